Background: an optimization exercise with open tools, aiming at a short achievable clock period and few clock cycles. Do not read the settings as production practice.
RTL that was checked went through simulation tests only; none was proved equivalent to the original.
The runs stand in the order in which they began. Some may have run side by side, so a run need not build on the results above it, and the first need not be the original design.
The series may have gaps, and a smaller design here may also do less where the tests do not look.
Function not checked in runs 2 to 4: the RTL went through the layout flow alone.
No activity file was given, so power comes from the tool's default toggle rates.

<file path="flow/config.mk">
export PLATFORM = sky130hd
export DESIGN_NAME = dfs_topological_sort_engine_core
export DESIGN_NICKNAME = dfs_topological_sort_engine_core
export VERILOG_FILES = /design/flow/design.v
export SDC_FILE = /design/flow/constraint.sdc
export NUM_CORES = 8
export LEC_CHECK = 0
export CAP_MARGIN = 20
export CORE_MARGIN = 2
export CORE_UTILIZATION = 40
export SLEW_MARGIN = 20
</file>
<file path="flow/constraint.sdc">
create_clock -name core_clock -period 8.5 [get_ports {clk}]
set_input_delay 1.7000 -clock core_clock [delete_from_list [all_inputs] [get_ports {clk}]]
set_output_delay 1.7000 -clock core_clock [all_outputs]
set_load 0.01 [all_outputs]
</file>
<file path="flow/run.sh">
#!/bin/bash
# synth_recipe.tcl (not shown) runs the flow's synth.tcl, then flattens the netlist and writes it again
# the make line also repeats each setting of config.mk as NAME=value (left out here)
make -C /OpenROAD-flow-scripts/flow DESIGN_CONFIG=/design/flow/config.mk WORK_HOME=/design/flow/orfs CLKGATE_MAP_FILE= SYNTH_SCRIPT=/design/flow/synth_recipe.tcl finish
</file>
<file path="flow/design.v">
`default_nettype none
package dfs_pkg;
    localparam int MAX_NODES = 32;
    typedef enum logic [2:0] {
        OP_ADD  = 3'd0,
        OP_REM  = 3'd1,
        OP_TEST = 3'd2,
        OP_FULL = 3'd3,
        OP_DEP  = 3'd4
    } op_t;
    typedef enum logic [2:0] {
        K_DONE  = 3'd0,
        K_EDGE  = 3'd1,
        K_NODE  = 3'd2,
        K_CYCLE = 3'd3,
        K_ERROR = 3'd4
    } kind_t;
    typedef enum logic [1:0] {
        COL_WHITE = 2'd0,
        COL_GRAY  = 2'd1,
        COL_BLACK = 2'd2
    } colour_t;
    typedef enum logic [3:0] {
        ST_IDLE,
        ST_CLEAR,
        ST_ROOT,
        ST_LOAD,
        ST_SCAN,
        ST_CHECK,
        ST_EMIT,
        ST_DONE
    } state_t;
endpackage
`default_nettype wire
`default_nettype none
module dfs_scan #(
    parameter int N  = 32,
    parameter int IW = 5
) (
    input  wire logic [N-1:0]  row,
    input  wire logic [IW-1:0] from_idx,
    input  wire logic [IW:0]   limit,
    output logic               found,
    output logic [IW-1:0]      idx
);
    logic [N-1:0] masked;
    always_comb
    begin
        for (int i = 0; i < N; i++)
        begin
            masked[i] = row[i] && (i >= int'(from_idx)) && (i < int'(limit));
        end
        found = 1'b0;
        idx   = '0;
        for (int i = N - 1; i >= 0; i--)
        begin
            if (masked[i])
            begin
                found = 1'b1;
                idx   = IW'(i);
            end
        end
    end
endmodule
`default_nettype wire
`default_nettype none
module dfs_topological_sort_engine_core (
    input  wire logic       clk,
    input  wire logic       rst_n,
    input  wire logic       start,
    output logic            busy,
    input  wire logic [2:0] op,
    input  wire logic [4:0] from_node,
    input  wire logic [4:0] to_node,
    input  wire logic       cfg_we,
    input  wire logic [5:0] cfg_wdata,
    output logic            out_valid,
    output logic [2:0]      kind,
    output logic [4:0]      node,
    output logic            edge_present,
    output logic            last
);
    localparam int MAX_NODES = dfs_pkg::MAX_NODES;
    localparam int IW = $clog2(MAX_NODES);
    localparam int CW = IW + 1;
    logic [MAX_NODES-1:0] adj_mem [MAX_NODES];
    logic [1:0]           col_mem [MAX_NODES];
    logic [IW-1:0]        stk_node [MAX_NODES];
    logic [CW-1:0]        stk_next [MAX_NODES];
    logic [IW-1:0]        ord_mem [MAX_NODES];
    dfs_pkg::state_t state_reg, state_next;
    logic [CW-1:0] ncount_reg;
    logic [2:0]    op_reg;
    logic [IW-1:0] from_reg, to_reg;
    logic [CW-1:0] sp_reg, sp_next;
    logic [CW-1:0] emit_reg, emit_next;
    logic [CW-1:0] idx_reg, idx_next;
    logic [CW-1:0] root_reg, root_next;
    logic [IW-1:0] v_reg, v_next;
    logic [CW-1:0] k_reg, k_next;
    logic [MAX_NODES-1:0] row_reg;
    logic          cand_reg;
    logic [IW-1:0] w_reg;
    logic          sc_found;
    logic [IW-1:0] sc_idx;
    logic [5:0]    cfg_clamped;
    logic          from_ok, to_ok;
    logic       ov_reg;
    logic [2:0] kind_reg;
    logic [4:0] node_reg;
    logic       ep_reg, last_reg;
    assign from_ok = {1'b0, from_reg} < ncount_reg;
    assign to_ok   = {1'b0, to_reg} < ncount_reg;
    dfs_scan #(.N(MAX_NODES), .IW(IW)) u_scan (
        .row      (row_reg),
        .from_idx (k_reg[IW-1:0]),
        .limit    ((k_reg >= CW'(MAX_NODES)) ? CW'(0) : ncount_reg),
        .found    (sc_found),
        .idx      (sc_idx)
    );
    always_comb
    begin
        if (cfg_wdata == 6'd0)
            cfg_clamped = 6'd1;
        else if (int'(cfg_wdata) > MAX_NODES)
            cfg_clamped = 6'(MAX_NODES);
        else
            cfg_clamped = cfg_wdata;
    end
    always_ff @(posedge clk or negedge rst_n)
    begin
        if (!rst_n)
            ncount_reg <= CW'(MAX_NODES);
        else if (cfg_we)
            ncount_reg <= CW'(cfg_clamped);
    end
    always_ff @(posedge clk or negedge rst_n)
    begin
        if (!rst_n)
        begin
            for (int i = 0; i < MAX_NODES; i++)
            begin
                adj_mem[i] <= '0;
            end
        end
        else if (state_reg == dfs_pkg::ST_DONE && from_ok && to_ok)
        begin
            if (op_reg == dfs_pkg::OP_ADD)
                adj_mem[from_reg][to_reg] <= 1'b1;
            else if (op_reg == dfs_pkg::OP_REM)
                adj_mem[from_reg][to_reg] <= 1'b0;
        end
    end
    always_ff @(posedge clk or negedge rst_n)
    begin
        if (!rst_n)
        begin
            state_reg <= dfs_pkg::ST_IDLE;
            sp_reg    <= '0;
            emit_reg  <= '0;
            idx_reg   <= '0;
            root_reg  <= '0;
            v_reg     <= '0;
            k_reg     <= '0;
        end
        else
        begin
            state_reg <= state_next;
            sp_reg    <= sp_next;
            emit_reg  <= emit_next;
            idx_reg   <= idx_next;
            root_reg  <= root_next;
            v_reg     <= v_next;
            k_reg     <= k_next;
        end
    end
    always_ff @(posedge clk)
    begin
        if (start && !busy)
        begin
            op_reg   <= op;
            from_reg <= from_node;
            to_reg   <= to_node;
        end
    end
    always_ff @(posedge clk)
    begin
        unique case (state_reg)
            dfs_pkg::ST_CLEAR:
            begin
                col_mem[idx_reg[IW-1:0]] <= dfs_pkg::COL_WHITE;
            end
            dfs_pkg::ST_ROOT:
            begin
                if (state_next == dfs_pkg::ST_LOAD)
                begin
                    col_mem[root_reg[IW-1:0]] <= dfs_pkg::COL_GRAY;
                    stk_node[0] <= root_reg[IW-1:0];
                    stk_next[0] <= '0;
                end
            end
            dfs_pkg::ST_LOAD:
            begin
                row_reg <= adj_mem[stk_node[sp_reg[IW-1:0] - IW'(1)]];
            end
            dfs_pkg::ST_SCAN:
            begin
                cand_reg <= sc_found;
                w_reg    <= sc_idx;
            end
            dfs_pkg::ST_CHECK:
            begin
                if (!cand_reg)
                begin
                    col_mem[v_reg] <= dfs_pkg::COL_BLACK;
                    if (int'(emit_reg) < MAX_NODES)
                        ord_mem[emit_reg[IW-1:0]] <= v_reg;
                end
                else if (col_mem[w_reg] == dfs_pkg::COL_WHITE)
                begin
                    stk_next[sp_reg[IW-1:0] - IW'(1)] <= CW'(w_reg) + CW'(1);
                    col_mem[w_reg] <= dfs_pkg::COL_GRAY;
                    stk_node[sp_reg[IW-1:0]] <= w_reg;
                    stk_next[sp_reg[IW-1:0]] <= '0;
                end
            end
            default:
            begin
            end
        endcase
    end
    always_comb
    begin
        state_next = state_reg;
        sp_next    = sp_reg;
        emit_next  = emit_reg;
        idx_next   = idx_reg;
        root_next  = root_reg;
        v_next     = v_reg;
        k_next     = k_reg;
        unique case (state_reg)
            dfs_pkg::ST_IDLE:
            begin
                if (start && !busy)
                begin
                    idx_next  = '0;
                    emit_next = '0;
                    sp_next   = '0;
                    root_next = (op == dfs_pkg::OP_DEP) ? CW'(from_node) : '0;
                    if (op == dfs_pkg::OP_FULL
                        || (op == dfs_pkg::OP_DEP && {1'b0, from_node} < ncount_reg))
                        state_next = dfs_pkg::ST_CLEAR;
                    else
                        state_next = dfs_pkg::ST_DONE;
                end
            end
            dfs_pkg::ST_CLEAR:
            begin
                idx_next = idx_reg + CW'(1);
                if (int'(idx_reg) == MAX_NODES - 1)
                begin
                    idx_next = '0;
                    state_next = dfs_pkg::ST_ROOT;
                end
            end
            dfs_pkg::ST_ROOT:
            begin
                if (op_reg == dfs_pkg::OP_DEP)
                begin
                    if (idx_reg != '0)
                    begin
                        idx_next = '0;
                        state_next = dfs_pkg::ST_EMIT;
                    end
                    else
                    begin
                        idx_next = CW'(1);
                        sp_next  = CW'(1);
                        state_next = dfs_pkg::ST_LOAD;
                    end
                end
                else if (root_reg >= ncount_reg)
                begin
                    idx_next = '0;
                    state_next = (emit_reg == ncount_reg) ? dfs_pkg::ST_EMIT
                                                          : dfs_pkg::ST_DONE;
                end
                else if (col_mem[root_reg[IW-1:0]] == dfs_pkg::COL_WHITE)
                begin
                    sp_next = CW'(1);
                    state_next = dfs_pkg::ST_LOAD;
                end
                else
                    root_next = root_reg + CW'(1);
            end
            dfs_pkg::ST_LOAD:
            begin
                v_next = stk_node[sp_reg[IW-1:0] - IW'(1)];
                k_next = stk_next[sp_reg[IW-1:0] - IW'(1)];
                state_next = dfs_pkg::ST_SCAN;
            end
            dfs_pkg::ST_SCAN:
            begin
                state_next = dfs_pkg::ST_CHECK;
            end
            dfs_pkg::ST_CHECK:
            begin
                if (cand_reg && col_mem[w_reg] == dfs_pkg::COL_BLACK)
                begin
                    k_next = CW'(w_reg) + CW'(1);
                    state_next = dfs_pkg::ST_SCAN;
                end
                else if (cand_reg && col_mem[w_reg] == dfs_pkg::COL_WHITE)
                begin
                    sp_next = sp_reg + CW'(1);
                    state_next = dfs_pkg::ST_LOAD;
                end
                else
                begin
                    if (!cand_reg && int'(emit_reg) < MAX_NODES)
                        emit_next = emit_reg + CW'(1);
                    sp_next = sp_reg - CW'(1);
                    if (sp_reg == CW'(1))
                    begin
                        state_next = dfs_pkg::ST_ROOT;
                        if (op_reg != dfs_pkg::OP_DEP)
                            root_next = root_reg + CW'(1);
                    end
                    else
                        state_next = dfs_pkg::ST_LOAD;
                end
            end
            dfs_pkg::ST_EMIT:
            begin
                if (idx_reg == emit_reg)
                    state_next = dfs_pkg::ST_IDLE;
                else
                    idx_next = idx_reg + CW'(1);
            end
            dfs_pkg::ST_DONE:
            begin
                state_next = dfs_pkg::ST_IDLE;
            end
            default:
            begin
                state_next = dfs_pkg::ST_IDLE;
            end
        endcase
    end
    always_ff @(posedge clk or negedge rst_n)
    begin
        if (!rst_n)
            ov_reg <= 1'b0;
        else
            ov_reg <= (state_reg == dfs_pkg::ST_EMIT) || (state_reg == dfs_pkg::ST_DONE);
    end
    always_ff @(posedge clk)
    begin
        kind_reg <= dfs_pkg::K_DONE;
        node_reg <= '0;
        ep_reg   <= 1'b0;
        last_reg <= 1'b1;
        if (state_reg == dfs_pkg::ST_EMIT)
        begin
            if (idx_reg != emit_reg)
            begin
                kind_reg <= dfs_pkg::K_NODE;
                node_reg <= 5'(ord_mem[idx_reg[IW-1:0]]);
                last_reg <= 1'b0;
            end
        end
        else if (state_reg == dfs_pkg::ST_DONE)
        begin
            if (op_reg == dfs_pkg::OP_FULL)
                kind_reg <= dfs_pkg::K_CYCLE;
            else if (op_reg > dfs_pkg::OP_TEST || !from_ok || !to_ok)
                kind_reg <= dfs_pkg::K_ERROR;
            else if (op_reg == dfs_pkg::OP_TEST)
            begin
                kind_reg <= dfs_pkg::K_EDGE;
                ep_reg   <= adj_mem[from_reg][to_reg];
            end
        end
    end
    assign busy         = (state_reg != dfs_pkg::ST_IDLE) || ov_reg;
    assign out_valid    = ov_reg;
    assign kind         = kind_reg;
    assign node         = node_reg;
    assign edge_present = ep_reg;
    assign last         = last_reg;
endmodule
`default_nettype wire
</file>
==> key figures, run 1 <==
Status
  • Status: no timing/DRC/antenna violations

Finish
  • Filler cells: 19,300
  • Final Core Density: between 40 and 50%
  • Share of cells above drive strength 1: 11.4%
  • Area Growth Syn to Fin: 11.4%
  • Nets@finish: 7,785

STA
  • Slew Viols, Final: 0
  • Tcrit/Tclk final: 79.6%
  • Worst Max-Slew Pin Slew: 1330 ps
  • Fin crit period: 6770 ps
  • Slew margin rel.: 11.7%
  • Unrepaired setup endpoints after global routing: false
  • Setup Skew: ~70 ps
  • Fmax achieved: 148 MHz
  • Final Hold Vio Count: 0
  • Final setup vio count: 0
  • Worst setup margin: around 1700 ps
  • Setup TNS Final: 0 ps

Synthesis
  • Post-synth top cells: o21ai_0 (1,117), dfrtp_1 (1,069), o31ai_1 (1,034)
  • Cell taking the most area after synthesis: dfrtp_1
  • Synth Cell Area: 0.0839 sq mm
  • Combinational family with the most area after synthesis: compound AO/OA/AOI/OAI gates
  • Post-synth top area share: 31.9%
  • Synth area leaders: dfrtp_1 (32%), edfxtp_1 (16%), o31ai_1 (9.2%)
  • Top-count cell post-synth: o21ai_0
  • Mapped Nets: 8,198
  • Simple-gate area share of the yosys netlist: 9.08%
  • Sequential share of the synthesized area: 52.3%
  • Post-synthesis adder-cell area fraction: 0.507%
  • Post-synthesis xor/xnor area fraction: 0.301%
  • Syn Inst Count: 8,141
  • Post-synthesis cell type count: 89
  • Synth Warn #: 3
  • Seq cells post-synth: roughly 1,700
  • EDFF count, synth: about 440
  • Synthesized area per cell: 10.3 sq um
  • Post-synthesis compound-gate area fraction: 28.4%
  • Async set or reset register ratio after synthesis: 62.7%
  • Post-synthesis mux area share: 5.16%
  • Post-synth top flop: dfrtp_1

Pwr
  • Psw: 11,700 uW
  • Int Power: 15,300 uW
  • VDD IR max: 0.000856 V
  • Power per cell area: between 200 and 300 mW/mm^2
  • Switching Fraction: 43.5%
  • Flop pwr share: 33.1%
  • P_leak: between 0.03 and 0.04 uW
  • Clock group share of total power: a little under a third
  • Comb pwr share: 36.0%

Setup path
  • Worst-path maximum fanout: 63
  • Worst Path Arrival: 7480 ps
  • CP cell instances: inv_1, ha_4, buf_4, mux4_2, mux2i_1, a32oi_1, nand2_1, nor2_1, buf_4, and2_2, a22oi_1, and4b_1, a21oi_1
  • Crit path kind: reg -> reg
  • Highest cell delay on the worst timing path: 1090 ps
  • Slowest cell on crit path: and2_2
  • Worst Path Required: about 9000 ps
  • CP most frequent cell: buf_4
  • CP Launch Type: flip-flop
  • Setup crit end kind: flip-flop

Clock network
  • Clock Sink Count: 1,707
  • TritonCTS clock tree: done
  • Clock-pin slew on the worst setup and hold paths: 70 ps
  • Clock root cell: clkbuf_16
  • Maximum clock path buffer count: 3
  • # resized after CTS: 0
  • Total CTS buffers: 184
  • Worst skew pair latency: 900 ps
  • Cts-stage hold buffer count: 0
  • Post-CTS Setup Bufs: 0
  • CTS H-Tree Depth: 4

Routing
  • DRC viols: 0
  • Detailed-route via count: 77,700
  • Via-to-Cell Ratio: between 7 and 8
  • 1st-iter DRT viols: 15,000
  • Post-DR wirelength/cell: 36.0 um
  • Routed Antenna Nets: 0
  • Drt pass-1 iters: 15
  • Drt total wl: 386,000 um

Global route
  • Initial antenna violation count: 38
  • First-pass GRT wire length: 538,000 um
  • Aggregate global-route resource usage: a little over a third
  • Congestion Overflow GR: 0
  • Largest net degree at the start of global routing: 195
  • Vias in the first global route: 70,300

Placement
  • Place WS: 1890 ps
  • Post-DP HPWL: ~230,000 um
  • Routability cong.: 1.01
  • I/O Buffers: 34

Floorplan
  • Ports: 35
  • Row count: 168
  • Die Ht: 462 um
  • Area of the core: between 0.2 and 0.25 sq mm
  • Die area: 0.213 sq mm
  • Width of the chip: 462 um
  • Initial Util: between 40% and 50%

Hold path
  • HP Class: reg -> reg

Run
  • Max Cap Violations: 0
-- kinds of logic after synthesis --
group | after synthesis
AOI/OAI and AO/OA | 3577
DFF | 1707
and+or+nand+nor | 1675
buffers and inverters | 902
muxes | 217
adders and majority gates | 34
xor gates and xnor gates | 28
other | 1
-- area by class of cell --
cell class                 instances  area, sq um  area share (%)
sequential                      1707        43900            46.9
clock buffer                     277         5510            5.89
inverter                          45          170           0.182
tap                             2805         3510            3.75
clock inverter                    68          732           0.783
antenna                           23         57.6          0.0615
timing repair buffer             258         2250            2.40
multi-input combinational       5532        37400            40.0
-- layer usage --
metal | part of all wire (%) | global-route usage (%)
met1 | 37 | 46.6
met2 | 39 | 47.3
met3 | 16 | 15.5
met4 | 7.2 | 19.0
met5 | 0.15 | 0.566
-- power by group through the flow --
stage	Sequential (uW)	Clock [uW]	Combinational (uW)
2_1_floorplan	8960	0	4310
3_3_place_gp	9100	0	8630
3_5_place_dp	9100	0	8720
4_1_cts	8940	8330	8740
5_1_grt	8960	8670	9310
6_report	8950	8330	9720
-- cells in the final DEF, fill, tap and decap left out, types with 189 or more instances in the layout --
| cell type | synthesis | layout |
|---|---|---|
| nor2_1 | 342 | 314 |
| dfrtp_1 | 1069 | 1066 |
| a22oi_1 | 713 | 713 |
| edfxtp_1 | 435 | 435 |
| clkbuf_16 | 0 | 189 |
| o21ai_0 | 1117 | 1113 |
| dfxtp_1 | 202 | 202 |
| nand2_1 | 756 | 693 |
| buf_4 | 11 | 203 |
| o31ai_1 | 1034 | 1034 |
| a21oi_1 | 280 | 280 |
-- worst max-delay path, delay by kind of cell, from the launching register on --
kind            cells  cell delay (ps)
simple gates        4             2390
buf+inv             3             1180
fa+ha+maj           1              960
flops               1              900
compound gates      3              630
mux                 2              420
-- stage by stage --
step / total power, uW / cells / area, sq um / hold WS (ps)
floorplan: 13300 / 8141 / 83900 / 429
global placement: 17700 / 10300 / 86900 / 437
detailed placement: 17800 / 10300 / 87000 / 443
CTS: 26000 / 10700 / 93200 / 452
global route: 26900 / 10700 / 93500 / 466
finish: 27000 / 10700 / 93500 / 453
-- path summary, 6_finish.rpt --
kind,end,slack [ps],from,cells after the start
max in group asynchronous,asynchronous set/reset pin,5580,rst_n,3
setup reg to reg,row_reg[24],1730,sp_reg[0],13
setup / recovery,row_reg[24],1730,sp_reg[0],13
hold reg to reg,stk_next[29][1],450,stk_next[29][1],2
min in group asynchronous,asynchronous set/reset pin,830,rst_n,1
hold / removal,stk_next[29][1],450,stk_next[29][1],2
Testbench counts, summed over its fixed seeds: cycles 112,206.
==> inputs of run 2 (changes only) <==
==> flow/design.v (replaced) <==
`default_nettype none
package dfs_pkg;
    localparam int MAX_NODES = 32;
    typedef enum logic [2:0] {
        OP_ADD  = 3'd0,
        OP_REM  = 3'd1,
        OP_TEST = 3'd2,
        OP_FULL = 3'd3,
        OP_DEP  = 3'd4
    } op_t;
    typedef enum logic [2:0] {
        K_DONE  = 3'd0,
        K_EDGE  = 3'd1,
        K_NODE  = 3'd2,
        K_CYCLE = 3'd3,
        K_ERROR = 3'd4
    } kind_t;
endpackage
`default_nettype wire
`default_nettype none
module dfs_scan #(
    parameter int N = 32
) (
    input  wire logic [N-1:0] row,
    output logic [N-1:0]      first,   
    output logic [N-1:0]      rest,    
    output logic              any
);
    localparam int LG = $clog2(N);
    logic [N-1:0] pre [LG+1];
    logic [N-1:0] below;
    always_comb
    begin
        pre[0] = row;
        for (int s = 0; s < LG; s++)
        begin
            for (int i = 0; i < N; i++)
            begin
                if (i >= (1 << s))
                    pre[s+1][i] = pre[s][i] | pre[s][i - (1 << s)];
                else
                    pre[s+1][i] = pre[s][i];
            end
        end
        below = {pre[LG][N-2:0], 1'b0};
        first = row & ~below;
        rest  = row & below;
        any   = pre[LG][N-1];
    end
endmodule
`default_nettype wire
`default_nettype none
module dfs_topological_sort_engine_core (
    input  wire logic       clk,
    input  wire logic       rst_n,
    input  wire logic       start,
    output logic            busy,
    input  wire logic [2:0] op,
    input  wire logic [4:0] from_node,
    input  wire logic [4:0] to_node,
    input  wire logic       cfg_we,
    input  wire logic [5:0] cfg_wdata,
    output logic            out_valid,
    output logic [2:0]      kind,
    output logic [4:0]      node,
    output logic            edge_present,
    output logic            last
);
    localparam int N  = dfs_pkg::MAX_NODES;
    localparam int IW = $clog2(N);
    localparam int SD = N + 1;               
    localparam int FD = 64;                  
    localparam int FW = $clog2(FD);
    localparam logic [2:0] K_DONE  = 3'd0;
    localparam logic [2:0] K_EDGE  = 3'd1;
    localparam logic [2:0] K_NODE  = 3'd2;
    localparam logic [2:0] K_CYCLE = 3'd3;
    localparam logic [2:0] K_ERROR = 3'd4;
    function automatic logic [IW-1:0] enc(input logic [N-1:0] oh);
        logic [IW-1:0] r;
        r = '0;
        for (int i = 0; i < N; i++)
            if (oh[i])
                r = r | IW'(i);
        enc = r;
    endfunction
    function automatic logic [N-1:0] dec(input logic [IW-1:0] b);
        dec = N'(1) << b;
    endfunction
    logic [N-1:0] ltn;
    logic [5:0]   cfg_clamped;
    always_comb
    begin
        if (cfg_wdata == 6'd0)
            cfg_clamped = 6'd1;
        else if (int'(cfg_wdata) > N)
            cfg_clamped = 6'(N);
        else
            cfg_clamped = cfg_wdata;
    end
    always_ff @(posedge clk or negedge rst_n)
    begin
        if (!rst_n)
            ltn <= '1;
        else if (cfg_we)
            for (int i = 0; i < N; i++)
                ltn[i] <= (i < int'(cfg_clamped));
    end
    logic [N-1:0] adj [N];
    logic          c_valid;
    logic [2:0]    c_op;
    logic [IW-1:0] c_from, c_to;
    logic          take, fire, fire_walk;
    logic          from_ok, to_ok, c_walk, c_full;
    logic [IW-1:0] c_root;
    logic [7:0]    fifo [FD];
    logic [FW:0]   wr, rd, hold_ptr;
    logic          hold;
    logic [FW:0]   occ;
    logic          walk_active, cycw, w_full, bogus, peel_on;
    logic [N-1:0]  rem [N];                  
    logic [IW-1:0] lv_b  [SD];               
    logic [N-1:0]  lv_oh [3];                
    logic [SD-1:0] lvv;
    logic [N-1:0]  black, gray, peel_r;
    assign take      = start && !busy;
    assign from_ok   = ltn[c_from];
    assign to_ok     = ltn[c_to];
    assign c_full    = (c_op == dfs_pkg::OP_FULL);
    assign c_walk    = c_full || (c_op == dfs_pkg::OP_DEP && from_ok);
    assign c_root    = c_full ? '0 : c_from;
    assign occ       = wr - rd;
    assign fire      = c_valid && !walk_active
                       && (c_walk ? (occ <= (FW+1)'(FD - 36)) : (occ <= (FW+1)'(FD - 4)));
    assign fire_walk = fire && c_walk;
    assign busy      = c_valid && !fire;
    always_ff @(posedge clk or negedge rst_n)
    begin
        if (!rst_n)
            c_valid <= 1'b0;
        else
            c_valid <= take || (c_valid && !fire);
    end
    always_ff @(posedge clk)
    begin
        if (take)
        begin
            c_op   <= op;
            c_from <= from_node;
            c_to   <= to_node;
        end
    end
    always_ff @(posedge clk or negedge rst_n)
    begin
        if (!rst_n)
        begin
            for (int i = 0; i < N; i++)
                adj[i] <= '0;
        end
        else if (fire && from_ok && to_ok)
        begin
            if (c_op == dfs_pkg::OP_ADD)
                adj[c_from][c_to] <= 1'b1;
            else if (c_op == dfs_pkg::OP_REM)
                adj[c_from][c_to] <= 1'b0;
        end
    end
    logic [N-1:0] ca [N];
    logic [N-1:0] cb [N];
    logic [N-1:0] oha [N];
    logic [N-1:0] ohb [N];
    logic [N-1:0] resta [N];
    logic [N-1:0] restb [N];
    logic [N-1:0] hasa, hasb;
    for (genvar gi = 0; gi < N; gi++)
    begin : g_node
        assign ca[gi] = rem[gi] & ~black;
        assign cb[gi] = rem[gi] & ~black & ~lv_oh[0];
        dfs_scan #(.N(N)) u_sa (.row(ca[gi]), .first(oha[gi]), .rest(resta[gi]), .any(hasa[gi]));
        dfs_scan #(.N(N)) u_sb (.row(cb[gi]), .first(ohb[gi]), .rest(restb[gi]), .any(hasb[gi]));
    end
    logic          step;
    logic [N-1:0]  oh0, oh1, oh2, ohr, rest_r;
    logic          has0, has1, has2, hasr;
    logic [N-1:0]  white;
    logic          d1, d2;
    logic          pop0, pop1, push0, push1, push2, pushr, any_push, kid_push;
    logic          done_now, emit0, emit1;
    logic [N-1:0]  sel;
    logic [1:0]    shift;        
    assign step  = walk_active && !cycw;
    assign white = ~black & ~gray & ltn;
    assign d1    = lvv[1];
    assign d2    = lvv[2];
    dfs_scan #(.N(N)) u_sr (.row(white), .first(ohr), .rest(rest_r), .any(hasr));
    always_comb
    begin
        oh0  = '0;
        oh1  = '0;
        oh2  = '0;
        has0 = 1'b0;
        has1 = 1'b0;
        has2 = 1'b0;
        for (int i = 0; i < N; i++)
        begin
            if (lv_oh[0][i])
            begin
                oh0  = oh0 | oha[i];
                has0 = has0 | hasa[i];
            end
            if (lv_oh[1][i])
            begin
                oh1  = oh1 | oha[i];
                has1 = has1 | hasa[i];
            end
            if (lv_oh[2][i])
            begin
                oh2  = oh2 | ohb[i];
                has2 = has2 | hasb[i];
            end
        end
    end
    always_comb
    begin
        pop0  = !bogus && !has0;
        pop1  = pop0 && d1 && !has1;
        push0 = !bogus && has0;
        push1 = pop0 && d1 && has1;
        push2 = pop1 && d2 && has2;
        pushr = w_full && hasr && ((pop0 && !d1) || (pop1 && !d2));
        kid_push = push0 || push1 || push2;
        any_push = kid_push || pushr;
        emit0 = pop0;
        emit1 = pop1;
        if (w_full)
            done_now = !hasr && ((pop0 && !d1) || (pop1 && !d2));
        else
            done_now = (pop0 && !d1) || (pop1 && !d2) || (bogus && !lvv[2]);
        if (push0)
            sel = oh0;
        else if (push1)
            sel = oh1;
        else if (push2)
            sel = oh2;
        else
            sel = ohr;
        if (push0)
            shift = 2'd0;
        else if (push1)
            shift = 2'd1;
        else if (push2)
            shift = 2'd2;
        else
            shift = 2'd3;
    end
    logic [N-1:0] peel_next;
    logic         peel_acyc, peel_stuck;
    logic         has_succ, has_pred;
    always_comb
    begin
        has_succ = 1'b0;
        has_pred = 1'b0;
        for (int i = 0; i < N; i++)
        begin
            has_succ = |(adj[i] & peel_r);
            has_pred = 1'b0;
            for (int j = 0; j < N; j++)
                has_pred = has_pred | (adj[j][i] & peel_r[j]);
            peel_next[i] = peel_r[i] && has_succ && has_pred;
        end
        peel_acyc  = (peel_next == '0);
        peel_stuck = (peel_next == peel_r);
    end
    logic cyc_now;
    assign cyc_now = step && w_full && (bogus || (peel_on && peel_stuck && !peel_acyc));
    always_ff @(posedge clk)
    begin
        for (int i = 0; i < N; i++)
        begin
            if (fire_walk)
                rem[i] <= adj[i] & ltn;
            else if (step)
            begin
                if (push0 && lv_oh[0][i])
                    rem[i] <= resta[i];
                else if ((push1 && lv_oh[1][i]) || (push2 && lv_oh[2][i]))
                    rem[i] <= restb[i];
            end
        end
    end
    always_ff @(posedge clk)
    begin
        if (fire_walk)
        begin
            lv_b[0]  <= c_root;
            lv_oh[0] <= dec(c_root);
        end
        else if (step)
        begin
            if (any_push)
            begin
                lv_b[0]  <= enc(sel);
                lv_oh[0] <= sel;
            end
            else
            begin
                lv_b[0]  <= lv_b[2];
                lv_oh[0] <= lv_oh[2];
            end
            if (push0)
            begin
                lv_b[1]  <= lv_b[0];
                lv_oh[1] <= lv_oh[0];
            end
            else if (push1)
            begin
            end
            else if (push2)
            begin
                lv_b[1]  <= lv_b[2];
                lv_oh[1] <= lv_oh[2];
            end
            else
            begin
                lv_b[1]  <= lv_b[3];
                lv_oh[1] <= dec(lv_b[3]);
            end
            unique case (shift)
                2'd0:    lv_oh[2] <= lv_oh[1];
                2'd1:    lv_oh[2] <= lv_oh[2];
                2'd2:    lv_oh[2] <= dec(lv_b[3]);
                default: lv_oh[2] <= dec(lv_b[4]);
            endcase
            for (int i = 2; i < SD; i++)
            begin
                unique case (shift)
                    2'd0:
                        lv_b[i] <= lv_b[i-1];
                    2'd1:
                    begin
                    end
                    2'd2:
                        if (i + 1 < SD)
                            lv_b[i] <= lv_b[i+1];
                    default:
                        if (i + 2 < SD)
                            lv_b[i] <= lv_b[i+2];
                endcase
            end
        end
    end
    always_ff @(posedge clk)
    begin
        if (fire_walk)
        begin
            lvv    <= SD'(1);
            black  <= '0;
            gray   <= dec(c_root);
            bogus  <= 1'b0;
            w_full <= c_full;
            peel_r <= ltn;
        end
        else if (step)
        begin
            if (push0)
                lvv <= {lvv[SD-2:0], 1'b1};
            else if (push1)
                lvv <= lvv;
            else if (push2)
                lvv <= {1'b0, lvv[SD-1:1]};
            else if (pushr)
                lvv <= SD'(1);
            else
                lvv <= {2'b00, lvv[SD-1:2]};
            black <= black | (emit0 ? lv_oh[0] : '0) | (emit1 ? lv_oh[1] : '0);
            if (any_push)
                gray <= gray | sel;
            bogus  <= kid_push && |(sel & gray);
            peel_r <= peel_next;
        end
    end
    logic       we0, we1, we2;
    logic [7:0] wd0, wd1, wd2;
    logic [7:0] ex_beat;
    logic [FW:0] lim;
    always_comb
    begin
        if (c_op > dfs_pkg::OP_DEP || !from_ok
            || (c_op <= dfs_pkg::OP_TEST && !to_ok))
            ex_beat = {K_ERROR, 5'd0};
        else if (c_op == dfs_pkg::OP_TEST)
            ex_beat = {K_EDGE, 4'd0, adj[c_from][c_to]};
        else
            ex_beat = {K_DONE, 5'd0};
        we0 = 1'b0;
        we1 = 1'b0;
        we2 = 1'b0;
        wd0 = {K_DONE, 5'd0};
        wd1 = {K_DONE, 5'd0};
        wd2 = {K_DONE, 5'd0};
        if (step)
        begin
            we0 = 1'b1;
            we1 = 1'b1;
            we2 = 1'b1;
            if (emit0)
                wd0 = {K_NODE, lv_b[0]};
            if (emit1)
                wd1 = {K_NODE, lv_b[1]};
        end
        else if (cycw)
        begin
            we0 = 1'b1;
            wd0 = {K_CYCLE, 5'd0};
        end
        else if (fire && !c_walk)
        begin
            we0 = 1'b1;
            wd0 = ex_beat;
        end
    end
    always_ff @(posedge clk)
    begin
        if (we0)
            fifo[wr[FW-1:0]] <= wd0;
        if (we1)
            fifo[wr[FW-1:0] + FW'(1)] <= wd1;
        if (we2)
            fifo[wr[FW-1:0] + FW'(2)] <= wd2;
    end
    always_ff @(posedge clk or negedge rst_n)
    begin
        if (!rst_n)
        begin
            walk_active <= 1'b0;
            cycw        <= 1'b0;
            hold        <= 1'b0;
            peel_on     <= 1'b0;
            wr          <= '0;
        end
        else if (fire_walk)
        begin
            walk_active <= 1'b1;
            hold        <= c_full;
            peel_on     <= c_full;
        end
        else if (fire)
            wr <= wr + (FW+1)'(1);
        else if (cycw)
        begin
            wr          <= wr + (FW+1)'(1);
            cycw        <= 1'b0;
            walk_active <= 1'b0;
        end
        else if (step)
        begin
            if (cyc_now)
            begin
                wr      <= hold_ptr;
                cycw    <= 1'b1;
                hold    <= 1'b0;
                peel_on <= 1'b0;
            end
            else
            begin
                wr <= wr + (FW+1)'(emit0) + (FW+1)'(emit1) + (FW+1)'(done_now);
                if (done_now)
                begin
                    walk_active <= 1'b0;
                    hold        <= 1'b0;
                    peel_on     <= 1'b0;
                end
                else if (peel_on && peel_acyc)
                begin
                    hold    <= 1'b0;
                    peel_on <= 1'b0;
                end
            end
        end
    end
    always_ff @(posedge clk)
    begin
        if (fire_walk)
            hold_ptr <= wr;
    end
    logic [7:0] rbeat;
    assign lim   = hold ? hold_ptr : wr;
    assign rbeat = fifo[rd[FW-1:0]];
    always_ff @(posedge clk or negedge rst_n)
    begin
        if (!rst_n)
        begin
            rd        <= '0;
            out_valid <= 1'b0;
        end
        else if (rd != lim)
        begin
            rd        <= rd + (FW+1)'(1);
            out_valid <= 1'b1;
        end
        else
            out_valid <= 1'b0;
    end
    always_ff @(posedge clk)
    begin
        kind         <= rbeat[7:5];
        node         <= (rbeat[7:5] == K_NODE) ? rbeat[4:0] : 5'd0;
        edge_present <= (rbeat[7:5] == K_EDGE) ? rbeat[0] : 1'b0;
        last         <= (rbeat[7:5] != K_NODE);
    end
endmodule
`default_nettype wire
--- a/flow/config.mk
+++ b/flow/config.mk
@@ -7,5 +7,7 @@
 export LEC_CHECK = 0
 export CAP_MARGIN = 20
 export CORE_MARGIN = 2
-export CORE_UTILIZATION = 40
+export CORE_UTILIZATION = 30
+export PLACE_DENSITY = 0.45
+export SETUP_SLACK_MARGIN = 3
 export SLEW_MARGIN = 20
==> run 2 against run 1 <==
The flow now stops in global routing. Synthesized cell count rose to 3.4 times the previous value. Synthesized area grew to 2.7 times the previous value.
==> key figures, run 2 <==
Clock network
  • CTS H-Tree Depth: 5
  • Maximum clock path buffer count: 4
  • Total CTS buffers: roughly 400
  • Clock root cell: clkbuf_16
  • Clock Sink Count: 3,033
  • Cts-stage hold buffer count: 0

Floorplan
  • Initial Util: 30.1%
  • Row count: 318
  • Ports: 35
  • Die Ht: 871 um
  • Width of the chip: ~870 um

Placement
  • Routability cong.: 1.54
  • Post-DP HPWL: roughly 2,400,000 um
  • I/O Buffers: 34
  • Placed Cells incl. Taps: between 30,000 and 40,000
  • Place WS: -716 ps

Synthesis
  • Seq cells post-synth: 3,033
  • Synth Cell Area: about 0.23 sq mm
  • Top-count cell post-synth: nand2_1
  • Post-synth top flop: edfxtp_1
  • Cell taking the most area after synthesis: edfxtp_1
  • Synthesized area per cell: 8.12 sq um
  • Mapped Nets: 27,800
  • Async set or reset register ratio after synthesis: between 30 and 40%
  • Synth Warn #: 19
  • Post-synth top cells: nand2_1 (2,747), o21ai_0 (2,228), clkbuf_1 (2,210)
  • Post-synth top area share: 18.2%
  • Sequential share of the synthesized area: 35.4%
  • Syn Inst Count: around 28,000
  • Post-synthesis cell type count: 132
  • Synth area leaders: edfxtp_1 (18%), dfrtp_1 (12%), dfxtp_1 (5.2%)
  • EDFF count, synth: ~1,400

Global route
  • Aggregate global-route resource usage: 88.9%
  • Congestion Overflow GR: 9,338
  • First-pass GRT wire length: 4,610,000 um
  • Vias in the first global route: 375,000
  • Largest net degree at the start of global routing: 192

Status
  • First error: [ERROR GRT-0116] Global routing finished with congestion. Check the congestion regions in the DRC Viewer.
  • Last step reached: global routing
  • Status: stopped before the end
run 2: cells by family after synthesis:
kind of cell	synth area share (%)
buffers and inverters	4.96
adder cells (fa/ha/maj)	0.104
AND/OR/NAND/NOR	27.7
AO/OA/AOI/OAI	29.2
flip-flops	35.4
XOR/XNOR	0.124
multiplexers	2.44
run 2: layer usage:
layer,overflow,track usage [%]
met4,2133,83.3
met1,1222,89.8
met3,1258,83.2
met2,4593,96.8
met5,132,70.5
run 2: timing repair:
action                     in CTS
pin swaps                     128
setup buffers                 345
cloned                         24
resized for setup             630
setup endpoints to repair    4301
run 2: per-stage QoR:
stage	instance area, sq um	TNS, ps	total power [uW]
floorplan	226000	0	42700
global placement	264000	-3990	77700
detailed placement	265000	-3780	77800
CTS	285000	0	98400
run 2: power by group through the flow:
stage / clock [uW] / combinational [uW] / sequential (uW)
after floorplan: 0 / 22100 / 20700
after global placement: 0 / 55000 / 22800
after detailed placement: 0 / 55100 / 22700
after CTS: 18600 / 57600 / 22200
run 2: worst min-delay path by stage:
stage	from	to	slack (ps)	cells after the start
after CTS	fifo[2][6]	fifo[2][6]	450	2
after detailed placement	fifo[51][3]	fifo[51][3]	440	2
after global placement	fifo[17][2]	fifo[17][2]	440	2
after floorplan	fifo[10][6]	fifo[10][6]	430	2
==> inputs of run 3 (changes only) <==
--- a/flow/design.v
+++ b/flow/design.v
@@ -87,6 +87,12 @@
     function automatic logic [N-1:0] dec(input logic [IW-1:0] b);
         dec = N'(1) << b;
     endfunction
+    function automatic logic [N-1:0] above(input logic [IW-1:0] b);
+        logic [N-1:0] r;
+        for (int i = 0; i < N; i++)
+            r[i] = (i > int'(b));
+        above = r;
+    endfunction
     logic [N-1:0] ltn;
     logic [5:0]   cfg_clamped;
     always_comb
@@ -118,11 +124,13 @@
     logic          hold;
     logic [FW:0]   occ;
     logic          walk_active, cycw, w_full, bogus, peel_on;
-    logic [N-1:0]  rem [N];                  
+    logic          fresh;                    
+    logic [IW-1:0] lastc;                    
     logic [IW-1:0] lv_b  [SD];               
     logic [N-1:0]  lv_oh [3];                
     logic [SD-1:0] lvv;
-    logic [N-1:0]  black, gray, peel_r;
+    logic [N-1:0]  avail, gray, peel_r, gray_chk;    
+    logic          kid_pushed;
     assign take      = start && !busy;
     assign from_ok   = ltn[c_from];
     assign to_ok     = ltn[c_to];
@@ -165,61 +173,44 @@
                 adj[c_from][c_to] <= 1'b0;
         end
     end
-    logic [N-1:0] ca [N];
-    logic [N-1:0] cb [N];
-    logic [N-1:0] oha [N];
-    logic [N-1:0] ohb [N];
-    logic [N-1:0] resta [N];
-    logic [N-1:0] restb [N];
-    logic [N-1:0] hasa, hasb;
-    for (genvar gi = 0; gi < N; gi++)
-    begin : g_node
-        assign ca[gi] = rem[gi] & ~black;
-        assign cb[gi] = rem[gi] & ~black & ~lv_oh[0];
-        dfs_scan #(.N(N)) u_sa (.row(ca[gi]), .first(oha[gi]), .rest(resta[gi]), .any(hasa[gi]));
-        dfs_scan #(.N(N)) u_sb (.row(cb[gi]), .first(ohb[gi]), .rest(restb[gi]), .any(hasb[gi]));
-    end
     logic          step;
-    logic [N-1:0]  oh0, oh1, oh2, ohr, rest_r;
+    logic [N-1:0]  row0, row1, row2;
+    logic [N-1:0]  oh0, oh1, oh2, ohr;
+    logic [N-1:0]  rest0, rest1, rest2, rest_r;
     logic          has0, has1, has2, hasr;
     logic [N-1:0]  white;
     logic          d1, d2;
     logic          pop0, pop1, push0, push1, push2, pushr, any_push, kid_push;
     logic          done_now, emit0, emit1;
-    logic [N-1:0]  sel;
+    logic [N-1:0]  sel, blacken;
     logic [1:0]    shift;        
     assign step  = walk_active && !cycw;
-    assign white = ~black & ~gray & ltn;
+    assign white = avail & ~gray;
     assign d1    = lvv[1];
     assign d2    = lvv[2];
-    dfs_scan #(.N(N)) u_sr (.row(white), .first(ohr), .rest(rest_r), .any(hasr));
+    assign bogus = kid_pushed && |(lv_oh[0] & gray_chk);
     always_comb
     begin
-        oh0  = '0;
-        oh1  = '0;
-        oh2  = '0;
-        has0 = 1'b0;
-        has1 = 1'b0;
-        has2 = 1'b0;
+        row0 = '0;
+        row1 = '0;
+        row2 = '0;
         for (int i = 0; i < N; i++)
         begin
             if (lv_oh[0][i])
-            begin
-                oh0  = oh0 | oha[i];
-                has0 = has0 | hasa[i];
-            end
+                row0 = row0 | adj[i];
             if (lv_oh[1][i])
-            begin
-                oh1  = oh1 | oha[i];
-                has1 = has1 | hasa[i];
-            end
+                row1 = row1 | adj[i];
             if (lv_oh[2][i])
-            begin
-                oh2  = oh2 | ohb[i];
-                has2 = has2 | hasb[i];
-            end
+                row2 = row2 | adj[i];
         end
-    end
+        row0 = row0 & avail & (fresh ? '1 : above(lastc));
+        row1 = row1 & avail & above(lv_b[0]);
+        row2 = row2 & avail & above(lv_b[1]) & ~lv_oh[0];
+    end
+    dfs_scan #(.N(N)) u_s0 (.row(row0),  .first(oh0), .rest(rest0),  .any(has0));
+    dfs_scan #(.N(N)) u_s1 (.row(row1),  .first(oh1), .rest(rest1),  .any(has1));
+    dfs_scan #(.N(N)) u_s2 (.row(row2),  .first(oh2), .rest(rest2),  .any(has2));
+    dfs_scan #(.N(N)) u_sr (.row(white), .first(ohr), .rest(rest_r), .any(hasr));
     always_comb
     begin
         pop0  = !bogus && !has0;
@@ -273,27 +264,14 @@
     end
     logic cyc_now;
     assign cyc_now = step && w_full && (bogus || (peel_on && peel_stuck && !peel_acyc));
-    always_ff @(posedge clk)
-    begin
-        for (int i = 0; i < N; i++)
-        begin
-            if (fire_walk)
-                rem[i] <= adj[i] & ltn;
-            else if (step)
-            begin
-                if (push0 && lv_oh[0][i])
-                    rem[i] <= resta[i];
-                else if ((push1 && lv_oh[1][i]) || (push2 && lv_oh[2][i]))
-                    rem[i] <= restb[i];
-            end
-        end
-    end
+    assign blacken = (emit0 ? lv_oh[0] : '0) | (emit1 ? lv_oh[1] : '0);
     always_ff @(posedge clk)
     begin
         if (fire_walk)
         begin
             lv_b[0]  <= c_root;
             lv_oh[0] <= dec(c_root);
+            fresh    <= 1'b1;
         end
         else if (step)
         begin
@@ -301,11 +279,14 @@
             begin
                 lv_b[0]  <= enc(sel);
                 lv_oh[0] <= sel;
+                fresh    <= 1'b1;
             end
             else
             begin
                 lv_b[0]  <= lv_b[2];
                 lv_oh[0] <= lv_oh[2];
+                fresh    <= 1'b0;
+                lastc    <= lv_b[1];
             end
             if (push0)
             begin
@@ -354,9 +335,9 @@
         if (fire_walk)
         begin
             lvv    <= SD'(1);
-            black  <= '0;
+            avail  <= ltn;
             gray   <= dec(c_root);
-            bogus  <= 1'b0;
+            kid_pushed <= 1'b0;
             w_full <= c_full;
             peel_r <= ltn;
         end
@@ -372,10 +353,11 @@
                 lvv <= SD'(1);
             else
                 lvv <= {2'b00, lvv[SD-1:2]};
-            black <= black | (emit0 ? lv_oh[0] : '0) | (emit1 ? lv_oh[1] : '0);
+            avail <= avail & ~blacken;
             if (any_push)
                 gray <= gray | sel;
-            bogus  <= kid_push && |(sel & gray);
+            gray_chk   <= gray;
+            kid_pushed <= kid_push;
             peel_r <= peel_next;
         end
     end
--- a/flow/config.mk
+++ b/flow/config.mk
@@ -7,7 +7,6 @@
 export LEC_CHECK = 0
 export CAP_MARGIN = 20
 export CORE_MARGIN = 2
-export CORE_UTILIZATION = 30
-export PLACE_DENSITY = 0.45
+export CORE_UTILIZATION = 40
 export SETUP_SLACK_MARGIN = 3
 export SLEW_MARGIN = 20
==> run 3 against run 2 <==
The run again fails in global routing. Synthesized area is 43% lower. Synthesized cell count is 49% lower.
==> key figures, run 3 <==
Global route
  • Congestion Overflow GR: 3,006
  • First-pass GRT wire length: 2,050,000 um
  • Aggregate global-route resource usage: 91.3%
  • Largest net degree at the start of global routing: 212
  • Vias in the first global route: about 190k

Synthesis
  • Synthesized area per cell: 9.09 sq um
  • Post-synthesis cell type count: 97
  • Post-synth top cells: a22oi_1 (2,694), o21ai_0 (1,201), clkbuf_1 (1,196)
  • Synth Warn #: 6
  • Post-synth top flop: dfrtp_1
  • Sequential share of the synthesized area: 39.6%
  • Synth Cell Area: ~0.13 sq mm
  • Syn Inst Count: 14,100
  • Synth area leaders: dfrtp_1 (20%), a22oi_1 (16%), edfxtp_1 (9.8%)
  • Top-count cell post-synth: a22oi_1
  • Async set or reset register ratio after synthesis: a little over half
  • Mapped Nets: 14,100
  • Seq cells post-synth: 2,047
  • Post-synth top area share: 20.4%
  • EDFF count, synth: 415
  • Cell taking the most area after synthesis: dfrtp_1

Placement
  • Routability cong.: about 1.4
  • Post-DP HPWL: 947,000 um
  • I/O Buffers: 34

Clock network
  • Maximum clock path buffer count: 4
  • Clock Sink Count: 2,047
  • Clock root cell: clkbuf_16
  • Total CTS buffers: 231
  • CTS H-Tree Depth: 4

Floorplan
  • Ports: 35
  • Row count: a little over 200
  • Initial Util: 40.2%
  • Width of the chip: 569 um
  • Die Ht: 569 um

Status
  • First error: [ERROR GRT-0116] Global routing finished with congestion. Check the congestion regions in the DRC Viewer.
  • Status: stopped before the end
  • Last step reached: global routing
-- run 3: changes by cell type after synthesis, moves of 363 or more --
cell and change:
nand2_1 -1653, a21oi_1 -816, nand2b_1 -524, nor3b_1 -420
nor2_1 -1162, clkbuf_1 -1014, edfxtp_1 -955, nand4_1 -413
nand3_1 -1599, nor2b_1 -891, o21ai_0 -1027, nor3_1 -785
and3_1 -363, a22oi_1 +1615
-- run 3: through the flow --
stage / instances / worst slack, ps / cell area, sq um / hold WS, ps
4_1_cts: 18600 / 2810 / 150000 / 465
3_5_place_dp: 17900 / 1230 / 138000 / 448
2_1_floorplan: 14100 / 2700 / 128000 / 424
3_3_place_gp: 17900 / 930 / 138000 / 445
-- run 3: routing by layer --
| metal | track usage (%) | overflow |
|---|---|---|
| met2 | 97.6 | 1349 |
| met4 | 87.7 | 983 |
| met5 | 73.0 | 48 |
| met1 | 92.0 | 274 |
| met3 | 86.4 | 352 |
-- run 3: cell families after synthesis --
kind of cell / synth area share, %
compound gates: 37.6
xor+xnor: 0.185
fa+ha+maj: 0.184
buf+inv: 5.30
flops: 39.6
mux: 5.21
simple gates: 12.0
-- run 3: power by group through the flow --
| stage | clock network (uW) | logic, uW | registers, uW |
|---|---|---|---|
| floorplan | 0 | 9140 | 12400 |
| global placement | 0 | 19200 | 13700 |
| detailed placement | 0 | 19300 | 13700 |
| CTS | 10700 | 21300 | 13000 |
-- run 3: how the worst min path moves through the flow --
stage | end | slack, ps | start | cells past startpoint
2_1_floorplan | lastc[3] | 420 | lv_b[1][3] | 0
3_3_place_gp | gray_chk[16] | 450 | gray[16] | 0
3_5_place_dp | gray_chk[16] | 450 | gray[16] | 0
4_1_cts | gray_chk[16] | 460 | gray[16] | 0
-- run 3: what timing repair did --
action / in CTS
setup buffers: 247
resized for setup: 280
pin swaps: 71
hold buffers: 0
cloned: 24
setup endpoints to repair: 2077
==> inputs of run 4 (changes only) <==
--- a/flow/config.mk
+++ b/flow/config.mk
@@ -7,6 +7,7 @@
 export LEC_CHECK = 0
 export CAP_MARGIN = 20
 export CORE_MARGIN = 2
-export CORE_UTILIZATION = 40
+export CORE_UTILIZATION = 30
+export PLACE_DENSITY = 0.5
 export SETUP_SLACK_MARGIN = 3
 export SLEW_MARGIN = 20
==> run 4 against run 3 <==
The run again fails in global routing. Synthesized cell count unchanged. Synthesized area is the same.
==> key figures, run 4 <==
Clock network
  • Total CTS buffers: 244
  • Maximum clock path buffer count: 4
  • Clock Sink Count: just over 2,000
  • CTS H-Tree Depth: 4
  • Clock root cell: clkbuf_16

Synthesis
  • Sequential share of the synthesized area: 39.6%
  • Syn Inst Count: about 14,000
  • Mapped Nets: 14,100
  • Synth area leaders: dfrtp_1 (20%), a22oi_1 (16%), edfxtp_1 (9.8%)
  • Synthesized area per cell: ~9 sq um
  • Seq cells post-synth: 2,047
  • Synth Cell Area: between 0.1 and 0.15 sq mm
  • Synth Warn #: 6
  • EDFF count, synth: 415
  • Async set or reset register ratio after synthesis: 52.5%
  • Post-synth top area share: between 20% and 30%
  • Post-synthesis cell type count: 97
  • Post-synth top flop: dfrtp_1
  • Top-count cell post-synth: a22oi_1
  • Cell taking the most area after synthesis: dfrtp_1
  • Post-synth top cells: a22oi_1 (2,694), o21ai_0 (1,201), clkbuf_1 (1,196)

Status
  • Last step reached: global routing
  • First error: [ERROR GRT-0232] Routing congestion too high. Check the congestion heatmap in the GUI.
  • Status: stopped before the end

Placement
  • I/O Buffers: 34
  • Placed Cells incl. Taps: 19,600
  • Routability cong.: roughly 1.3
  • Post-DP HPWL: 1,080,000 um

Floorplan
  • Ports: 35
  • Row count: 239
  • Die Ht: roughly 660 um
  • Width of the chip: 657 um
  • Initial Util: 30.1%

Global route
  • Aggregate global-route resource usage: 72.3%
  • Largest net degree at the start of global routing: 212
  • Congestion Overflow GR: 1
## run 4: cell counts after synthesis
No cell type changed its count.
## run 4: power groups by stage
stage                     Sequential, uW  Clock [uW]  Combinational [uW]
after detailed placement           13600           0               20900
after floorplan                    12400           0                9140
after global placement             13700           0               20900
after CTS                          13000       11400               22700
## run 4: worst min-delay path by stage
stage	depth (start not counted)	from	endpoint	slack, ps
2_1_floorplan	0	lv_b[1][3]	lastc[3]	420
3_3_place_gp	2	lvv[32]	lvv[32]	460
4_1_cts	0	lv_b[31][4]	lv_b[32][4]	470
3_5_place_dp	2	lvv[32]	lvv[32]	470
## run 4: cell families after synthesis
family                   count (synthesis)  share of synthesized area [%]
AND/OR/NAND/NOR                       3125                           12.0
buffers and inverters                 1617                           5.30
XOR/XNOR                                27                          0.185
adder cells (fa/ha/maj)                 17                          0.184
flip-flops                            2047                           39.6
multiplexers                           428                           5.21
AO/OA/AOI/OAI                         6796                           37.6
## run 4: metal layers
metal	overflow	GRT usage [%]
met5	0	44.4
met4	0	68.2
met2	0	83.6
met3	1	60.8
met1	0	74.0
## run 4: what timing repair did
| action | in CTS |
|---|---|
| resized for setup | 274 |
| pin swaps | 92 |
| hold buffers | 0 |
| cloned | 10 |
| setup buffers | 224 |
| endpoints found under the setup margin | 1802 |
| hold endpoints to repair | 0 |
## run 4: metrics by stage
stage | utilization, % | setup slack [ps] | instance area [sq um]
floorplan | - | 2700 | 128000
global placement | 33.6 | 662 | 142000
detailed placement | 33.7 | 1220 | 143000
CTS | 36.6 | 2820 | 155000
==> inputs of run 5 (changes only) <==
--- a/flow/design.v
+++ b/flow/design.v
@@ -69,13 +69,16 @@
     localparam int N  = dfs_pkg::MAX_NODES;
     localparam int IW = $clog2(N);
     localparam int SD = N + 1;               
-    localparam int FD = 64;                  
-    localparam int FW = $clog2(FD);
+    localparam int MD = 16;                  
+    localparam int MW = $clog2(MD);
+    localparam int OD = 32;                  
+    localparam int OW = $clog2(OD);
     localparam logic [2:0] K_DONE  = 3'd0;
     localparam logic [2:0] K_EDGE  = 3'd1;
     localparam logic [2:0] K_NODE  = 3'd2;
     localparam logic [2:0] K_CYCLE = 3'd3;
     localparam logic [2:0] K_ERROR = 3'd4;
+    localparam logic [2:0] K_MARK  = 3'd7;   
     function automatic logic [IW-1:0] enc(input logic [N-1:0] oh);
         logic [IW-1:0] r;
         r = '0;
@@ -116,14 +119,21 @@
     logic          c_valid;
     logic [2:0]    c_op;
     logic [IW-1:0] c_from, c_to;
-    logic          take, fire, fire_walk;
-    logic          from_ok, to_ok, c_walk, c_full;
-    logic [IW-1:0] c_root;
-    logic [7:0]    fifo [FD];
-    logic [FW:0]   wr, rd, hold_ptr;
-    logic          hold;
-    logic [FW:0]   occ;
-    logic          walk_active, cycw, w_full, bogus, peel_on;
+    logic          take, fire;
+    logic          from_ok, to_ok, c_full, c_dep, c_mod;
+    logic [3:0]    mf [MD];                  
+    logic [MW:0]   mf_wr, mf_rd;
+    logic [5:0]    ob [OD];                  
+    logic [OW:0]   ob_wr, ob_rd, ob_base, ob_lim;
+    logic          eng_run, closing, spec, vpend;
+    logic          cl_cyc;
+    logic          owned_run, abort, adopt, own_start, spec_go, start_walk;
+    logic          cl_wr, eng_free;
+    logic          w_isfull;
+    logic [IW-1:0] w_root;
+    logic [OW:0]   base_new;
+    logic          w_full, bogus;
+    logic          peel_stuck_r;
     logic          fresh;                    
     logic [IW-1:0] lastc;                    
     logic [IW-1:0] lv_b  [SD];               
@@ -135,13 +145,23 @@
     assign from_ok   = ltn[c_from];
     assign to_ok     = ltn[c_to];
     assign c_full    = (c_op == dfs_pkg::OP_FULL);
-    assign c_walk    = c_full || (c_op == dfs_pkg::OP_DEP && from_ok);
-    assign c_root    = c_full ? '0 : c_from;
-    assign occ       = wr - rd;
-    assign fire      = c_valid && !walk_active
-                       && (c_walk ? (occ <= (FW+1)'(FD - 36)) : (occ <= (FW+1)'(FD - 4)));
-    assign fire_walk = fire && c_walk;
+    assign c_dep     = (c_op == dfs_pkg::OP_DEP) && from_ok;
+    assign c_mod     = (c_op == dfs_pkg::OP_ADD || c_op == dfs_pkg::OP_REM) && from_ok && to_ok;
+    assign owned_run = eng_run && !spec;
+    assign cl_wr     = closing && (ob_wr - ob_rd <= (OW+1)'(OD - 1));
+    assign eng_free  = !eng_run && (!closing || cl_wr);
+    assign fire      = c_valid && (mf_wr - mf_rd <= (MW+1)'(MD - 1))
+                       && ((c_full || c_dep) ? (spec || eng_free) : c_mod ? !owned_run : 1'b1);
     assign busy      = c_valid && !fire;
+    assign abort      = spec && ((fire && (c_dep || c_mod)) || cfg_we);
+    assign adopt      = fire && c_full && spec;
+    assign own_start  = fire && ((c_full && !spec) || c_dep);
+    assign spec_go    = !eng_run && !closing && !spec && !cfg_we
+                        && !(fire && (c_full || c_dep || c_mod));
+    assign start_walk = own_start || spec_go;
+    assign w_isfull   = !(own_start && c_dep);
+    assign w_root     = (own_start && c_dep) ? c_from : '0;
+    assign base_new   = abort ? ob_base : (cl_wr ? ob_wr + (OW+1)'(1) : ob_wr);
     always_ff @(posedge clk or negedge rst_n)
     begin
         if (!rst_n)
@@ -165,15 +185,32 @@
             for (int i = 0; i < N; i++)
                 adj[i] <= '0;
         end
-        else if (fire && from_ok && to_ok)
+        else if (fire && c_mod)
         begin
             if (c_op == dfs_pkg::OP_ADD)
                 adj[c_from][c_to] <= 1'b1;
-            else if (c_op == dfs_pkg::OP_REM)
+            else
                 adj[c_from][c_to] <= 1'b0;
         end
     end
-    logic          step;
+    logic [3:0] ex_beat;
+    always_comb
+    begin
+        if (c_op == dfs_pkg::OP_FULL || c_dep)
+            ex_beat = {K_MARK, 1'b0};
+        else if (c_op > dfs_pkg::OP_DEP || !from_ok || !to_ok)
+            ex_beat = {K_ERROR, 1'b0};
+        else if (c_op == dfs_pkg::OP_TEST)
+            ex_beat = {K_EDGE, adj[c_from][c_to]};
+        else
+            ex_beat = {K_DONE, 1'b0};
+    end
+    always_ff @(posedge clk)
+    begin
+        if (fire)
+            mf[mf_wr[MW-1:0]] <= ex_beat;
+    end
+    logic          step, walk_run;
     logic [N-1:0]  row0, row1, row2;
     logic [N-1:0]  oh0, oh1, oh2, ohr;
     logic [N-1:0]  rest0, rest1, rest2, rest_r;
@@ -183,8 +220,13 @@
     logic          pop0, pop1, push0, push1, push2, pushr, any_push, kid_push;
     logic          done_now, emit0, emit1;
     logic [N-1:0]  sel, blacken;
+    logic [IW-1:0] sel_b;
+    logic [OW:0]   wr1, wr2, nwr;
     logic [1:0]    shift;        
-    assign step  = walk_active && !cycw;
+    assign walk_run = eng_run;
+    assign step     = eng_run && (ob_wr - ob_rd <= (OW+1)'(OD - 2));
+    assign wr1   = ob_wr + (OW+1)'(1);
+    assign wr2   = ob_wr + (OW+1)'(2);
     assign white = avail & ~gray;
     assign d1    = lvv[1];
     assign d2    = lvv[2];
@@ -228,13 +270,26 @@
         else
             done_now = (pop0 && !d1) || (pop1 && !d2) || (bogus && !lvv[2]);
         if (push0)
-            sel = oh0;
+        begin
+            sel   = oh0;
+            sel_b = enc(oh0);
+        end
         else if (push1)
-            sel = oh1;
+        begin
+            sel   = oh1;
+            sel_b = enc(oh1);
+        end
         else if (push2)
-            sel = oh2;
+        begin
+            sel   = oh2;
+            sel_b = enc(oh2);
+        end
         else
-            sel = ohr;
+        begin
+            sel   = ohr;
+            sel_b = enc(ohr);
+        end
+        nwr = emit0 ? (emit1 ? wr2 : wr1) : ob_wr;
         if (push0)
             shift = 2'd0;
         else if (push1)
@@ -246,38 +301,34 @@
     end
     logic [N-1:0] peel_next;
     logic         peel_acyc, peel_stuck;
-    logic         has_succ, has_pred;
+    logic         has_succ;
     always_comb
     begin
         has_succ = 1'b0;
-        has_pred = 1'b0;
         for (int i = 0; i < N; i++)
         begin
             has_succ = |(adj[i] & peel_r);
-            has_pred = 1'b0;
-            for (int j = 0; j < N; j++)
-                has_pred = has_pred | (adj[j][i] & peel_r[j]);
-            peel_next[i] = peel_r[i] && has_succ && has_pred;
+            peel_next[i] = peel_r[i] && has_succ;
         end
-        peel_acyc  = (peel_next == '0);
+        peel_acyc  = (peel_r == '0);
         peel_stuck = (peel_next == peel_r);
     end
     logic cyc_now;
-    assign cyc_now = step && w_full && (bogus || (peel_on && peel_stuck && !peel_acyc));
+    assign cyc_now = eng_run && w_full && ((step && bogus) || (vpend && peel_stuck_r));
     assign blacken = (emit0 ? lv_oh[0] : '0) | (emit1 ? lv_oh[1] : '0);
     always_ff @(posedge clk)
     begin
-        if (fire_walk)
+        if (start_walk)
         begin
-            lv_b[0]  <= c_root;
-            lv_oh[0] <= dec(c_root);
+            lv_b[0]  <= w_root;
+            lv_oh[0] <= dec(w_root);
             fresh    <= 1'b1;
         end
         else if (step)
         begin
             if (any_push)
             begin
-                lv_b[0]  <= enc(sel);
+                lv_b[0]  <= sel_b;
                 lv_oh[0] <= sel;
                 fresh    <= 1'b1;
             end
@@ -332,13 +383,13 @@
     end
     always_ff @(posedge clk)
     begin
-        if (fire_walk)
+        if (start_walk)
         begin
             lvv    <= SD'(1);
             avail  <= ltn;
-            gray   <= dec(c_root);
+            gray   <= dec(w_root);
             kid_pushed <= 1'b0;
-            w_full <= c_full;
+            w_full <= w_isfull;
             peel_r <= ltn;
         end
         else if (step)
@@ -358,137 +409,130 @@
                 gray <= gray | sel;
             gray_chk   <= gray;
             kid_pushed <= kid_push;
-            peel_r <= peel_next;
         end
+        if (!start_walk && eng_run)
+            peel_r <= peel_next;
+        peel_stuck_r <= !start_walk && peel_stuck && (peel_r != '0);
     end
-    logic       we0, we1, we2;
-    logic [7:0] wd0, wd1, wd2;
-    logic [7:0] ex_beat;
-    logic [FW:0] lim;
-    always_comb
+    always_ff @(posedge clk)
     begin
-        if (c_op > dfs_pkg::OP_DEP || !from_ok
-            || (c_op <= dfs_pkg::OP_TEST && !to_ok))
-            ex_beat = {K_ERROR, 5'd0};
-        else if (c_op == dfs_pkg::OP_TEST)
-            ex_beat = {K_EDGE, 4'd0, adj[c_from][c_to]};
-        else
-            ex_beat = {K_DONE, 5'd0};
-        we0 = 1'b0;
-        we1 = 1'b0;
-        we2 = 1'b0;
-        wd0 = {K_DONE, 5'd0};
-        wd1 = {K_DONE, 5'd0};
-        wd2 = {K_DONE, 5'd0};
         if (step)
         begin
-            we0 = 1'b1;
-            we1 = 1'b1;
-            we2 = 1'b1;
-            if (emit0)
-                wd0 = {K_NODE, lv_b[0]};
-            if (emit1)
-                wd1 = {K_NODE, lv_b[1]};
-        end
-        else if (cycw)
-        begin
-            we0 = 1'b1;
-            wd0 = {K_CYCLE, 5'd0};
+            ob[ob_wr[OW-1:0]]           <= {1'b1, lv_b[0]};
+            ob[ob_wr[OW-1:0] + OW'(1)]  <= {1'b1, lv_b[1]};
         end
-        else if (fire && !c_walk)
-        begin
-            we0 = 1'b1;
-            wd0 = ex_beat;
-        end
-    end
-    always_ff @(posedge clk)
-    begin
-        if (we0)
-            fifo[wr[FW-1:0]] <= wd0;
-        if (we1)
-            fifo[wr[FW-1:0] + FW'(1)] <= wd1;
-        if (we2)
-            fifo[wr[FW-1:0] + FW'(2)] <= wd2;
+        else if (cl_wr)
+            ob[ob_wr[OW-1:0]] <= {5'd0, cl_cyc};
     end
     always_ff @(posedge clk or negedge rst_n)
     begin
         if (!rst_n)
         begin
-            walk_active <= 1'b0;
-            cycw        <= 1'b0;
-            hold        <= 1'b0;
-            peel_on     <= 1'b0;
-            wr          <= '0;
-        end
-        else if (fire_walk)
-        begin
-            walk_active <= 1'b1;
-            hold        <= c_full;
-            peel_on     <= c_full;
-        end
-        else if (fire)
-            wr <= wr + (FW+1)'(1);
-        else if (cycw)
-        begin
-            wr          <= wr + (FW+1)'(1);
-            cycw        <= 1'b0;
-            walk_active <= 1'b0;
+            eng_run <= 1'b0;
+            closing <= 1'b0;
+            spec    <= 1'b0;
+            vpend   <= 1'b0;
+            ob_wr   <= '0;
+            mf_wr   <= '0;
         end
-        else if (step)
+        else
         begin
-            if (cyc_now)
+            if (fire)
+                mf_wr <= mf_wr + (MW+1)'(1);
+            if (abort)
+                ob_wr <= ob_base;
+            else if (cl_wr)
+                ob_wr <= ob_wr + (OW+1)'(1);
+            else if (cyc_now)
+                ob_wr <= ob_base;
+            else if (step)
+                ob_wr <= nwr;
+            closing <= closing && !cl_wr;
+            if (abort)
             begin
-                wr      <= hold_ptr;
-                cycw    <= 1'b1;
-                hold    <= 1'b0;
-                peel_on <= 1'b0;
+                closing <= 1'b0;
+                eng_run <= 1'b0;
+                spec    <= 1'b0;
+                vpend   <= 1'b0;
             end
-            else
+            if (adopt)
+                spec <= 1'b0;
+            if (start_walk)
+            begin
+                eng_run <= 1'b1;
+                spec    <= spec_go;
+                vpend   <= w_isfull;
+            end
+            else if (abort)
+            begin
+            end
+            else if (cyc_now)
             begin
-                wr <= wr + (FW+1)'(emit0) + (FW+1)'(emit1) + (FW+1)'(done_now);
-                if (done_now)
-                begin
-                    walk_active <= 1'b0;
-                    hold        <= 1'b0;
-                    peel_on     <= 1'b0;
-                end
-                else if (peel_on && peel_acyc)
-                begin
-                    hold    <= 1'b0;
-                    peel_on <= 1'b0;
-                end
+                eng_run <= 1'b0;
+                closing <= 1'b1;
+                vpend   <= 1'b0;
             end
+            else if (step && done_now)
+            begin
+                eng_run <= 1'b0;
+                closing <= 1'b1;
+                vpend   <= 1'b0;
+            end
+            else if (vpend && eng_run && peel_acyc)
+                vpend <= 1'b0;
         end
     end
     always_ff @(posedge clk)
     begin
-        if (fire_walk)
-            hold_ptr <= wr;
-    end
-    logic [7:0] rbeat;
-    assign lim   = hold ? hold_ptr : wr;
-    assign rbeat = fifo[rd[FW-1:0]];
+        if (start_walk)
+            ob_base <= base_new;
+        if (eng_run)
+            cl_cyc <= cyc_now;
+    end
+    logic [3:0] mbeat;
+    logic [5:0] obeat;
+    logic       m_ne, o_ne, m_mark, emit_m, emit_o;
+    assign ob_lim = (vpend || spec) ? ob_base : ob_wr;
+    assign mbeat  = mf[mf_rd[MW-1:0]];
+    assign obeat  = ob[ob_rd[OW-1:0]];
+    assign m_ne   = (mf_rd != mf_wr);
+    assign o_ne   = (ob_rd != ob_lim);
+    assign m_mark = (mbeat[3:1] == K_MARK);
+    assign emit_m = m_ne && !m_mark;
+    assign emit_o = m_ne && m_mark && o_ne;
     always_ff @(posedge clk or negedge rst_n)
     begin
         if (!rst_n)
         begin
-            rd        <= '0;
+            mf_rd     <= '0;
+            ob_rd     <= '0;
             out_valid <= 1'b0;
         end
-        else if (rd != lim)
+        else
         begin
-            rd        <= rd + (FW+1)'(1);
-            out_valid <= 1'b1;
+            out_valid <= emit_m || emit_o;
+            if (emit_o)
+                ob_rd <= ob_rd + (OW+1)'(1);
+            if (emit_m || (emit_o && !obeat[5]))
+                mf_rd <= mf_rd + (MW+1)'(1);
         end
-        else
-            out_valid <= 1'b0;
     end
     always_ff @(posedge clk)
     begin
-        kind         <= rbeat[7:5];
-        node         <= (rbeat[7:5] == K_NODE) ? rbeat[4:0] : 5'd0;
-        edge_present <= (rbeat[7:5] == K_EDGE) ? rbeat[0] : 1'b0;
-        last         <= (rbeat[7:5] != K_NODE);
+        if (m_mark)
+        begin
+            kind         <= obeat[5] ? K_NODE : (obeat[0] ? K_CYCLE : K_DONE);
+            node         <= obeat[5] ? obeat[4:0] : 5'd0;
+            edge_present <= 1'b0;
+            last         <= !obeat[5];
+        end
+        else
+        begin
+            kind         <= mbeat[3:1];
+            node         <= 5'd0;
+            edge_present <= (mbeat[3:1] == K_EDGE) && mbeat[0];
+            last         <= 1'b1;
+        end
     end
 endmodule
 `default_nettype wire
--- a/flow/config.mk
+++ b/flow/config.mk
@@ -6,8 +6,10 @@
 export NUM_CORES = 8
 export LEC_CHECK = 0
 export CAP_MARGIN = 20
+export CELL_PAD_IN_SITES_DETAIL_PLACEMENT = 1
+export CELL_PAD_IN_SITES_GLOBAL_PLACEMENT = 2
 export CORE_MARGIN = 2
-export CORE_UTILIZATION = 30
-export PLACE_DENSITY = 0.5
+export CORE_UTILIZATION = 20
+export PLACE_DENSITY = 0.35
 export SETUP_SLACK_MARGIN = 3
 export SLEW_MARGIN = 20
==> run 5 against run 4 <==
The run now finishes clean. Synthesized area is 13% lower. Synthesized cell count is 16% lower.
==> key figures, run 5 <==
Clock network
  • Cts-stage hold buffer count: 0
  • Maximum clock path buffer count: 4
  • TritonCTS clock tree: done
  • Clock Sink Count: 1,801
  • CTS H-Tree Depth: 4
  • Clock-pin slew on the worst setup and hold paths: 60 ps
  • Total CTS buffers: 240
  • Clock root cell: clkbuf_16
  • Worst skew pair latency: 1060 ps

Setup path
  • Largest delay contributor family on the critical path: simple AND/OR/NAND/NOR gates
  • Worst Path Required: 9390 ps
  • CP cell instances: buf_12, a22oi_1, nand4_1, nor4_4, nor2_2, nor4_4, nand4_4, o41ai_4, buf_4, nand3_2, buf_4, nand2_8, buf_4, nand2_1, o211ai_1
  • Slowest cell on crit path: nor4_4
  • CP Launch Type: flip-flop
  • Setup crit end kind: flip-flop
  • Crit path kind: reg -> reg
  • FF-to-FF Start: lv_oh[1][0]
  • Worst-path maximum fanout: 34
  • CP most frequent cell: buf_4
  • Highest cell delay on the worst timing path: 1140 ps
  • Crit path from: lv_oh[1][0]
  • Worst Path Arrival: 6700 ps
  • WP buf/inv: 4

Synthesis
  • Syn Inst Count: 11,800
  • Post-synth top cells: a22oi_1 (2,451), o21ai_0 (1,258), clkbuf_1 (1,162)
  • Post-synth top flop: dfrtp_1
  • Top-count cell post-synth: a22oi_1
  • Mapped Nets: about 12,000
  • Sequential share of the synthesized area: 43.3%
  • Synth area leaders: dfrtp_1 (24%), edfxtp_1 (17%), a22oi_1 (17%)
  • Post-synth top area share: about a quarter
  • Synth Cell Area: about 0.11 sq mm
  • Async set or reset register ratio after synthesis: between 60% and 70%
  • Synthesized area per cell: 9.36 sq um
  • EDFF count, synth: 639
  • Seq cells post-synth: 1,801
  • Cell taking the most area after synthesis: dfrtp_1
  • Synth Warn #: 6
  • Post-synthesis cell type count: about 100

Floorplan
  • Row count: 273
  • Die Ht: approximately 750 um
  • Die area: between 0.5 and 0.6 sq mm
  • Area of the core: ~0.55 sq mm
  • Ports: 35
  • Width of the chip: 748 um
  • Initial Util: 20.1%

Routing
  • Detailed-route via count: 143,000
  • Post-DR wirelength/cell: between 60 and 70 um
  • Routed Antenna Nets: 0
  • Via-to-Cell Ratio: 7.25
  • DRC viols: 0
  • Drt total wl: 1,320,000 um
  • 1st-iter DRT viols: approximately 27,000
  • Drt pass-1 iters: 11

Global route
  • Largest net degree at the start of global routing: between 150 and 200
  • Congestion Overflow GR: 0
  • First-pass GRT wire length: 1,620,000 um
  • Aggregate global-route resource usage: between 40% and 50%
  • Initial antenna violation count: 376
  • Vias in the first global route: 127,000

Finish
  • Share of cells above drive strength 1: 17.7%
  • Nets@finish: about 12,000
  • Commonest non-fill, non-tap cell in the layout: a22oi_1
  • Most frequent cells in the layout: a22oi_1 (2,434), o21ai_0 (1,254), dfrtp_1 (1,039)
  • Area Growth Syn to Fin: 24.6%
  • Finished Cell Area: between 0.1 and 0.15 sq mm

STA
  • Setup TNS Final: 0 ps
  • Fin crit period: 5810 ps
  • Worst Max-Slew Pin Slew: approximately 1500 ps
  • Fmax achieved: 172 MHz
  • Final Hold Vio Count: 0
  • Slew margin rel.: 2.98%
  • Final setup vio count: 0
  • Slew Viols, Final: 0
  • Setup Skew: 102 ps
  • Tcrit/Tclk final: between 60% and 70%
  • Unrepaired setup endpoints after global routing: true

Pwr
  • P_leak: 0.0495 uW
  • VDD IR max: 0.000323 V
  • Power per cell area: a little over 400 mW/mm^2

Placement
  • DP Area: 0.126 sq mm
  • I/O Buffers: 34
  • Post-DP HPWL: between 900,000 and 1,000,000 um
  • Routability cong.: 1.11

Status
  • Status: no timing/DRC/antenna violations

Run
  • Max Cap Violations: 0

Hold path
  • HP Class: reg -> reg
  • Min-Delay Startpoint: mf_wr[4]
run 5: cell count changes after synthesis, sizes merged, moves of 217 or more:
cell / before / now
edfxtp: 415 / 639
nand2: 1094 / 877
a221oi: 394 / 105
a22oi: 2698 / 2451
a21oi: 523 / 182
dfxtp: 557 / 78
nor2: 588 / 313
run 5: logic make-up after synthesis:
group,count (synthesis),share of synthesized area (%)
AOI/OAI and AO/OA,5779,36.6
xor gates and xnor gates,39,0.309
adders and majority gates,26,0.307
buffers and inverters,1454,5.06
and+or+nand+nor,2585,12.0
muxes,141,2.46
DFF,1801,43.3
run 5: layout make-up:
type                       instances  area, sq um
multi-input combinational       8571        59700
tap                             7287         9120
timing repair buffer            1221        11600
fill                           62200       414000
antenna                          320          801
clock buffer                     336         6950
sequential                      1801        47900
inverter                         108          419
clock inverter                   115         1350
run 5: per-layer routing:
metal / routed length, um / track usage, %
met5: 2120 / 2.20
met4: 111000 / 30.7
met3: 165000 / 21.4
met2: 511000 / 60.8
met1: 528000 / 55.9
run 5: worst paths after layout:
| path | end | slack, ps | cells after the start |
|---|---|---|---|
| setup / recovery | lv_oh[0][3] | 2690 | 15 |
| hold reg to reg | mf_wr[4] | 480 | 1 |
| hold / removal | mf_wr[4] | 480 | 1 |
| min in group asynchronous | asynchronous set/reset pin | 690 | 1 |
| max in group asynchronous | ob_rd[1] | 5680 | 3 |
| setup reg to reg | lv_oh[0][3] | 2690 | 15 |
run 5: stage by stage:
step           total power (uW)  utilization (%)  instances  hold slack, ps  setup slack [ps]
6_report                  56300             25.0      19800             484              2690
5_1_grt                   55500             24.9      19500             503              2770
4_1_cts                   53500             24.6      19400             487              2810
3_5_place_dp              41300             22.7      18800             469              1240
2_1_floorplan             23200                -      11800             424              2200
3_3_place_gp              41100             22.7      18800             463               388
run 5: power breakdown:
part	leakage [uW]	total, uW	switching (uW)	internal, uW
combinational	0.0238	31700	25700	6000
clock	0.00407	11100	4730	6320
sequential	0.0216	13500	2000	11500
total	0.0495	56300	32500	23900
run 5: what timing repair did:
item / 4_1_cts / 5_1_grt
pin swaps: 67 / 49
gates resized for setup: 179 / 100
gates cloned: 6 / 3
setup buffers: 130 / 64
endpoints found under the setup margin: 1622 / 484
hold endpoints to repair: 0 / 0
Testbench counts for the RTL of run 5, summed over its fixed seeds: cycles 12,577.
==> inputs of run 6 (changes only) <==
==> flow/design.v (replaced) <==
`default_nettype none
package dfs_pkg;
    localparam int MAX_NODES = 32;
    typedef enum logic [2:0] {
        OP_ADD  = 3'd0,
        OP_REM  = 3'd1,
        OP_TEST = 3'd2,
        OP_FULL = 3'd3,
        OP_DEP  = 3'd4
    } op_t;
    typedef enum logic [2:0] {
        K_DONE  = 3'd0,
        K_EDGE  = 3'd1,
        K_NODE  = 3'd2,
        K_CYCLE = 3'd3,
        K_ERROR = 3'd4
    } kind_t;
endpackage
`default_nettype wire
`default_nettype none
module dfs_scan #(
    parameter int N = 32
) (
    input  wire logic [N-1:0] row,
    output logic [N-1:0]      first,   
    output logic [N-1:0]      rest,    
    output logic [N-1:0]      after,   
    output logic              any
);
    localparam int LG = $clog2(N);
    logic [N-1:0] pre [LG+1];
    logic [N-1:0] below;
    always_comb
    begin
        pre[0] = row;
        for (int s = 0; s < LG; s++)
        begin
            for (int i = 0; i < N; i++)
            begin
                if (i >= (1 << s))
                    pre[s+1][i] = pre[s][i] | pre[s][i - (1 << s)];
                else
                    pre[s+1][i] = pre[s][i];
            end
        end
        below = {pre[LG][N-2:0], 1'b0};
        first = row & ~below;
        rest  = row & below;
        after = below;
        any   = pre[LG][N-1];
    end
endmodule
`default_nettype wire
`default_nettype none
module dfs_topological_sort_engine_core (
    input  wire logic       clk,
    input  wire logic       rst_n,
    input  wire logic       start,
    output logic            busy,
    input  wire logic [2:0] op,
    input  wire logic [4:0] from_node,
    input  wire logic [4:0] to_node,
    input  wire logic       cfg_we,
    input  wire logic [5:0] cfg_wdata,
    output logic            out_valid,
    output logic [2:0]      kind,
    output logic [4:0]      node,
    output logic            edge_present,
    output logic            last
);
    localparam int N  = dfs_pkg::MAX_NODES;
    localparam int IW = $clog2(N);
    localparam int SD = N + 1;               
    localparam int MD = 16;                  
    localparam int MW = $clog2(MD);
    localparam int OD = 64;                  
    localparam int OW = $clog2(OD);
    localparam logic [2:0] K_DONE  = 3'd0;
    localparam logic [2:0] K_EDGE  = 3'd1;
    localparam logic [2:0] K_NODE  = 3'd2;
    localparam logic [2:0] K_CYCLE = 3'd3;
    localparam logic [2:0] K_ERROR = 3'd4;
    localparam logic [2:0] K_MARK  = 3'd7;   
    function automatic logic [IW-1:0] enc(input logic [N-1:0] oh);
        logic [IW-1:0] r;
        r = '0;
        for (int i = 0; i < N; i++)
            if (oh[i])
                r = r | IW'(i);
        enc = r;
    endfunction
    function automatic logic [N-1:0] dec(input logic [IW-1:0] b);
        dec = N'(1) << b;
    endfunction
    function automatic logic [N-1:0] above(input logic [IW-1:0] b);
        logic [N-1:0] r;
        for (int i = 0; i < N; i++)
            r[i] = (i > int'(b));
        above = r;
    endfunction
    logic [N-1:0] ltn;
    logic [5:0]   cfg_clamped;
    always_comb
    begin
        if (cfg_wdata == 6'd0)
            cfg_clamped = 6'd1;
        else if (int'(cfg_wdata) > N)
            cfg_clamped = 6'(N);
        else
            cfg_clamped = cfg_wdata;
    end
    always_ff @(posedge clk or negedge rst_n)
    begin
        if (!rst_n)
            ltn <= '1;
        else if (cfg_we)
            for (int i = 0; i < N; i++)
                ltn[i] <= (i < int'(cfg_clamped));
    end
    logic [N-1:0] adj [N];
    logic          c_valid;
    logic [2:0]    c_op;
    logic [IW-1:0] c_from, c_to;
    logic          take, fire;
    logic          from_ok, to_ok, c_full, c_dep, c_mod, c_test, c_err;
    logic          mf_room, ob_room;     
    logic          blk_cfd, blk_mod;
    logic [N-1:0]  c_from_oh, c_to_oh;
    logic [3:0]    mf [MD];                  
    logic [MW:0]   mf_wr, mf_rd;
    logic          mfp_en;                   
    logic [3:0]    mfp_beat;
    logic [5:0]    ob [OD];                  
    logic [OW:0]   ob_wr, ob_rd, ob_base, ob_lim;
    logic          eng_run, closing, spec, vpend;
    logic          cl_cyc;
    logic          owned_run, abort, adopt, own_start, spec_go, start_walk;
    logic          cl_wr, eng_free;
    logic          w_isfull;
    logic [IW-1:0] w_root;
    logic [OW:0]   base_new;
    logic          w_full, bogus;
    logic          peel_stuck_r;
    logic [IW-1:0] lv_b  [5];                
    logic [N-1:0]  lv_oh [3];                
    logic [IW-1:0] stk   [SD];               
    logic [5:0]    sp;                       
    logic          pw_en;                    
    logic [5:0]    pw_pos;
    logic [IW-1:0] pw_val;
    logic [IW-1:0] r4, r5;                   
    logic [IW-1:0] s6, s7;                   
    logic [N-1:0]  avail, gray, peel_r, gray_chk;    
    logic          kid_pushed;
    assign take      = start && !busy;
    assign from_ok   = ltn[from_node];
    assign to_ok     = ltn[to_node];
    assign owned_run = eng_run && !spec;
    assign cl_wr     = closing;
    assign eng_free  = !eng_run;
    assign fire      = c_valid && mf_room && !((c_full || c_dep) && blk_cfd) && !(c_mod && blk_mod);
    assign busy      = c_valid && !(mf_room && !((c_full || c_dep) && blk_cfd) && !(c_mod && blk_mod));
    assign abort      = spec && ((fire && (c_dep || c_mod)) || cfg_we);
    assign adopt      = fire && c_full && spec;
    assign own_start  = fire && ((c_full && !spec) || c_dep);
    assign spec_go    = !eng_run && !closing && !spec && !cfg_we && ob_room
                        && !(fire && (c_full || c_dep || c_mod));
    assign start_walk = own_start || spec_go;
    assign w_isfull   = !(own_start && c_dep);
    assign w_root     = (own_start && c_dep) ? c_from : '0;
    assign base_new   = abort ? ob_base : (cl_wr ? ob_wr + (OW+1)'(1) : ob_wr);
    always_ff @(posedge clk or negedge rst_n)
    begin
        if (!rst_n)
            c_valid <= 1'b0;
        else
            c_valid <= take || (c_valid && !fire);
    end
    always_ff @(posedge clk)
    begin
        if (take)
        begin
            c_op   <= op;
            c_from <= from_node;
            c_to   <= to_node;
            c_from_oh <= dec(from_node);
            c_to_oh   <= dec(to_node);
            c_full <= (op == dfs_pkg::OP_FULL);
            c_dep  <= (op == dfs_pkg::OP_DEP) && from_ok;
            c_mod  <= (op == dfs_pkg::OP_ADD || op == dfs_pkg::OP_REM) && from_ok && to_ok;
            c_test <= (op == dfs_pkg::OP_TEST) && from_ok && to_ok;
            c_err  <= (op > dfs_pkg::OP_DEP) || !from_ok || (op <= dfs_pkg::OP_TEST && !to_ok);
        end
    end
    always_ff @(posedge clk or negedge rst_n)
    begin
        if (!rst_n)
        begin
            for (int i = 0; i < N; i++)
                adj[i] <= '0;
        end
        else if (fire && c_mod)
        begin
            for (int i = 0; i < N; i++)
                for (int j = 0; j < N; j++)
                    if (c_from_oh[i] && c_to_oh[j])
                        adj[i][j] <= (c_op == dfs_pkg::OP_ADD);
        end
    end
    logic [3:0] ex_beat;
    logic [N-1:0] t_row;                 
    always_comb
    begin
        t_row = '0;
        for (int i = 0; i < N; i++)
            if (c_from_oh[i])
                t_row = t_row | adj[i];
    end
    always_comb
    begin
        if (c_full || c_dep)
            ex_beat = {K_MARK, 1'b0};
        else if (c_err)
            ex_beat = {K_ERROR, 1'b0};
        else if (c_test)
            ex_beat = {K_EDGE, |(t_row & c_to_oh)};
        else
            ex_beat = {K_DONE, 1'b0};
    end
    always_ff @(posedge clk)
    begin
        if (fire)
            mfp_beat <= ex_beat;
        if (mfp_en)
            mf[mf_wr[MW-1:0]] <= mfp_beat;
    end
    logic          step, walk_run;
    logic [N-1:0]  row0, row1, row2;
    logic [N-1:0]  oh0, oh1, oh2, ohr;
    logic [N-1:0]  rest0, rest1, rest2, rest_r;
    logic [N-1:0]  aft0, aft1, aft2, aftr;
    logic [N-1:0]  m0, m1, m2, avail_n;
    logic          has0, has1, has2, hasr;
    logic [N-1:0]  white;
    logic          d1, d2;
    logic          pop0, pop1, push0, push1, push2, pushr, any_push, kid_push;
    logic          done_now, emit0, emit1;
    logic [N-1:0]  sel, blacken;
    logic [IW-1:0] sel_b;
    logic [OW:0]   wr1, wr2, nwr;
    assign walk_run = eng_run;
    assign step     = eng_run;
    assign wr1   = ob_wr + (OW+1)'(1);
    assign wr2   = ob_wr + (OW+1)'(2);
    assign white = avail & ~gray;
    assign d1    = dth[0];
    assign d2    = dth[1];
    assign r4    = lv_b[3];
    assign r5    = lv_b[4];
    assign s6    = (sp >= 6'd6) ? stk[sp - 6'd6] : '0;
    assign s7    = (sp >= 6'd7) ? stk[sp - 6'd7] : '0;
    assign bogus = kid_pushed && |(lv_oh[0] & gray_chk);
    logic [N-1:0]  rr0, rr1, rr2;            
    logic [N-1:0]  sel_row, r4_row, r5_row, rr0_n, rr1_n, rr2_n;
    logic [3:0]    dth, dth_n;               
    assign row0 = rr0 & m0;
    assign row1 = rr1 & m1;
    assign row2 = rr2 & m2 & ~lv_oh[0];
    assign r4_row = adj[r4];
    assign r5_row = adj[r5];
    always_comb
    begin
        sel_row = '0;
        for (int i = 0; i < N; i++)
            if (sel[i])
                sel_row = sel_row | adj[i];
    end
    dfs_scan #(.N(N)) u_s0 (.row(row0),  .first(oh0), .rest(rest0),  .after(aft0), .any(has0));
    dfs_scan #(.N(N)) u_s1 (.row(row1),  .first(oh1), .rest(rest1),  .after(aft1), .any(has1));
    dfs_scan #(.N(N)) u_s2 (.row(row2),  .first(oh2), .rest(rest2),  .after(aft2), .any(has2));
    dfs_scan #(.N(N)) u_sr (.row(white), .first(ohr), .rest(rest_r), .after(aftr), .any(hasr));
    logic [4*N-1:0] cand, pick, pick_rest, pick_after;
    logic           pick_any;
    assign cand = bogus ? '0 : {white & {N{w_full && !d2}}, row2 & {N{d2}}, row1 & {N{d1}}, row0};
    dfs_scan #(.N(4*N)) u_pick (.row(cand), .first(pick), .rest(pick_rest), .after(pick_after), .any(pick_any));
    always_comb
    begin
        pop0  = !bogus && !has0;
        pop1  = pop0 && d1 && !has1;
        push0 = !bogus && has0;
        push1 = pop0 && d1 && has1;
        push2 = pop1 && d2 && has2;
        pushr = w_full && hasr && ((pop0 && !d1) || (pop1 && !d2));
        kid_push = push0 || push1 || push2;
        any_push = kid_push || pushr;
        emit0 = pop0;
        emit1 = pop1;
        if (w_full)
            done_now = !hasr && ((pop0 && !d1) || (pop1 && !d2));
        else
            done_now = (pop0 && !d1) || (pop1 && !d2) || (bogus && !d2);
        sel   = pick[N-1:0] | pick[2*N-1:N] | pick[3*N-1:2*N] | pick[4*N-1:3*N];
        sel_b = enc(sel);
        nwr = emit0 ? (emit1 ? wr2 : wr1) : ob_wr;
    end
    logic [N-1:0] peel_next;
    logic         peel_acyc, peel_stuck;
    logic         has_succ;
    always_comb
    begin
        has_succ = 1'b0;
        for (int i = 0; i < N; i++)
        begin
            has_succ = |(adj[i] & peel_r);
            peel_next[i] = peel_r[i] && has_succ;
        end
        peel_acyc  = (peel_r == '0);
        peel_stuck = (peel_next == peel_r);
    end
    logic cyc_now;
    assign cyc_now = eng_run && w_full && ((step && bogus) || (vpend && peel_stuck_r));
    assign blacken = (emit0 ? lv_oh[0] : '0) | (emit1 ? lv_oh[1] : '0);
    assign avail_n = avail & ~blacken;
    logic [IW-1:0] lv_b_n  [5];
    logic [N-1:0]  lv_oh_n [3];
    logic [5:0]    sp_n, pw_pos_n;
    logic [N-1:0]  m0_n, m1_n, m2_n, gray_n;
    logic          npush;                
    always_comb
    begin
        npush = !any_push;
        lv_b_n[0]  = ({IW{any_push}} & sel_b) | ({IW{npush}} & lv_b[2]);
        lv_oh_n[0] = ({N{any_push}} & sel) | ({N{npush}} & lv_oh[2]);
        lv_b_n[1]  = ({IW{push0}} & lv_b[0]) | ({IW{push1}} & lv_b[1])
                   | ({IW{push2}} & lv_b[2]) | ({IW{!kid_push}} & r4);
        lv_oh_n[1] = ({N{push0}} & lv_oh[0]) | ({N{push1}} & lv_oh[1])
                   | ({N{push2}} & lv_oh[2]) | ({N{!kid_push}} & dec(r4));
        lv_b_n[2]  = ({IW{push0}} & lv_b[1]) | ({IW{push1}} & lv_b[2])
                   | ({IW{push2}} & r4) | ({IW{!kid_push}} & r5);
        lv_b_n[3]  = ({IW{push0}} & lv_b[2]) | ({IW{push1}} & lv_b[3])
                   | ({IW{push2}} & lv_b[4]) | ({IW{!kid_push}} & s6);
        lv_b_n[4]  = ({IW{push0}} & lv_b[3]) | ({IW{push1}} & lv_b[4])
                   | ({IW{push2}} & s6) | ({IW{!kid_push}} & s7);
        lv_oh_n[2] = ({N{push0}} & lv_oh[1]) | ({N{push1}} & lv_oh[2])
                   | ({N{push2}} & dec(r4)) | ({N{!kid_push}} & dec(r5));
        dth_n      = ({4{push0}} & {dth[2:0], 1'b1}) | ({4{push1}} & dth)
                   | ({4{push2}} & {sp >= 6'd6, dth[3:1]})
                   | ({4{npush}} & {sp >= 6'd7, sp >= 6'd6, dth[3:2]});
        sp_n       = ({6{push0}} & (sp + 6'd1)) | ({6{push1}} & sp)
                   | ({6{push2}} & (sp - 6'd1)) | ({6{pushr}} & 6'd1)
                   | ({6{npush}} & (sp - 6'd2));
        pw_pos_n   = ({6{push0}} & sp) | ({6{push1}} & (sp - 6'd1))
                   | ({6{push2}} & (sp - 6'd2));
        m0_n = avail_n & (any_push ? '1 : above(lv_b[1]));
        m1_n = avail_n & (({N{push0}} & aft0) | ({N{push1}} & aft1)
                        | ({N{push2}} & aft2) | ({N{!kid_push}} & above(lv_b[2])));
        m2_n = ~blacken & (({N{push0}} & m1) | ({N{push1}} & m2)
                         | ({N{push2}} & avail & above(lv_b[2]))
                         | ({N{!kid_push}} & avail & above(r4)));
        gray_n = gray | ({N{any_push}} & sel);
        rr0_n  = ({N{any_push}} & sel_row) | ({N{npush}} & rr2);
        rr1_n  = ({N{push0}} & rr0) | ({N{push1}} & rr1)
               | ({N{push2}} & rr2) | ({N{!kid_push}} & r4_row);
        rr2_n  = ({N{push0}} & rr1) | ({N{push1}} & rr2)
               | ({N{push2}} & r4_row) | ({N{!kid_push}} & r5_row);
    end
    always_ff @(posedge clk)
    begin
        if (start_walk)
        begin
            lv_b[0]    <= w_root;
            lv_oh[0]   <= dec(w_root);
            rr0        <= (own_start && c_dep) ? t_row : adj[0];
            sp         <= 6'd1;
            dth        <= '0;
            pw_en      <= 1'b1;
            pw_pos     <= 6'd0;
            pw_val     <= w_root;
            avail      <= ltn;
            m0         <= ltn;
            m1         <= ltn;
            m2         <= ltn;
            gray       <= dec(w_root);
            kid_pushed <= 1'b0;
            peel_r     <= ltn;
        end
        else
        begin
            lv_b[0]    <= lv_b_n[0];
            lv_oh[0]   <= lv_oh_n[0];
            rr0        <= rr0_n;
            sp         <= sp_n;
            dth        <= dth_n;
            pw_en      <= any_push;
            pw_pos     <= pw_pos_n;
            pw_val     <= sel_b;
            avail      <= avail_n;
            m0         <= m0_n;
            m1         <= m1_n;
            m2         <= m2_n;
            gray       <= gray_n;
            kid_pushed <= kid_push;
            peel_r     <= peel_next;
        end
        lv_b[1]      <= lv_b_n[1];
        lv_b[2]      <= lv_b_n[2];
        lv_b[3]      <= lv_b_n[3];
        lv_b[4]      <= lv_b_n[4];
        lv_oh[1]     <= lv_oh_n[1];
        lv_oh[2]     <= lv_oh_n[2];
        rr1          <= rr1_n;
        rr2          <= rr2_n;
        gray_chk     <= gray;
        peel_stuck_r <= !start_walk && peel_stuck && (peel_r != '0);
        if (start_walk)
            w_full <= w_isfull;
        if (pw_en)
            stk[pw_pos] <= pw_val;
    end
    always_ff @(posedge clk)
    begin
        if (step)
        begin
            ob[ob_wr[OW-1:0]]           <= {1'b1, lv_b[0]};
            ob[ob_wr[OW-1:0] + OW'(1)]  <= {1'b1, lv_b[1]};
        end
        else if (cl_wr)
            ob[ob_wr[OW-1:0]] <= {5'd0, cl_cyc};
    end
    logic eng_run_n, closing_n, spec_n, vpend_n, ob_room_n;
    always_comb
    begin
        closing_n = 1'b0;
        eng_run_n = eng_run;
        spec_n    = spec;
        vpend_n   = vpend;
        if (abort)
        begin
            eng_run_n = 1'b0;
            spec_n    = 1'b0;
            vpend_n   = 1'b0;
        end
        if (adopt)
            spec_n = 1'b0;
        if (start_walk)
        begin
            eng_run_n = 1'b1;
            spec_n    = spec_go;
            vpend_n   = w_isfull;
        end
        else if (abort)
        begin
        end
        else if (cyc_now || (step && done_now))
        begin
            eng_run_n = 1'b0;
            closing_n = 1'b1;
            vpend_n   = 1'b0;
        end
        else if (vpend && eng_run && peel_acyc)
            vpend_n = 1'b0;
        ob_room_n = (ob_wr - ob_rd <= (OW+1)'(OD - SD - 3));
    end
    always_ff @(posedge clk or negedge rst_n)
    begin
        if (!rst_n)
        begin
            eng_run <= 1'b0;
            closing <= 1'b0;
            spec    <= 1'b0;
            vpend   <= 1'b0;
            ob_wr   <= '0;
            mf_wr   <= '0;
            mfp_en  <= 1'b0;
            mf_room <= 1'b1;
            ob_room <= 1'b1;
            blk_cfd <= 1'b0;
            blk_mod <= 1'b0;
        end
        else
        begin
            mfp_en <= fire;
            if (mfp_en)
                mf_wr <= mf_wr + (MW+1)'(1);
            if (abort)
                ob_wr <= ob_base;
            else if (cl_wr)
                ob_wr <= ob_wr + (OW+1)'(1);
            else if (cyc_now)
                ob_wr <= ob_base;
            else if (step)
                ob_wr <= nwr;
            eng_run <= eng_run_n;
            closing <= closing_n;
            spec    <= spec_n;
            vpend   <= vpend_n;
            mf_room <= (mf_wr - mf_rd <= (MW+1)'(MD - 3));
            ob_room <= ob_room_n;
            blk_cfd <= !(spec_n || (!eng_run_n && ob_room_n));
            blk_mod <= eng_run_n && !spec_n;
        end
    end
    always_ff @(posedge clk)
    begin
        if (start_walk)
            ob_base <= base_new;
        if (eng_run)
            cl_cyc <= cyc_now;
    end
    logic [3:0] mbeat;
    logic [5:0] obeat;
    logic       m_ne, o_ne, m_mark, emit_m, emit_o;
    assign ob_lim = (vpend || spec) ? ob_base : ob_wr;
    assign mbeat  = mf[mf_rd[MW-1:0]];
    assign obeat  = ob[ob_rd[OW-1:0]];
    assign m_ne   = (mf_rd != mf_wr);
    assign o_ne   = (ob_rd != ob_lim);
    assign m_mark = (mbeat[3:1] == K_MARK);
    assign emit_m = m_ne && !m_mark;
    assign emit_o = m_ne && m_mark && o_ne;
    always_ff @(posedge clk or negedge rst_n)
    begin
        if (!rst_n)
        begin
            mf_rd     <= '0;
            ob_rd     <= '0;
            out_valid <= 1'b0;
        end
        else
        begin
            out_valid <= emit_m || emit_o;
            if (emit_o)
                ob_rd <= ob_rd + (OW+1)'(1);
            if (emit_m || (emit_o && !obeat[5]))
                mf_rd <= mf_rd + (MW+1)'(1);
        end
    end
    always_ff @(posedge clk)
    begin
        if (m_mark)
        begin
            kind         <= obeat[5] ? K_NODE : (obeat[0] ? K_CYCLE : K_DONE);
            node         <= obeat[5] ? obeat[4:0] : 5'd0;
            edge_present <= 1'b0;
            last         <= !obeat[5];
        end
        else
        begin
            kind         <= mbeat[3:1];
            node         <= 5'd0;
            edge_present <= (mbeat[3:1] == K_EDGE) && mbeat[0];
            last         <= 1'b1;
        end
    end
endmodule
`default_nettype wire
--- a/flow/config.mk
+++ b/flow/config.mk
@@ -5,11 +5,12 @@
 export SDC_FILE = /design/flow/constraint.sdc
 export NUM_CORES = 8
 export LEC_CHECK = 0
+export ABC_CLOCK_PERIOD_IN_PS = 3500
 export CAP_MARGIN = 20
 export CELL_PAD_IN_SITES_DETAIL_PLACEMENT = 1
 export CELL_PAD_IN_SITES_GLOBAL_PLACEMENT = 2
 export CORE_MARGIN = 2
 export CORE_UTILIZATION = 20
 export PLACE_DENSITY = 0.35
-export SETUP_SLACK_MARGIN = 3
+export SETUP_SLACK_MARGIN = 5
 export SLEW_MARGIN = 20
==> run 6 against run 5 <==
First-iteration DRC count rose by 12%. Largest cell class unchanged. Core utilization rose by 3.4 points. Clock skew fell by 27 ps. Clock-buffer cell count rose by 126. Critical path depth rose by 1. The layout now fails its checks (antenna rules). Non-clock buffer count rose by 1413.
==> key figures, run 6 <==
Clock network
  • Worst skew pair latency: 1110 ps
  • Maximum clock path buffer count: 4
  • Total CTS buffers: 318
  • Clock root cell: clkbuf_16
  • Clock-pin slew on the worst setup and hold paths: 60 ps
  • TritonCTS clock tree: done
  • CTS H-Tree Depth: 5
  • Clock Sink Count: 2,269
  • Cts-stage hold buffer count: 0

Setup path
  • CP Launch Type: flip-flop
  • Worst Reg2Reg Path Length in Cells: 16
  • Crit path from: lv_oh[0][1]
  • Worst setup path endpoint: rr0[13]
  • Worst Path Arrival: 5920 ps
  • Worst-path maximum fanout: 18
  • Crit path kind: reg -> reg
  • CP cell instances: a22oi_2, nand4_1, buf_4, o41ai_4, buf_6, buf_12, buf_4, nand2_4, nor2_4, clkbuf_8, nand2_1, and4_1, nand3_1, nor4_2, a32oi_4, buf_6
  • Highest cell delay on the worst timing path: 1000 ps
  • R2R Path End: rr0[13]
  • R2r setup slk: 3580 ps
  • FF-to-FF Start: lv_oh[0][1]
  • Slowest cell on crit path: a22oi_2
  • Setup crit end kind: flip-flop
  • Worst Path Required: 9500 ps

Pwr
  • Power per cell area: 527 mW/mm^2
  • P_leak: 0.0733 uW
  • VDD IR max: around 0.00042 V

STA
  • Worst Max-Slew Pin Slew: 1390 ps
  • Fmax achieved: between 200 and 250 MHz
  • Slew margin rel.: 7.41%
  • Fin crit period: 4920 ps
  • Setup TNS Final: 0 ps
  • Final Hold Vio Count: 0
  • Unrepaired setup endpoints after global routing: true
  • Slew Viols, Final: 0
  • Tcrit/Tclk final: 57.9%
  • Final hold slack: 374 ps
  • Setup Skew: approximately 75 ps
  • Final setup vio count: 0

Synthesis
  • Post-synth top flop: dfrtp_1
  • Synth Warn #: 10
  • Syn Inst Count: 13,500
  • Synthesized area per cell: ~9.9 sq um
  • Sequential share of the synthesized area: roughly 43%
  • Synth area leaders: dfrtp_1 (20%), edfxtp_1 (14%), mux2_2 (8.7%)
  • Post-synth top area share: around a fifth
  • Mapped Nets: around 14,000
  • Post-synthesis mux area share: 13.4%
  • Post-synthesis xor/xnor area fraction: less than 1%
  • Post-synthesis adder-cell area fraction: less than 1%
  • Simple-gate area share of the yosys netlist: 13.8%
  • Top-count cell post-synth: nand2_1
  • Combinational family with the most area after synthesis: compound AO/OA/AOI/OAI gates
  • Synth Cell Area: 0.134 sq mm
  • Post-synthesis cell type count: 107
  • EDFF count, synth: 639
  • Post-synthesis compound-gate area fraction: 25.1%
  • Async set or reset register ratio after synthesis: 48.1%
  • Seq cells post-synth: 2,269
  • Post-synth top cells: nand2_1 (1,923), a22oi_1 (1,474), clkbuf_1 (1,061)
  • Cell taking the most area after synthesis: dfrtp_1

Floorplan
  • Width of the chip: approximately 800 um
  • Die area: 0.678 sq mm
  • Die Ht: 823 um
  • Row count: 300
  • Initial Util: 20.1%
  • Area of the core: 0.668 sq mm
  • Ports: 35

Finish
  • Most frequent cells in the layout: nand2_1 (1,803), buf_4 (1,674), a22oi_1 (1,348)
  • Area of the multi-input gates: a little under 0.08 sq mm
  • Area Growth Syn to Fin: 41.3%
  • Share of cells above drive strength 1: between 30% and 40%
  • Nets@finish: 15,200
  • Largest register FFs: between 1,000 and 1,500
  • FF+latch area: 0.0576 sq mm
  • Filler cells: 73,700
  • Top reg by flops: adj
  • Commonest non-fill, non-tap cell in the layout: nand2_1
  • Final cell count without fillers: 24,800

Global route
  • Congestion Overflow GR: 0
  • First-pass GRT wire length: around 2,100,000 um
  • Vias in the first global route: between 150k and 200k
  • Largest net degree at the start of global routing: 185
  • Aggregate global-route resource usage: between 50 and 60%
  • Initial antenna violation count: between 400 and 500

Routing
  • Via-to-Cell Ratio: 7.13
  • 1st-iter DRT viols: 30,500
  • Drt pass-1 iters: 10
  • Detailed-route via count: 177,000
  • Post-DR wirelength/cell: 71.9 um
  • Drt total wl: 1,780,000 um
  • DRC viols: 0
  • Routed Antenna Nets: 3

Placement
  • I/O Buffers: 34
  • Post-DP HPWL: 1,280,000 um
  • Routability cong.: 1.11
  • Placed Cells incl. Taps: around 23,000

Hold path
  • HP Class: reg -> reg

Status
  • Failing Checks: antenna rules
  • Status: complete, but fails checks

Run
  • Max Cap Violations: 0
==> run 6: layout make-up <==
type / instances / share of cell area, %
Clock inverter: 120 / 0.843
Timing Repair Buffer: 2634 / 15.5
Antenna cell: 508 / 0.671
Sequential cell: 2269 / 30.4
Multi-Input combinational cell: 9756 / 41.6
Tap cell: 8909 / 5.88
Inverter: 146 / 0.301
Clock buffer: 462 / 4.80
==> run 6: power by group <==
group          leakage (uW)  internal, uW  switching, uW
sequential           0.0252         14100           5850
clock               0.00517          7990           6340
combinational        0.0429         19300          46300
==> run 6: cell families (layout without fill, tap and decap cells) <==
group / after synthesis / in the layout
flops: 2269 / 2269
xor+xnor: 51 / 51
other cells: 0 / 508
buf+inv: 1515 / 3362
simple gates: 3972 / 3973
compound gates: 4356 / 4357
fa+ha+maj: 27 / 27
mux: 1348 / 1348
==> run 6: through the flow <==
| stage | area [sq um] | setup slack, ps | utilization (%) | total power [uW] |
|---|---|---|---|---|
| floorplan | 134000 | 4950 | - | 32100 |
| global placement | 154000 | -18.5 | 23.1 | 65200 |
| detailed placement | 155000 | 1280 | 23.2 | 65500 |
| CTS | 184000 | 4310 | 27.5 | 91300 |
| global route | 189000 | 3800 | 28.2 | 97300 |
| finish | 190000 | 3580 | 28.4 | 100000 |
==> run 6: worst min-delay path by stage <==
stage	start	to	slack, ps	cells after the start
5_1_grt	gray[13]	gray_chk[13]	390	0
3_3_place_gp	gray[1]	gray_chk[1]	360	0
2_1_floorplan	gray[10]	gray_chk[10]	340	0
6_report	gray[14]	gray_chk[14]	370	0
4_1_cts	gray[4]	gray_chk[4]	370	0
3_5_place_dp	gray[1]	gray_chk[1]	370	0
==> run 6: what timing repair did <==
| action | CTS | global route |
|---|---|---|
| cloned | 76 | 23 |
| gates resized for setup | 2133 | 494 |
| hold endpoints to repair | 0 | 0 |
| pin swaps | 572 | 249 |
| endpoints found under the setup margin | 2021 | 740 |
| setup buffers | 809 | 196 |
==> run 6: per-layer routing <==
metal | global-route usage, % | share of wire, %
met3 | 25.2 | 12
met1 | 55.9 | 37
met2 | 68.8 | 40
met4 | 46.0 | 11
met5 | 1.69 | 0.14
==> run 6: worst max-delay path, delay by kind of cell (launching register included) <==
kind                   cells  cell delay, ps
AND/OR/NAND/NOR            7            1160
AO/OA/AOI/OAI              3            1680
buffers and inverters      6            1380
flip-flops                 1             360
Testbench counts for the RTL of run 6, summed over its fixed seeds: cycles 12,577.
==> inputs of run 7 (changes only) <==
--- a/flow/design.v
+++ b/flow/design.v
@@ -130,6 +130,7 @@
     logic [MW:0]   mf_wr, mf_rd;
     logic          mfp_en;                   
     logic [3:0]    mfp_beat;
+    logic [N-1:0]  mfp_row, mfp_to;          
     logic [5:0]    ob [OD];                  
     logic [OW:0]   ob_wr, ob_rd, ob_base, ob_lim;
     logic          eng_run, closing, spec, vpend;
@@ -223,16 +224,17 @@
         else if (c_err)
             ex_beat = {K_ERROR, 1'b0};
         else if (c_test)
-            ex_beat = {K_EDGE, |(t_row & c_to_oh)};
+            ex_beat = {K_EDGE, 1'b0};        
         else
             ex_beat = {K_DONE, 1'b0};
     end
     always_ff @(posedge clk)
     begin
-        if (fire)
-            mfp_beat <= ex_beat;
+        mfp_beat <= ex_beat;
+        mfp_row  <= t_row;
+        mfp_to   <= c_to_oh;
         if (mfp_en)
-            mf[mf_wr[MW-1:0]] <= mfp_beat;
+            mf[mf_wr[MW-1:0]] <= {mfp_beat[3:1], mfp_beat[3:1] == K_EDGE && |(mfp_row & mfp_to)};
     end
     logic          step, walk_run;
     logic [N-1:0]  row0, row1, row2;
@@ -281,7 +283,7 @@
     dfs_scan #(.N(N)) u_sr (.row(white), .first(ohr), .rest(rest_r), .after(aftr), .any(hasr));
     logic [4*N-1:0] cand, pick, pick_rest, pick_after;
     logic           pick_any;
-    assign cand = bogus ? '0 : {white & {N{w_full && !d2}}, row2 & {N{d2}}, row1 & {N{d1}}, row0};
+    assign cand = {white & {N{w_full && !d2}}, row2 & {N{d2}}, row1 & {N{d1}}, row0};
     dfs_scan #(.N(4*N)) u_pick (.row(cand), .first(pick), .rest(pick_rest), .after(pick_after), .any(pick_any));
     always_comb
     begin
--- a/flow/config.mk
+++ b/flow/config.mk
@@ -6,11 +6,11 @@
 export NUM_CORES = 8
 export LEC_CHECK = 0
 export ABC_CLOCK_PERIOD_IN_PS = 3500
-export CAP_MARGIN = 20
+export CAP_MARGIN = 30
 export CELL_PAD_IN_SITES_DETAIL_PLACEMENT = 1
 export CELL_PAD_IN_SITES_GLOBAL_PLACEMENT = 2
 export CORE_MARGIN = 2
 export CORE_UTILIZATION = 20
 export PLACE_DENSITY = 0.35
 export SETUP_SLACK_MARGIN = 5
-export SLEW_MARGIN = 20
+export SLEW_MARGIN = 35
==> run 7 against run 6 <==
Still fails the layout checks on antenna rules. Hold slack got worse by 6.5 ps. Via count decreased by 3.4%. Core utilization decreased by 1.3 points. Final cell count decreased by 2.5%. Clock-buffer cell count increased by 10. Die area decreased by 0.24%.
==> key figures, run 7 <==
STA
  • Unrepaired setup endpoints after global routing: true
  • Fin crit period: 4620 ps
  • Slew margin rel.: 20.5%
  • Worst Max-Slew Pin Slew: 1190 ps
  • Setup Skew: roughly 97 ps
  • Setup TNS Final: 0 ps
  • Fmax achieved: between 200 and 250 MHz
  • Final hold slack: approximately 370 ps
  • Tcrit/Tclk final: approximately 54%
  • Final Hold Vio Count: 0
  • Final setup vio count: 0
  • Slew Viols, Final: 0

Setup path
  • R2R Path End: rr0[11]
  • CP Launch Type: flip-flop
  • Number of cells on the critical path: 13
  • Slowest cell on crit path: a2111oi_4
  • WP buf/inv: 3
  • Setup crit end kind: flip-flop
  • Highest cell delay on the worst timing path: about 510 ps
  • Largest delay contributor family on the critical path: compound AO/OA/AOI/OAI gates
  • Worst Reg2Reg Path Length in Cells: 13
  • Worst Path Required: 9530 ps
  • Worst-path maximum fanout: 35
  • Worst setup path endpoint: rr0[11]
  • Crit path kind: reg -> reg
  • FF-to-FF Start: rr0[25]
  • Worst Path Arrival: 5640 ps
  • R2r setup slk: 3880 ps
  • Crit path from: rr0[25]
  • CP cell instances: buf_4, a22oi_1, nand2_2, nor3_2, o21ai_0, a2111oi_4, buf_12, a22o_1, a221oi_1, nand4_1, nor3_4, a32oi_4, buf_6

Clock network
  • Clock-pin slew on the worst setup and hold paths: 60 ps
  • Maximum clock path buffer count: 4
  • Total CTS buffers: 325
  • Worst skew pair latency: 1120 ps
  • TritonCTS clock tree: done
  • Clock Sink Count: 2,332
  • Cts-stage hold buffer count: 0
  • Clock root cell: clkbuf_16
  • CTS H-Tree Depth: 5

Global route
  • First-pass GRT wire length: 2,040,000 um
  • Aggregate global-route resource usage: a little under half
  • Vias in the first global route: 152,000
  • Congestion Overflow GR: 0
  • Initial antenna violation count: 484
  • Largest net degree at the start of global routing: 198

Synthesis
  • Post-synthesis cell type count: 98
  • Synth Warn #: 10
  • Synth area leaders: dfrtp_1 (20%), edfxtp_1 (14%), dfxtp_1 (9.1%)
  • Seq cells post-synth: 2,332
  • Post-synth top area share: approximately 20%
  • Mapped Nets: 13,500
  • Post-synth top flop: dfrtp_1
  • Syn Inst Count: 13,500
  • Sequential share of the synthesized area: 43.7%
  • Top-count cell post-synth: nand2_1
  • Async set or reset register ratio after synthesis: 46.8%
  • Post-synth top cells: nand2_1 (2,079), a22oi_1 (1,443), dfrtp_1 (1,057)
  • Synthesized area per cell: 9.93 sq um
  • Cell taking the most area after synthesis: dfrtp_1
  • Synth Cell Area: roughly 0.13 sq mm
  • EDFF count, synth: approximately 640

Floorplan
  • Row count: 300
  • Initial Util: 20.1%
  • Die area: 0.676 sq mm
  • Width of the chip: 822 um
  • Die Ht: 822 um
  • Ports: 35
  • Area of the core: 0.667 sq mm

Status
  • Failing Checks: antenna rules
  • Status: complete, but fails checks

Finish
  • Commonest non-fill, non-tap cell in the layout: nand2_1
  • Filler cells: 74,000
  • Share of cells above drive strength 1: 34.1%
  • Top reg by flops: adj
  • Largest register FFs: 1,024
  • Most frequent cells in the layout: nand2_1 (1,958), buf_4 (1,426), a22oi_1 (1,353)
  • Area Growth Syn to Fin: 35.0%
  • Nets@finish: 14,600

Pwr
  • Power per cell area: 515 mW/mm^2
  • P_leak: 0.0687 uW
  • VDD IR max: 0.000378 V

Routing
  • Routed wl met3: between 150,000 and 200,000 um
  • Detailed-route via count: 171,000
  • Drt total wl: 1,690,000 um
  • DRC viols: 0
  • Routed Antenna Nets: 6
  • Met2 Wirelength: 681,000 um
  • Metal-1 WL: approximately 640,000 um
  • Post-DR wirelength/cell: 70.0 um
  • 1st-iter DRT viols: 30,600
  • Drt pass-1 iters: 13
  • Max layer used: met5
  • Via-to-Cell Ratio: ~7.1

Placement
  • Post-DP HPWL: 1,230,000 um
  • Routability cong.: roughly 1.1
  • I/O Buffers: 34

Run
  • Max Cap Violations: 0

Hold path
  • HP Class: reg -> reg
==> run 7: cell count changes after synthesis, sizes merged, moves of 31 or more <==
cell | before | now
o21ai | 412 | 659
nand2 | 1923 | 2079
a22o | 870 | 718
nor2 | 583 | 496
a221o | 98 | 174
dfxtp | 539 | 606
nor4 | 90 | 52
a21oi | 295 | 260
nand4 | 421 | 387
a31oi | 67 | 34
mux2i | 59 | 27
a22oi | 1475 | 1444
==> run 7: final cells by class <==
class / instances / area, sq um / area share [%]
clock buffers: 472 / 9280 / 5.13
multi-input cells: 9714 / 75900 / 42.0
well taps: 8909 / 11100 / 6.17
repair inverters: 1 / 11.3 / 0.00623
flip-flops and latches: 2332 / 58900 / 32.6
clock inverters: 127 / 1650 / 0.915
inverters: 119 / 480 / 0.266
repair buffers: 2064 / 22200 / 12.3
diodes: 457 / 1140 / 0.633
==> run 7: what timing repair did <==
| action | in CTS | in global routing |
|---|---|---|
| gates resized for setup | 1302 | 480 |
| gates cloned | 65 | 16 |
| setup endpoints to repair | 1303 | 838 |
| setup buffers | 451 | 156 |
| pin swaps | 267 | 298 |
==> run 7: metrics by stage <==
stage	utilization (%)	area, sq um	instances	power, uW	setup slack [ps]
after floorplan	-	134000	13500	32900	4920
after detailed placement	23.1	154000	22400	64700	2100
after CTS	26.4	176000	23600	86700	3950
after global placement	22.9	153000	22400	64300	883
after global routing	27.0	180000	23800	90600	4080
final	27.1	181000	24200	93100	3880
==> run 7: kinds of logic (layout without fill, tap and decap cells) <==
logic type | after synthesis | count (layout) | share of synthesized area (%)
compound gates | 4353 | 4353 | 24.7
flops | 2332 | 2332 | 43.7
xor+xnor | 52 | 52 | 0.340
simple gates | 3957 | 3961 | 13.6
buf+inv | 1437 | 2783 | 4.10
fa+ha+maj | 27 | 27 | 0.258
mux | 1321 | 1321 | 13.3
other cells | 0 | 457 | 0
==> run 7: worst min path at each step <==
stage               cells after the start  slack [ps]  startpoint            to
floorplan                               0         340    gray[14]  gray_chk[14]
global placement                        0         360  c_to_oh[7]     mfp_to[7]
detailed placement                      0         370    gray[21]  gray_chk[21]
CTS                                     0         370    gray[21]  gray_chk[21]
global route                            0         380    gray[21]  gray_chk[21]
finish                                  0         370    gray[21]  gray_chk[21]
==> run 7: report_power, final <==
part / switching [uW] / total, uW / internal [uW]
registers: 8190 / 22900 / 14700
clock network: 6380 / 14600 / 8260
logic: 39800 / 55500 / 15700
==> run 7: metal layers <==
layer	GRT usage (%)	up-vias
met3	21.5	6619
met5	1.96	-
met4	40.7	144
li1	-	55900
met2	66.5	17900
met1	55.3	90200
==> run 7: worst register-to-register path: cells and delay by family (launching register included) <==
| family | cells | cell delay (ps) |
|---|---|---|
| buffers and inverters | 3 | 830 |
| AO/OA/AOI/OAI | 6 | 2440 |
| AND/OR/NAND/NOR | 4 | 970 |
| flip-flops | 1 | 300 |
Testbench counts for the RTL of run 7, summed over its fixed seeds: cycles 12,577.
==> inputs of run 8 (changes only) <==
--- a/flow/design.v
+++ b/flow/design.v
@@ -130,7 +130,6 @@
     logic [MW:0]   mf_wr, mf_rd;
     logic          mfp_en;                   
     logic [3:0]    mfp_beat;
-    logic [N-1:0]  mfp_row, mfp_to;          
     logic [5:0]    ob [OD];                  
     logic [OW:0]   ob_wr, ob_rd, ob_base, ob_lim;
     logic          eng_run, closing, spec, vpend;
@@ -224,17 +223,16 @@
         else if (c_err)
             ex_beat = {K_ERROR, 1'b0};
         else if (c_test)
-            ex_beat = {K_EDGE, 1'b0};        
+            ex_beat = {K_EDGE, |(t_row & c_to_oh)};
         else
             ex_beat = {K_DONE, 1'b0};
     end
     always_ff @(posedge clk)
     begin
-        mfp_beat <= ex_beat;
-        mfp_row  <= t_row;
-        mfp_to   <= c_to_oh;
+        if (fire)
+            mfp_beat <= ex_beat;
         if (mfp_en)
-            mf[mf_wr[MW-1:0]] <= {mfp_beat[3:1], mfp_beat[3:1] == K_EDGE && |(mfp_row & mfp_to)};
+            mf[mf_wr[MW-1:0]] <= mfp_beat;
     end
     logic          step, walk_run;
     logic [N-1:0]  row0, row1, row2;
--- a/flow/config.mk
+++ b/flow/config.mk
@@ -6,11 +6,11 @@
 export NUM_CORES = 8
 export LEC_CHECK = 0
 export ABC_CLOCK_PERIOD_IN_PS = 3500
-export CAP_MARGIN = 30
+export CAP_MARGIN = 25
 export CELL_PAD_IN_SITES_DETAIL_PLACEMENT = 1
 export CELL_PAD_IN_SITES_GLOBAL_PLACEMENT = 2
 export CORE_MARGIN = 2
 export CORE_UTILIZATION = 20
 export PLACE_DENSITY = 0.35
 export SETUP_SLACK_MARGIN = 5
-export SLEW_MARGIN = 35
+export SLEW_MARGIN = 30
==> run 8 against run 7 <==
Now clean on timing, DRC and antenna. Via count grew 1.2%. Clock skew is 30 ps higher. Sequential cell count shrank 63. First-iteration DRC count increased by 1.4%. Register-to-register slack gained 110 ps. Final cell count is 2.4% higher. Clock power barely moved. Sequential share of layout area decreased by 1.8 points. Non-clock buffer count is 557 higher. Synthesized cell count rose by 0.99%. Worst setup slack gained 110 ps. Critical endpoint is now mfp_beat[0]. Highest routed layer unchanged.
==> key figures, run 8 <==
Placement
  • Post-DP HPWL: 1,250,000 um
  • Placed Cells incl. Taps: 22,600
  • DP Area: 0.154 sq mm
  • I/O Buffers: 34
  • Routability cong.: between 1 and 1.5

STA
  • Fin crit period: 4510 ps
  • Slew margin rel.: 11.5%
  • Setup TNS Final: 0 ps
  • Setup Skew: 127 ps
  • Final setup vio count: 0
  • Tcrit/Tclk final: a little over half
  • Unrepaired setup endpoints after global routing: true
  • Fmax achieved: roughly 220 MHz
  • Final Hold Vio Count: 0
  • Slew Viols, Final: 0
  • Worst Max-Slew Pin Slew: 1310 ps

Setup path
  • Worst Path Required: approximately 9300 ps
  • CP Launch Type: flip-flop
  • Crit path kind: reg -> reg
  • Crit path from: c_from_oh[25]
  • CP most frequent cell: nand4_1
  • Largest delay contributor family on the critical path: simple AND/OR/NAND/NOR gates
  • CP cell instances: buf_4, buf_12, a22oi_2, nand4_1, nor4_2, clkbuf_8, o22ai_4, nor3_4, nand4_1, nor4_4, nor4_1
  • Slowest cell on crit path: nor4_4
  • Worst-path maximum fanout: 19
  • Highest cell delay on the worst timing path: 780 ps
  • WP buf/inv: 3
  • FF-to-FF Start: c_from_oh[25]
  • Setup crit end kind: flip-flop
  • Worst Path Arrival: 5320 ps

Synthesis
  • Mapped Nets: 13,700
  • Post-synth top cells: nand2_1 (2,041), a22oi_1 (1,569), clkbuf_1 (1,057), dfrtp_1 (1,057), mux2_2 (1,028)
  • Synth Warn #: 10
  • Syn Inst Count: 13,600
  • Post-synth top area share: 19.8%
  • Async set or reset register ratio after synthesis: 48.1%
  • EDFF count, synth: roughly 640
  • Top-count cell post-synth: nand2_1
  • Cell taking the most area after synthesis: dfrtp_1
  • Synth area leaders: dfrtp_1 (20%), edfxtp_1 (14%), a22oi_1 (8.8%)
  • Synthesized area per cell: ~10 sq um
  • Post-synthesis cell type count: 101
  • Post-synth top flop: dfrtp_1
  • Synth Cell Area: about 0.13 sq mm
  • Sequential share of the synthesized area: 42.9%
  • Seq cells post-synth: 2,269

Floorplan
  • Row count: 300
  • Die Ht: 821 um
  • Die area: just under 0.7 sq mm
  • Area of the core: 0.666 sq mm
  • Ports: 35
  • Initial Util: roughly 20%
  • Width of the chip: 821 um

Pwr
  • P_leak: around 0.07 uW
  • Clock group share of total power: 15.4%
  • VDD IR max: about 0.00027 V
  • Power per cell area: 508 mW/mm^2
  • Comb pwr share: 62.0%
  • Flop pwr share: about 23%
  • Int Power: between 40,000 and 50,000 uW
  • Switching Fraction: 57.5%
  • Psw: 54,800 uW

Global route
  • Largest net degree at the start of global routing: 167
  • Initial antenna violation count: 423
  • Vias in the first global route: about 150k
  • Congestion Overflow GR: 0
  • First-pass GRT wire length: 2,080,000 um
  • Aggregate global-route resource usage: 48.6%

Finish
  • Share of cells above drive strength 1: 37.7%
  • Finished Cell Area: 0.188 sq mm
  • Commonest non-fill, non-tap cell in the layout: nand2_1
  • Top reg by flops: adj
  • Final cell count without fillers: 24,800
  • Filler cells: approximately 74,000
  • Largest register FFs: 1,024
  • Most frequent cells in the layout: nand2_1 (1,926), buf_4 (1,777), a22oi_1 (1,490)
  • Nets@finish: between 15,000 and 20,000
  • Area Growth Syn to Fin: 40.4%

Routing
  • 1st-iter DRT viols: 31,100
  • Drt pass-1 iters: 14
  • Detailed-route via count: 173,000
  • Via-to-Cell Ratio: 6.98
  • DRC viols: 0
  • Drt total wl: ~1,700,000 um
  • Post-DR wirelength/cell: just under 70 um
  • Routed Antenna Nets: 0

Run
  • Max Cap Violations: 0

Clock network
  • Worst skew pair latency: 1180 ps
  • Maximum clock path buffer count: 4
  • Total CTS buffers: roughly 320
  • TritonCTS clock tree: done
  • CTS H-Tree Depth: 5
  • Clock-pin slew on the worst setup and hold paths: roughly 60 ps
  • Cts-stage hold buffer count: 0
  • Clock root cell: clkbuf_16
  • Clock Sink Count: 2,269

Hold path
  • Min-Delay Startpoint: gray[31]
  • HP Class: reg -> reg

Status
  • Status: no timing/DRC/antenna violations
[run 8: cell count changes after synthesis, sizes merged, moves of 66 or more]
cell,previous run,this run
a22o,718,568
a22oi,1444,1569
a222oi,128,249
a221o,174,57
o21ai,659,545
nor2,496,567
o22ai,38,107
dfxtp,606,539
a221oi,561,495
[run 8: final cells by class]
cell class	instances	area, sq um	share of cell area (%)
antenna	424	1060	0.566
clock buffer	447	8980	4.79
clock inverter	132	1870	0.996
inverter	139	563	0.300
multi-input combinational	9831	78100	41.6
sequential	2269	57700	30.8
tap	8909	11100	5.94
timing repair buffer	2621	28100	15.0
timing repair inverter	1	8.76	0.00467
[run 8: path summary, 6_finish.rpt]
check                      slack, ps  cells past startpoint           end
hold / removal                   380                      0  gray_chk[31]
hold reg to reg                  380                      0  gray_chk[31]
max in group asynchronous       5680                      3      ob_wr[0]
min in group asynchronous        600                      1   adj[16][10]
setup / recovery                3990                     11   mfp_beat[0]
setup reg to reg                3990                     11   mfp_beat[0]
[run 8: through the flow]
step	setup WS (ps)	hold slack [ps]	utilization, %	total power, uW
floorplan	4940	344	-	32300
global placement	-213	359	23.0	63700
detailed placement	1930	363	23.1	64200
CTS	4340	376	27.2	88200
global route	4310	390	28.0	93100
finish	3990	382	28.1	95200
[run 8: power groups by stage]
stage                     clock network (uW)  registers [uW]  logic (uW)
after floorplan                            0           16900       15400
after global placement                     0           21000       42800
after detailed placement                   0           21000       43200
after CTS                              14800           20700       52700
after global routing                   15200           21000       57000
final                                  14700           21500       59000
[run 8: routing by layer]
layer  vias up  GRT usage, %  part of all wire (%)
met1     91500          54.3                    37
met3      6612          23.4                    12
met4       101          44.0                    11
li1      57300             -                     -
met2     17400          67.6                    40
met5         -          3.74                  0.21
[run 8: timing repair]
item                                     CTS  global route
endpoints found under the setup margin  1436           826
endpoints found under the hold margin      0             0
gates resized for setup                 1764           618
setup buffers                            777           252
pin swaps                                417           383
gates cloned                              77            12
[run 8: cells by family (layout without fill, tap and decap cells)]
logic type / count (synthesis) / after routing / synth area share [%]
buffers and inverters: 1517 / 3340 / 4.37
adders and majority gates: 27 / 27 / 0.259
other: 0 / 424 / 0
muxes: 1336 / 1336 / 13.5
DFF: 2269 / 2269 / 42.9
xor gates and xnor gates: 54 / 54 / 0.354
and+or+nand+nor: 4099 / 4103 / 14.2
AOI/OAI and AO/OA: 4311 / 4311 / 24.5
[run 8: worst reg2reg max path: stages, from the launching register on]
cell      delay [ps]
edfxtp_1         370
buf_4            200
buf_12           180
a22oi_2          430
nand4_1          170
nor4_2           310
clkbuf_8         300
o22ai_4          220
nor3_4           550
nand4_1          620
nor4_4           800
nor4_1           100
Testbench counts for the RTL of run 8, summed over its fixed seeds: cycles 12,577.
==> inputs of run 9 (changes only) <==
--- a/flow/design.v
+++ b/flow/design.v
@@ -130,6 +130,7 @@
     logic [MW:0]   mf_wr, mf_rd;
     logic          mfp_en;                   
     logic [3:0]    mfp_beat;
+    logic [N-1:0]  mfp_row, mfp_to;          
     logic [5:0]    ob [OD];                  
     logic [OW:0]   ob_wr, ob_rd, ob_base, ob_lim;
     logic          eng_run, closing, spec, vpend;
@@ -223,16 +224,17 @@
         else if (c_err)
             ex_beat = {K_ERROR, 1'b0};
         else if (c_test)
-            ex_beat = {K_EDGE, |(t_row & c_to_oh)};
+            ex_beat = {K_EDGE, 1'b0};        
         else
             ex_beat = {K_DONE, 1'b0};
     end
     always_ff @(posedge clk)
     begin
-        if (fire)
-            mfp_beat <= ex_beat;
+        mfp_beat <= ex_beat;
+        mfp_row  <= t_row;
+        mfp_to   <= c_to_oh;
         if (mfp_en)
-            mf[mf_wr[MW-1:0]] <= mfp_beat;
+            mf[mf_wr[MW-1:0]] <= {mfp_beat[3:1], mfp_beat[3:1] == K_EDGE && |(mfp_row & mfp_to)};
     end
     logic          step, walk_run;
     logic [N-1:0]  row0, row1, row2;
==> run 9 against run 8 <==
Synthesized area is 0.22% higher. Via count down 0.97%. Clock power barely moved. Maximum frequency is 0.96% lower. Core utilization decreased by 0.94 points. Hold slack lost 9.5 ps. Now fails the layout checks on antenna rules. Sequential share of layout area rose by 1.7 points. Largest cell class unchanged. First-iteration DRC count is 1.2% lower.
==> key figures, run 9 <==
Status
  • Status: complete, but fails checks
  • Failing Checks: antenna rules

Global route
  • Congestion Overflow GR: 0
  • Aggregate global-route resource usage: 47.7%
  • Largest net degree at the start of global routing: 198
  • Initial antenna violation count: 492
  • Vias in the first global route: 152,000
  • First-pass GRT wire length: 2,040,000 um

Finish
  • Filler cells: 73,900
  • Commonest non-fill, non-tap cell in the layout: nand2_1
  • Most frequent cells in the layout: nand2_1 (1,960), buf_4 (1,440), a22oi_1 (1,346)
  • Area Growth Syn to Fin: 35.6%
  • Top reg by flops: adj
  • Share of cells above drive strength 1: 34.5%
  • Nets@finish: 14,600
  • Largest register FFs: roughly 1,000
  • Area of the multi-input gates: 0.0762 sq mm
  • FF+latch area: 0.0590 sq mm
  • Finished Cell Area: ~0.18 sq mm

Setup path
  • CP Launch Type: flip-flop
  • Crit path kind: reg -> reg
  • Highest cell delay on the worst timing path: 730 ps
  • Largest delay contributor family on the critical path: simple AND/OR/NAND/NOR gates
  • Slowest cell on crit path: or4_4
  • Setup crit end kind: flip-flop
  • CP cell instances: buf_4, buf_8, a22oi_1, nand4_1, or4_4, a22oi_2, nand3_1, a221o_1, a2111oi_2, nand3_1, nor4_2, a32oi_2
  • Worst-path maximum fanout: 12
  • Crit path from: c_from_oh[7]
  • FF-to-FF Start: c_from_oh[7]
  • Worst Path Arrival: 5500 ps
  • WP buf/inv: 2
  • CP most frequent cell: nand3_1
  • Worst Path Required: 9450 ps

Floorplan
  • Die area: 0.676 sq mm
  • Die Ht: 822 um
  • Ports: 35
  • Initial Util: approximately 20%
  • Row count: 300
  • Area of the core: roughly 0.67 sq mm
  • Width of the chip: ~820 um

Synthesis
  • EDFF count, synth: ~640
  • Cell taking the most area after synthesis: dfrtp_1
  • Mapped Nets: 13,500
  • Post-synth top flop: dfrtp_1
  • Synth area leaders: dfrtp_1 (20%), edfxtp_1 (14%), dfxtp_1 (9.1%)
  • Async set or reset register ratio after synthesis: a little under half
  • Post-synth top area share: 19.8%
  • Synth Warn #: 10
  • Sequential share of the synthesized area: 43.7%
  • Post-synthesis cell type count: 98
  • Top-count cell post-synth: nand2_1
  • Syn Inst Count: 13,500
  • Seq cells post-synth: 2,332
  • Synth Cell Area: 0.134 sq mm
  • Post-synth top cells: nand2_1 (2,079), a22oi_1 (1,443), dfrtp_1 (1,057)
  • Synthesized area per cell: a little under 10 sq um

Pwr
  • Flop pwr share: between 20% and 30%
  • P_leak: 0.0690 uW
  • VDD IR max: 0.000351 V
  • Switching Fraction: 58.3%
  • Power per cell area: 512 mW/mm^2
  • Int Power: 38,700 uW
  • Psw: 54,300 uW
  • Comb pwr share: between 50% and 60%
  • Clock group share of total power: around 16%

Clock network
  • Clock root cell: clkbuf_16
  • TritonCTS clock tree: done
  • CTS H-Tree Depth: 5
  • Worst skew pair latency: 1150 ps
  • Maximum clock path buffer count: 4
  • Total CTS buffers: 327
  • Clock-pin slew on the worst setup and hold paths: 50 ps
  • Clock Sink Count: 2,332

Routing
  • DRC viols: 0
  • Drt pass-1 iters: 14
  • Routed Antenna Nets: 1
  • Via-to-Cell Ratio: 7.06
  • Drt total wl: 1,700,000 um
  • Post-DR wirelength/cell: around 70 um
  • Detailed-route via count: about 170k
  • 1st-iter DRT viols: 30,700

STA
  • Final setup vio count: 0
  • Fmax achieved: 220 MHz
  • Slew margin rel.: 15.9%
  • Final Hold Vio Count: 0
  • Slew Viols, Final: 0
  • Unrepaired setup endpoints after global routing: true
  • Setup TNS Final: 0 ps
  • Fin crit period: 4550 ps
  • Worst Max-Slew Pin Slew: about 1300 ps
  • Tcrit/Tclk final: 53.6%
  • Setup Skew: 105 ps

Placement
  • Routability cong.: 1.08
  • I/O Buffers: 34
  • DP Area: 0.154 sq mm
  • Post-DP HPWL: 1,230,000 um

Run
  • Max Cap Violations: 0

Hold path
  • HP Class: reg -> reg
  • Min-Delay Startpoint: c_to_oh[7]
[run 9: worst reg2reg max path, cell delays in order (launching register included)]
cell and delay, ps:
edfxtp_1 360, buf_4 320, buf_8 500, a22oi_1 230, nand4_1 380, or4_4 730, a22oi_2 350, nand3_1 120
a221o_1 290, a2111oi_2 360, nand3_1 220, nor4_2 390, a32oi_2 190
[run 9: kinds of logic (layout without fill, tap and decap cells)]
logic type                 count (synthesis)  count (layout)  synth area share [%]
AOI/OAI and AO/OA                       4353            4353                  24.7
xor gates and xnor gates                  52              52                 0.340
adders and majority gates                 27              27                 0.258
buffers and inverters                   1437            2814                  4.10
DFF                                     2332            2332                  43.7
muxes                                   1321            1321                  13.3
other                                      0             475                     0
and+or+nand+nor                         3957            3962                  13.6
[run 9: timing repair]
item / CTS / global route
pin swaps: 313 / 240
resized for setup: 1407 / 484
setup endpoints to repair: 1384 / 858
gates cloned: 52 / 26
setup buffers: 499 / 151
hold buffers: 0 / 0
[run 9: power by group through the flow]
| stage | Sequential (uW) | Combinational (uW) | Clock, uW |
|---|---|---|---|
| floorplan | 17400 | 15500 | 0 |
| global placement | 22200 | 42100 | 0 |
| detailed placement | 22200 | 42500 | 0 |
| CTS | 22100 | 49400 | 14900 |
| global route | 22400 | 52800 | 15300 |
| finish | 23000 | 55200 | 14800 |
[run 9: area by class of cell]
cell class / count / share of cell area (%)
antenna: 475 / 0.655
clock buffer: 458 / 5.13
clock inverter: 145 / 0.982
inverter: 119 / 0.270
multi-input combinational: 9715 / 42.0
sequential: 2332 / 32.5
tap: 8909 / 6.14
timing repair buffer: 2090 / 12.3
timing repair inverter: 2 / 0.0152
[run 9: final timing paths]
check / to / slack [ps] / cells past startpoint
max: rr0[14] / 3950 / 12
min: mfp_to[7] / 370 / 0
max reg2reg: rr0[14] / 3950 / 12
min reg2reg: mfp_to[7] / 370 / 0
max in group asynchronous: adj[4][5] / 5900 / 4
min in group asynchronous: adj[3][14] / 560 / 1
[run 9: metrics by stage]
stage / instances / total power [uW] / util [%] / hold WS (ps) / setup WS, ps
final: 24200 / 93000 / 27.2 / 372 / 3950
after global routing: 23900 / 90500 / 27.1 / 383 / 4110
after CTS: 23600 / 86400 / 26.4 / 375 / 4090
after detailed placement: 22400 / 64700 / 23.0 / 362 / 2220
after global placement: 22400 / 64300 / 22.9 / 358 / 883
after floorplan: 13500 / 32900 / - / 344 / 4920
[run 9: routing by layer]
layer  wire, um  GRT usage [%]
met4     175000           40.5
met2     682000           66.4
met5       3020           1.21
met3     197000           20.6
met1     640000           55.8
Testbench counts for the RTL of run 9, summed over its fixed seeds: cycles 12,577.

==> static timing again, ports no longer ideal <==
The flow's constraints put no driver on any port. The routed layouts listed below were extracted and timed again, unchanged, in two steps.
Step 1 assumes that a clkbuf_16 drives the clock port and a buf_2 every other input.
Step 2 times the ports against the registers' clock, not the clock port: input delays grow and output delays shrink by t, the midpoint of the rising clock arrivals with the driver on.
Three values: ideal ports, drivers, drivers and shift; two values: the first two.
| run | shift t [ns] | setup slack, ns | latest minus earliest clock arrival (ns) |
|---|---|---|---|
| run 1 | 0.953 | 1.730 / 1.730 / 1.730 | 0.077 / 0.078 |
| run 5 | 1.164 | 2.686 / 2.686 / 2.686 | 0.113 / 0.114 |
| run 6 | 1.222 | 3.580 / 3.580 / 3.366 | 0.080 / 0.080 |
| run 7 | 1.231 | 3.882 / 3.882 / 3.131 | 0.102 / 0.102 |
| run 8 | 1.271 | 3.990 / 3.990 / 3.212 | 0.134 / 0.134 |
| run 9 | 1.225 | 3.946 / 3.946 / 3.201 | 0.107 / 0.107 |
For run 8, which loses most, drivers alone change the setup slack by 0.000 ns; drivers and shift together by -0.778 ns.
